Background: an optimization exercise with open tools, aiming at small area and a short achievable clock period. Do not read the settings as production practice.
RTL that was checked went through simulation tests only; none was proved equivalent to the original.
Order is by start time. A run may have started before the one above it ended, and the first run may already hold edits.
Some runs may be left out. An edit can pass the tests and still lose a function that they never use.
The RTL of runs 2 to 4 was laid out without a check of its function.
Power is estimated from default activity; no workload was simulated.

==> flow/design.v <==
module branch_predictor #(
  parameter  int IDX_BITS = 5,
  localparam int TAG_BITS = 30 - IDX_BITS
) (
  input  logic        clk,
  input  logic        reset,
  input  logic [31:0] if_pc,
  output logic        pred_taken,
  output logic [31:0] pred_next_pc,
  input  logic        ex_valid,
  input  logic        ex_is_branch,
  input  logic        ex_is_jump,
  input  logic [31:0] ex_pc,
  input  logic [31:0] ex_target,
  input  logic        ex_taken
);
  localparam int ENTRIES = 1 << IDX_BITS;
  logic                valid_r   [ENTRIES];
  logic [TAG_BITS-1:0] tag_r     [ENTRIES];
  logic [31:0]         target_r  [ENTRIES];
  logic                is_jump_r [ENTRIES];
  logic [1:0]          ctr_r     [ENTRIES];
  logic [IDX_BITS-1:0] if_idx_s;
  logic [TAG_BITS-1:0] if_tag_s;
  logic [IDX_BITS-1:0] ex_idx_s;
  logic [TAG_BITS-1:0] ex_tag_s;
  logic [IDX_BITS-1:0] pht_rd_idx_s;
  logic [IDX_BITS-1:0] pht_wr_idx_s;
  logic                if_hit_s;
  logic                ex_hit_s;
  logic                upd_s;
  logic                taken_s;
  logic                wr_s;
  logic [1:0]          ctr_nxt_s;
  logic                unused_s;
  assign if_idx_s = if_pc[IDX_BITS+1:2];
  assign if_tag_s = if_pc[31:IDX_BITS+2];
  assign ex_idx_s = ex_pc[IDX_BITS+1:2];
  assign ex_tag_s = ex_pc[31:IDX_BITS+2];
  assign unused_s = ^{if_pc[1:0], ex_pc[1:0]};
  logic [IDX_BITS-1:0] ghr_r;
  assign pht_rd_idx_s = if_idx_s ^ ghr_r;
  assign pht_wr_idx_s = ex_idx_s ^ ghr_r;
  always_ff @(posedge clk) begin
    if (reset) begin
      ghr_r <= {IDX_BITS{1'b0}};
    end else if (upd_s && !ex_is_jump) begin
      ghr_r <= {ghr_r[IDX_BITS-2:0], ex_taken};
    end else begin
      ghr_r <= ghr_r;
    end
  end
  always_comb begin
    if_hit_s   = valid_r[if_idx_s] && (tag_r[if_idx_s] == if_tag_s);
    pred_taken = if_hit_s && (is_jump_r[if_idx_s] || ctr_r[pht_rd_idx_s][1]);
    if (pred_taken) begin
      pred_next_pc = target_r[if_idx_s];
    end else begin
      pred_next_pc = if_pc + 32'd4;
    end
  end
  always_comb begin
    upd_s    = ex_valid && (ex_is_branch || ex_is_jump);
    taken_s  = ex_is_jump || ex_taken;
    ex_hit_s = valid_r[ex_idx_s] && (tag_r[ex_idx_s] == ex_tag_s);
    wr_s     = upd_s && (ex_hit_s || taken_s);
    if (ex_is_jump) begin
      ctr_nxt_s = 2'b11;
    end else if (!ex_hit_s) begin
      ctr_nxt_s = 2'b10;
    end else if (taken_s) begin
      ctr_nxt_s = (ctr_r[pht_wr_idx_s] == 2'b11) ? 2'b11 : ctr_r[pht_wr_idx_s] + 2'b01;
    end else begin
      ctr_nxt_s = (ctr_r[pht_wr_idx_s] == 2'b00) ? 2'b00 : ctr_r[pht_wr_idx_s] - 2'b01;
    end
  end
  always_ff @(posedge clk) begin
    if (reset) begin
      for (int i = 0; i < ENTRIES; i++) begin
        valid_r[i] <= 1'b0;
        ctr_r[i]   <= 2'b01;
      end
    end else if (wr_s) begin
      valid_r[ex_idx_s]   <= 1'b1;
      tag_r[ex_idx_s]     <= ex_tag_s;
      target_r[ex_idx_s]  <= ex_target;
      is_jump_r[ex_idx_s] <= ex_is_jump;
      ctr_r[pht_wr_idx_s] <= ctr_nxt_s;
    end else begin
      valid_r[ex_idx_s] <= valid_r[ex_idx_s];
    end
  end
endmodule
==> flow/run.sh <==
#!/bin/bash
# synth_recipe.tcl (not shown) runs the flow's synth.tcl, then flattens the netlist and writes it again
# the make line also repeats each setting of config.mk as NAME=value (left out here)
make -C /OpenROAD-flow-scripts/flow DESIGN_CONFIG=/design/flow/config.mk WORK_HOME=/design/flow/orfs CLKGATE_MAP_FILE= SYNTH_SCRIPT=/design/flow/synth_recipe.tcl finish
==> flow/config.mk <==
export PLATFORM = sky130hd
export DESIGN_NAME = branch_predictor
export DESIGN_NICKNAME = branch_predictor
export VERILOG_FILES = /design/flow/design.v
export SDC_FILE = /design/flow/constraint.sdc
export NUM_CORES = 4
export LEC_CHECK = 0
export CAP_MARGIN = 20
export CORE_MARGIN = 2
export CORE_UTILIZATION = 40
export SLEW_MARGIN = 20
==> flow/constraint.sdc <==
create_clock -name core_clock -period 7.5 [get_ports {clk}]
set_input_delay 1.5000 -clock core_clock [delete_from_list [all_inputs] [get_ports {clk}]]
set_output_delay 1.5000 -clock core_clock [all_outputs]
set_load 0.01 [all_outputs]
==> results of run 1 <==
## path summary, 6_finish.rpt
path | cells past startpoint | slack, ns | to
worst min-delay path | 2 | 0.60 | ghr_r[3]
worst max-delay path | 16 | 0.08 | pred_next_pc[13]
worst min register to register | 2 | 0.60 | ghr_r[3]
worst max register to register | 11 | 2.79 | ctr_r[29][0]
## power groups by stage
stage	clock network, uW	registers [uW]	logic, uW
after CTS	10000	12100	1760
after global routing	10400	12100	1850
after detailed placement	0	12300	1750
after floorplan	0	12300	951
final	9900	12100	1790
after global placement	0	12300	1730
## area by class of cell
class | instances | area [um^2] | area share
diodes | 6 | 15.0 | 0.000150
clock buffers | 244 | 5190 | 0.0518
clock inverters | 122 | 1310 | 0.0130
inverters | 10 | 47.5 | 0.000474
multi-input cells | 2156 | 24700 | 0.247
flip-flops and latches | 1957 | 58700 | 0.586
well taps | 2805 | 3510 | 0.0350
repair buffers | 559 | 6700 | 0.0669
## worst max-delay path: stages
cell,delay (ns)
buf_12,0.20
buf_16,0.22
buf_16,0.21
mux2i_2,0.31
o221ai_1,0.16
a211oi_2,0.22
nor3_1,0.11
or4b_1,0.58
or4b_4,0.54
nor4_4,0.29
buf_4,0.18
and2_2,0.20
buf_12,0.17
mux2i_1,0.22
buf_4,0.19
clkdlybuf4s50_1,0.56
## layout by cell type (no fill, tap or decap), types with 56 or more instances in the layout
cell             synthesis  routed
o21ai_0                 61      59
mux4_2                 504     504
o22ai_1                199     198
edfxtp_1              1952    1952
nor4_1                  56      56
clkdlybuf4s50_1          0     105
buf_4                   14     248
clkbuf_16                0     203
mux2i_1                596     594
buf_12                   2     170
nor2_1                  76      75
## what timing repair did
action,4_1_cts,5_1_grt
gates cloned,1,2
setup buffers,1,0
pin swaps,1,0
gates resized for setup,13,21
setup endpoints to repair,22,26
## cells by family (layout without fill, tap and decap cells)
group                      after synthesis  count (layout)
and+or+nand+nor                        479             479
DFF                                   1957            1957
adders and majority gates                3               3
xor gates and xnor gates                57              57
muxes                                 1115            1115
buffers and inverters                  336             935
other                                    0               6
AOI/OAI and AO/OA                      502             502
## registers in the layout (all words and copies together) (netlist names)
| signal | cells |
|---|---|
| ctr_r | 64 |
| ghr_r | 5 |
| is_jump_r | 32 |
| tag_r | 800 |
| target_r | 1024 |
| valid_r | 32 |
## stage by stage
step                      setup TNS (ns)  setup slack (ns)  hold slack [ns]  cell area (um^2)
after floorplan                 -2707.45             -1.46            0.537             84700
after global placement             -1.12            -0.120            0.590             93500
after detailed placement          -0.872            -0.114            0.595             93500
after CTS                              0            0.0191            0.606            100000
after global routing                   0           0.00251            0.652            100000
final                                  0            0.0832            0.602            100000
## Yosys cell counts (7+ instances only)
cell	number	area, um^2
o21ai_0	61	305
nand3b_1	7	52.6
xor2_1	27	236
and3b_1	8	70.1
and2_1	16	100
buf_6	18	203
or4b_1	10	100
buf_4	14	105
a22o_1	8	70.1
mux2i_1	596	5970
nand4_1	32	200
o22ai_1	199	1240
nor3b_1	7	52.6
mux4_2	504	11400
buf_1	22	82.6
nor4_1	56	350
edfxtp_1	1952	58600
buf_2	102	510
nor3_1	54	270
nand3_1	41	205
a211oi_1	10	75.1
nand2_1	54	203
nand4b_1	28	245
inv_1	10	37.5
xnor2_1	30	263
mux2_2	13	146
nor4b_1	22	193
a21oi_1	32	160
o41ai_1	20	175
clkbuf_1	167	627
nor2b_1	11	68.8
nor2_1	76	285
a22oi_1	21	158
or2_2	9	56.3
a221oi_1	36	315
o221ai_1	41	359
and3_1	11	68.8
a21o_1	21	158
## metal layers
| metal | up-vias | part of all wire | GRT usage |
|---|---|---|---|
| met5 | - | 0.00015 | 0 |
| met4 | 6 | 0.052 | 0.117 |
| met3 | 572 | 0.088 | 0.0428 |
| met2 | 2703 | 0.46 | 0.386 |
| met1 | 26100 | 0.40 | 0.340 |
| li1 | 19800 | - | - |
==> impl_metrics.yaml, run 1 <==
floorplan:
  dieArea_mm2: 0.215
  die_height_um: 464
  fp-row-count: 168
  coreArea_mm2: 0.210
  start_util: 0.403
  io_pins: 135
  die_w_um: 464
hold_path:
  hp-start: "ghr_r[2]"
  hp-class: "reg2reg"
pwr:
  internal_power_uw: 18300
  total_leakage_power_uw: 0.0326
  swShare: 0.231
  clkPwrFrac: 0.416
  power_density_mw_per_mm2: 237
  power_switching_uw: 5490
  sequentialPowerShare: 0.509
  finalPower_uw: 23800
  ir_drop_mv: 0.243
  p_comb_frac: 0.075
grt:
  grt_max_degree: 118
  grt_pass1_vias: 48500
  overflow: 0
  antenna_found_initial: 11
  grt_use_total: 0.248
  grt_first_pass_wirelength_mm: 378
setup_path:
  required_ns: 6.00
  crit_arrival_ns: 5.92
  worstSetupPathType: "in2out"
  critPathLaunch: "if_pc[3]"
  worst-path-max-fanout: 19
  cp-end-kind: "primary output"
  timing.rr.start: "tag_r[22][18]"
  start_kind: "input pin"
timing:
  tightest_slew_ns: 1.15
  fmax_ghz: 0.135
  timing.final.crit_share: 0.989
  rsz0062_at_grt: "no"
  finClkSkew_ns: 0.0734
  setup_violations: 0
  hold_viol: 0
  slew_violations: 0
  period_minus_slack_ns: 7.42
  slew_headroom: 0.234
synthesis:
  synth_comb_area_leader: "multiplexers"
  synth_nets: 4552
  synth_compound_area_frac: 0.0410
  syn_inst: 4449
  synth-edff-count: 1952
  ys_seq_elements: 1957
  avgSynthCellArea_um2: 19.0
  yosys_warnings: 1
  syn-cell-area_mm2: 0.0847
  synthSimpleGateAreaFrac: 0.0337
  synthXorXnorAreaFrac: 0.00589
  yosys_most_used_dff: "edfxtp_1"
  synth-adder-area-share: 0.000384
  synthMuxAreaShare: 0.207
  synth-seq-area-share: 0.693
  synth.distinct_cells: 81
  synthArstFlopShare: 0
cells_and_area:
  fillers: 17300
  drive_above_1_share: 0.266
  nNetsFinal: 4988
  final_cells: 7859
  area_growth_pct: 18.3
  final_util: 0.477
clock_tree:
  htreeDepth: 4
  numCtsBuffers: 201
  cts.sinks: 1957
  postCtsHoldBufs: 0
  cts_root_buf: "clkbuf_16"
  clk_latency_ns: 0.90
  cts.reportedPaths.clkPinSlew_ns: 0.06
  cts_tree: "done"
  clock_path_buffers: 3
routing:
  first_pass_iters: 6
  drt_wl_total_mm: 273
  wl_per_cell_um: 34.8
  num_vias: 49200
  ant_nets: 0
  initialDrtViolationCount: 6963
  vias_per_cell: 6.25
  drc_errors: 0
place:
  place_hpwl_mm: 171
  io_buffer_count: 132
  dp.cells: 7484
  gp_congestion: 0.903
job:
  maxCapViolCount: 0
status:
  status: "timing/DRC/antenna clean"
==> run 2: changes to the inputs <==
==> flow/design.v (replaced) <==
module branch_predictor #(
  parameter  int IDX_BITS = 5,
  localparam int TAG_BITS = 30 - IDX_BITS
) (
  input  logic        clk,
  input  logic        reset,
  input  logic [31:0] if_pc,
  output logic        pred_taken,
  output logic [31:0] pred_next_pc,
  input  logic        ex_valid,
  input  logic        ex_is_branch,
  input  logic        ex_is_jump,
  input  logic [31:0] ex_pc,
  input  logic [31:0] ex_target,
  input  logic        ex_taken
);
  localparam int ENTRIES = 1 << IDX_BITS;
  localparam int DW      = 1 + 32 + TAG_BITS;    
  logic [DW-1:0]       ent_q   [ENTRIES];
  logic [ENTRIES-1:0]  valid_q;
  logic [1:0]          ctr_q   [ENTRIES];
  logic [IDX_BITS-1:0] ghr_q;
  logic [IDX_BITS-1:0] if_idx, ex_idx, rd_p, wr_p;
  logic [TAG_BITS-1:0] if_tag, ex_tag;
  logic [ENTRIES-1:0]  if_sel, ex_sel, rd_sel, wr_sel;
  logic [DW-1:0]       if_ent;
  logic [TAG_BITS:0]   ex_vt;
  logic                if_v, if_dir;
  logic                if_hit, ex_hit, upd, taken, wr;
  logic [1:0]          ex_ctr, ctr_nxt;
  logic [DW-1:0]       wdata;
  logic                unused;
  assign if_idx = if_pc[IDX_BITS+1:2];
  assign if_tag = if_pc[31:IDX_BITS+2];
  assign ex_idx = ex_pc[IDX_BITS+1:2];
  assign ex_tag = ex_pc[31:IDX_BITS+2];
  assign unused = ^{if_pc[1:0], ex_pc[1:0]};
  assign rd_p   = if_idx ^ ghr_q;
  assign wr_p   = ex_idx ^ ghr_q;
  always_comb begin
    if_ent = '0;
    if_v   = 1'b0;
    if_dir = 1'b0;
    ex_vt  = '0;
    ex_ctr = '0;
    for (int k = 0; k < ENTRIES; k++) begin
      if_sel[k] = (if_idx == IDX_BITS'(k));
      ex_sel[k] = (ex_idx == IDX_BITS'(k));
      rd_sel[k] = (rd_p   == IDX_BITS'(k));
      wr_sel[k] = (wr_p   == IDX_BITS'(k));
      if_ent = if_ent | (ent_q[k] & {DW{if_sel[k]}});
      if_v   = if_v   | (valid_q[k] & if_sel[k]);
      if_dir = if_dir | (ctr_q[k][1] & rd_sel[k]);
      ex_vt  = ex_vt  | ({valid_q[k], ent_q[k][TAG_BITS-1:0]} & {(TAG_BITS+1){ex_sel[k]}});
      ex_ctr = ex_ctr | (ctr_q[k] & {2{wr_sel[k]}});
    end
  end
  assign if_hit       = if_v && (if_ent[TAG_BITS-1:0] == if_tag);
  assign pred_taken   = if_hit && (if_ent[DW-1] || if_dir);
  assign pred_next_pc = pred_taken ? if_ent[DW-2:TAG_BITS] : (if_pc + 32'd4);
  assign upd    = ex_valid && (ex_is_branch || ex_is_jump);
  assign taken  = ex_is_jump || ex_taken;
  assign ex_hit = ex_vt[TAG_BITS] && (ex_vt[TAG_BITS-1:0] == ex_tag);
  assign wr     = upd && (ex_hit || taken) && !reset;
  assign wdata  = {ex_is_jump, ex_target, ex_tag};
  always_comb begin
    if (ex_is_jump)      ctr_nxt = 2'b11;
    else if (!ex_hit)    ctr_nxt = 2'b10;
    else if (ex_taken)   ctr_nxt = (ex_ctr == 2'b11) ? 2'b11 : ex_ctr + 2'b01;
    else                 ctr_nxt = (ex_ctr == 2'b00) ? 2'b00 : ex_ctr - 2'b01;
  end
  always_ff @(posedge clk) begin
    if (reset)                   ghr_q <= '0;
    else if (upd && !ex_is_jump) ghr_q <= {ghr_q[IDX_BITS-2:0], ex_taken};
  end
  for (genvar k = 0; k < ENTRIES; k++) begin : g_ent
    always_ff @(posedge clk) begin
      if (wr && ex_sel[k]) ent_q[k] <= wdata;
      valid_q[k] <= !reset && (valid_q[k] || (wr && ex_sel[k]));
      if (reset)                  ctr_q[k] <= 2'b01;
      else if (wr && wr_sel[k])   ctr_q[k] <= ctr_nxt;
    end
  end
endmodule
==> run 2 against run 1 <==
Net effect:
- the layout now fails its checks (negative setup slack)
- design area is 0.11% higher
- synthesized cell count is 17% higher
- combinational power hardly changed
- worst hold slack worse by 0.12 ns
- flip-flop and latch count stayed put
- clock skew is 0.0087 ns higher
- area after synthesis is 5.7% lower
==> impl_metrics.yaml, run 2 <==
cells_and_area:
  largest_reg_flops: 1856
  top_register: "ent_q"
  final_common_cell: "edfxtp_1"
  drive_above_1_share: 0.237
  most-common-layout-cells: "1856 x edfxtp_1, 657 x buf_4, 601 x a22oi_1"
  area_growth_pct: 25.6
  largestRegisters: "ent_q (1856), ctr_q (64), valid_q (32)"
  nNetsFinal: 6181
clock_tree:
  postCtsHoldBufs: 0
  cts.reportedPaths.clkPinSlew_ns: 0.06
  cts_root_buf: "clkbuf_16"
  htreeDepth: 4
  cts_tree: "done"
  clock_path_buffers: 3
  clk_latency_ns: 0.92
  numCtsBuffers: 203
  cts.sinks: 1957
synthesis:
  synth-seq-area-share: 0.723
  yosysMostFrequentCell: "edfxtp_1"
  syn_inst: 5210
  avgSynthCellArea_um2: 15.3
  yosys-top-cells-count: "1856 x edfxtp_1, 601 x a22oi_1, 320 x nand3_1, 255 x nand4_1, 230 x clkbuf_1"
  yosys_most_used_dff: "edfxtp_1"
  yosys_warnings: 3
  ys_seq_elements: 1957
  synth.area.top_cells: "edfxtp_1 70%, a22oi_1 5.6%, dfxtp_1 2.5%, mux2i_1 2.0%, nand3_1 2.0%"
  netlist.area_leader.share: 0.698
  yosys.area.top_type: "edfxtp_1"
  synth-edff-count: 1856
  synth.distinct_cells: 91
  synth_nets: 5318
  synthArstFlopShare: 0
  syn-cell-area_mm2: 0.0799
floorplan:
  fp-row-count: 164
  die_w_um: 451
  coreArea_mm2: 0.199
  dieArea_mm2: 0.203
  start_util: 0.401
  io_pins: 135
  die_height_um: 451
grt:
  antenna_found_initial: 31
  grt_max_degree: 58
  grt_use_total: 0.393
  grt_first_pass_wirelength_mm: 538
  grt_pass1_vias: 58300
  overflow: 0
setup_path:
  required_ns: 6.00
  cp_cell_sequence: "clkdlybuf4s15_1 > buf_4 > ha_4 > and3_4 > ha_4 > buf_4 > buf_4 > a222oi_1 > o221ai_1 > nor4_1 > buf_12 > xnor2_1 > nor4_2 > nand4_1 > buf_6 > buf_16 > mux2i_1 > clkdlybuf4s15_1"
  cpPeakStageDelay_ns: 0.78
  crit_arrival_ns: 6.14
  start_kind: "input pin"
  worst-path-max-fanout: 16
  critPathMostFrequentCell: "buf_4"
  cp-end-kind: "primary output"
  cpMaxStageDelayCell: "nor4_1"
  worstSetupPathType: "in2out"
timing:
  hold_viol: 0
  slew_violations: 0
  timing.final.crit_share: 1.02
  setup_violations: 27
  finClkSkew_ns: 0.0821
  rsz0062_at_grt: "yes"
  hold-worst-slack_ns: 0.485
  period_minus_slack_ns: 7.64
  slew_headroom: 0.193
  tightest_slew_ns: 1.20
  setup_ws_ns: -0.138
  fmax_ghz: 0.131
status:
  status: "finished with violations"
  violations: "negative setup slack"
pwr:
  p_comb_frac: 0.073
  swShare: 0.238
  sequentialPowerShare: 0.496
  power_density_mw_per_mm2: 242
  internal_power_uw: 18500
  power_switching_uw: 5770
  clkPwrFrac: 0.431
  ir_drop_mv: 0.260
  total_leakage_power_uw: 0.0336
routing:
  first_pass_iters: 9
  drc_errors: 0
  wl_per_cell_um: 45.8
  initialDrtViolationCount: 13700
  ant_nets: 0
  num_vias: 63000
  drt_wl_total_mm: 409
  vias_per_cell: 7.06
hold_path:
  hp-class: "reg2reg"
place:
  io_buffer_count: 132
  place_ws_ns: -1.05
  place_hpwl_mm: 270
  gp_congestion: 1.05
job:
  maxCapViolCount: 0
## run 2: cells by family (layout without fill, tap and decap cells)
kind of cell,count (synthesis),count (layout),synth area share
AOI/OAI and AO/OA,1262,1262,0.127
DFF,1957,1957,0.723
buffers and inverters,405,1439,0.0213
adders and majority gates,8,8,0.00119
muxes,210,210,0.0278
other,0,24,0
xor gates and xnor gates,75,75,0.00822
and+or+nand+nor,1293,1293,0.0913
## run 2: worst max-delay path: cells and delay by family
family	cells	cell delay, ns
and+or+nand+nor	4	1.47
AOI/OAI and AO/OA	2	0.70
xor gates and xnor gates	1	0.07
muxes	1	0.17
adders and majority gates	2	0.46
buffers and inverters	8	1.72
## run 2: layer usage
metal / routed length (um) / vias up / track usage / part of all wire
li1: - / 23600 / - / -
met5: 136 / - / 0 / 0.00033
met2: 170000 / 6200 / 0.561 / 0.42
met1: 145000 / 31600 / 0.510 / 0.35
met4: 36000 / 22 / 0.272 / 0.088
met3: 57600 / 1571 / 0.122 / 0.14
## run 2: power groups by stage
stage | clock network, uW | logic (uW) | registers (uW)
after floorplan | 0 | 551 | 12300
after global placement | 0 | 1640 | 12300
after detailed placement | 0 | 1640 | 12300
after CTS | 10500 | 1650 | 12000
after global routing | 10900 | 1740 | 12000
final | 10500 | 1760 | 12000
## run 2: final timing paths
kind            startpoint          endpoint  slack (ns)  depth (start not counted)
max reg2reg  ent_q[17][15]      ent_q[1][18]        2.54                         15
max               if_pc[2]  pred_next_pc[31]       -0.14                         18
min             valid_q[3]        valid_q[3]        0.48                          2
min reg2reg     valid_q[3]        valid_q[3]        0.48                          2
## run 2: repair_timing
action,in CTS,in global routing
setup endpoints to repair,33,33
pin swaps,13,14
setup buffers,24,2
gates resized for setup,134,32
gates cloned,4,0
## run 2: cell type report
cell class,instances,area [um^2]
inverters,31,134
repair buffers,1032,11000
fillers,16700,98700
clock inverters,123,1440
flip-flops and latches,1957,57800
well taps,2656,3320
diodes,24,60.1
clock buffers,253,5380
multi-input cells,2848,21200
## run 2: per-stage QoR
stage	power, uW	TNS (ns)	utilization	cell area [um^2]	cells
after global routing	24700	-0.460	0.504	100000	8902
final	24200	-2.06	0.504	100000	8924
after detailed placement	13900	-32.94	0.467	93000	8493
after global placement	13900	-45.85	0.467	92900	8492
after floorplan	12800	0	-	79900	5210
after CTS	24200	-0.195	0.503	100000	8897
==> run 3: changes to the inputs <==
--- a/flow/config.mk
+++ b/flow/config.mk
@@ -8,4 +8,5 @@
 export CAP_MARGIN = 20
 export CORE_MARGIN = 2
 export CORE_UTILIZATION = 40
+export SETUP_SLACK_MARGIN = 1.5
 export SLEW_MARGIN = 20
==> run 3 against run 2 <==
Net effect:
- the run now finishes clean
- utilization is 0.15 points higher
- clock power is 5% lower
- synthesized cell count stayed put
- non-clock buffer count is 16 higher
- worst hold slack worse by 0.012 ns
- register-to-register slack better by 0.14 ns
- first-iteration DRC count is 5.5% lower
- sequential share of layout area is 0.17 points lower
==> impl_metrics.yaml, run 3 <==
status:
  status: "timing/DRC/antenna clean"
synthesis:
  synthArstFlopShare: 0
  avgSynthCellArea_um2: 15.3
  synth-seq-area-share: 0.723
  synth.distinct_cells: 91
  synth.area.top_cells: "edfxtp_1 70%, a22oi_1 5.6%, dfxtp_1 2.5%, mux2i_1 2.0%, nand3_1 2.0%"
  netlist.area_leader.share: 0.698
  yosys_most_used_dff: "edfxtp_1"
  syn_inst: 5210
  syn-cell-area_mm2: 0.0799
  yosys.area.top_type: "edfxtp_1"
  yosys-top-cells-count: "1856 x edfxtp_1, 601 x a22oi_1, 320 x nand3_1, 255 x nand4_1, 230 x clkbuf_1"
  yosys_warnings: 3
  ys_seq_elements: 1957
  yosysMostFrequentCell: "edfxtp_1"
  synth-edff-count: 1856
  synth_nets: 5318
setup_path:
  worst_path_dominant_cell_family: "simple AND/OR/NAND/NOR gates"
  critPathLaunch: "if_pc[5]"
  worstRegToRegCells: 16
  critPathMostFrequentCell: "buf_6"
  cpMaxStageDelayCell: "nor3_4"
  rrSetupSlack_ns: 2.68
  cp-end-kind: "primary output"
  cp_cell_sequence: "buf_6 > buf_4 > and3_4 > ha_4 > buf_6 > a222oi_1 > nand4_1 > nor3_4 > buf_6 > xnor2_2 > nand4_1 > buf_4 > nor4_4 > nand4_1 > buf_6 > buf_12 > mux2_4 > buf_6"
  crit_cells: 18
  crit_buf_inv: 8
  worst-path-max-fanout: 9
  cpPeakStageDelay_ns: 0.63
  crit_path_end: "pred_next_pc[0]"
  crit_arrival_ns: 5.70
  worstSetupPathType: "in2out"
  required_ns: 6.00
  start_kind: "input pin"
  timing.rr.start: "ent_q[27][3]"
  worst_r2r_endpoint: "ent_q[29][0]"
timing:
  setup_violations: 0
  rsz0062_at_grt: "yes"
  hold_viol: 0
  fmax_ghz: 0.139
  hold-worst-slack_ns: 0.473
  slew_headroom: 0.184
  finalSetupTns_ns: 0
  slew_violations: 0
  tightest_slew_ns: 1.22
  timing.final.crit_share: 0.961
  finClkSkew_ns: 0.0680
  period_minus_slack_ns: 7.20
place:
  place_hpwl_mm: 269
  gp_congestion: 1.08
  io_buffer_count: 132
  placed_cell_area_mm2: 0.0933
clock_tree:
  cts_tree: "done"
  cts.reportedPaths.clkPinSlew_ns: 0.06
  cts.sinks: 1957
  htreeDepth: 4
  clock_path_buffers: 3
  postCtsHoldBufs: 0
  cts_root_buf: "clkbuf_16"
  clk_latency_ns: 0.91
  numCtsBuffers: 201
grt:
  overflow: 0
  grt_use_total: 0.390
  grt_max_degree: 74
  grt_first_pass_wirelength_mm: 535
  antenna_found_initial: 38
  grt_pass1_vias: 58900
pwr:
  ir_drop_mv: 0.237
  power_density_mw_per_mm2: 237
  total_leakage_power_uw: 0.0335
job:
  maxCapViolCount: 0
routing:
  first_pass_iters: 9
  vias_per_cell: 7.05
  drc_errors: 0
  initialDrtViolationCount: 12900
  num_vias: 63000
  wl_per_cell_um: 45.4
  ant_nets: 0
  drt_wl_total_mm: 405
cells_and_area:
  top_register: "ent_q"
  final_common_cell: "edfxtp_1"
  largest_reg_flops: 1856
  final_util: 0.506
  nNetsFinal: 6195
  drive_above_1_share: 0.246
  largestRegisters: "ent_q (1856), ctr_q (64), valid_q (32)"
  fin_area_mm2: 0.101
  area_growth_pct: 25.9
  most-common-layout-cells: "1856 x edfxtp_1, 658 x buf_4, 600 x a22oi_1"
floorplan:
  fp-row-count: 164
  dieArea_mm2: 0.203
  coreArea_mm2: 0.199
  io_pins: 135
  die_height_um: 451
  start_util: 0.401
  die_w_um: 451
hold_path:
  hp-start: "valid_q[22]"
  hp-class: "reg2reg"
-- run 3: cell counts after synthesis --
Identical to the previous run, type by type.
-- run 3: repair_timing --
action                     4_1_cts  5_1_grt
setup buffers                   28        6
hold endpoints to repair         0        0
pin swaps                       25        3
resized for setup              239       18
setup endpoints to repair     1770      932
cloned                           2        0
-- run 3: worst min path at each step --
stage	slack (ns)	to	depth (start not counted)
finish	0.47	valid_q[22]	2
global route	0.49	valid_q[16]	2
CTS	0.47	valid_q[16]	2
detailed placement	0.46	valid_q[16]	2
global placement	0.46	valid_q[22]	2
floorplan	0.44	valid_q[11]	2
-- run 3: stage by stage --
step / power (uW) / std cells / setup WS [ns]
detailed placement: 13900 / 8503 / -1.12
CTS: 23800 / 8905 / 0.560
global route: 24300 / 8918 / 0.327
finish: 23800 / 8934 / 0.295
global placement: 13900 / 8501 / -1.49
floorplan: 12800 / 5210 / 1.38
-- run 3: layout make-up --
cell class,count,area [um^2]
Fill cell,16700,98400
Tap cell,2656,3320
Clock buffer,260,5330
Timing Repair Buffer,1048,11200
Antenna cell,22,55.1
Inverter,31,141
Multi-Input combinational cell,2848,21700
Clock inverter,112,1150
Sequential cell,1957,57800
-- run 3: report_power, final --
part | total [uW] | switching (uW) | internal (uW) | leakage, uW
registers | 12000 | 24.7 | 12000 | 0.0175
logic | 1800 | 1230 | 561 | 0.0128
clock network | 10000 | 4490 | 5530 | 0.00314
-- run 3: tightest hold or removal path: stages, from the launching register on --
cell and delay [ns]:
dfxtp_1 0.31, inv_1 0.06, a21oi_1 0.05
-- run 3: logic make-up after synthesis --
kind of cell	count (synthesis)	share of synthesized area
buffers and inverters	405	0.0213
AOI/OAI and AO/OA	1262	0.127
xor gates and xnor gates	75	0.00822
adders and majority gates	8	0.00119
DFF	1957	0.723
and+or+nand+nor	1293	0.0913
muxes	210	0.0278
-- run 3: per-layer routing --
layer	share of wire	wire length [um]	vias up	GRT usage
met5	0.00052	211	-	0.000473
met1	0.35	143000	31500	0.505
met4	0.091	36700	24	0.278
li1	-	-	23600	-
met3	0.14	58700	1626	0.125
met2	0.41	167000	6151	0.552
==> run 4: changes to the inputs <==
--- a/flow/config.mk
+++ b/flow/config.mk
@@ -8,5 +8,6 @@
 export CAP_MARGIN = 20
 export CORE_MARGIN = 2
 export CORE_UTILIZATION = 40
-export SETUP_SLACK_MARGIN = 1.5
+export CTS_BUF_LIST = sky130_fd_sc_hd__clkbuf_4 sky130_fd_sc_hd__clkbuf_8
+export CTS_CLUSTER_SIZE = 30
 export SLEW_MARGIN = 20
==> run 4 against run 3 <==
Net effect:
- the layout now fails its checks (negative setup slack)
- critical path type unchanged
- die area unchanged
- via count up 1.8%
- setup slack worse by 0.39 ns
- clock power about the same
- critical endpoint is now pred_next_pc[1]
- non-clock buffer count down 16
- worst hold slack better by 0.012 ns
==> impl_metrics.yaml, run 4 <==
synthesis:
  synth_comb_area_leader: "compound AO/OA/AOI/OAI gates"
  ys_seq_elements: 1957
  synth.area.top_cells: "edfxtp_1 70%, a22oi_1 5.6%, dfxtp_1 2.5%, mux2i_1 2.0%, nand3_1 2.0%"
  synth-seq-area-share: 0.723
  synthArstFlopShare: 0
  synth-edff-count: 1856
  avgSynthCellArea_um2: 15.3
  yosys-top-cells-count: "1856 x edfxtp_1, 601 x a22oi_1, 320 x nand3_1, 255 x nand4_1, 230 x clkbuf_1"
  yosysMostFrequentCell: "edfxtp_1"
  synth.distinct_cells: 91
  syn-cell-area_mm2: 0.0799
  synth_compound_area_frac: 0.127
  yosys_most_used_dff: "edfxtp_1"
  synth-adder-area-share: 0.00119
  yosys_warnings: 3
  syn_inst: 5210
  yosys.area.top_type: "edfxtp_1"
  synth_nets: 5318
  synthXorXnorAreaFrac: 0.00822
  synthSimpleGateAreaFrac: 0.0913
  netlist.area_leader.share: 0.698
  synthMuxAreaShare: 0.0278
floorplan:
  die_height_um: 451
  coreArea_mm2: 0.199
  dieArea_mm2: 0.203
  fp-row-count: 164
  die_w_um: 451
  io_pins: 135
  start_util: 0.401
pwr:
  total_leakage_power_uw: 0.0337
  ir_drop_mv: 0.203
  power_density_mw_per_mm2: 235
cells_and_area:
  largest_reg_flops: 1856
  top_register: "ent_q"
  area_growth_pct: 25.0
  fillers: 16900
  nNetsFinal: 6318
  largestRegisters: "ent_q (1856), ctr_q (64), valid_q (32)"
  final_common_cell: "edfxtp_1"
  drive_above_1_share: 0.262
  most-common-layout-cells: "1856 x edfxtp_1, 652 x buf_4, 601 x a22oi_1"
routing:
  ant_nets: 0
  initialDrtViolationCount: 13000
  wl_per_cell_um: 45.1
  num_vias: 64100
  first_pass_iters: 10
  drc_errors: 0
  drt_wl_total_mm: 412
  vias_per_cell: 7.02
timing:
  setup_ws_ns: -0.0913
  hold-worst-slack_ns: 0.484
  slew_headroom: 0.194
  finalSetupTns_ns: -1.12
  hold_viol: 0
  period_minus_slack_ns: 7.59
  fmax_ghz: 0.132
  timing.final.crit_share: 1.01
  slew_violations: 0
  setup_violations: 31
  finClkSkew_ns: 0.117
  tightest_slew_ns: 1.20
setup_path:
  worst_path_dominant_cell_family: "buffers and inverters"
  cpPeakStageDelay_ns: 0.47
  crit_arrival_ns: 6.09
  critPathMostFrequentCell: "buf_12"
  worstSetupPathType: "in2out"
  crit_buf_inv: 7
  cpMaxStageDelayCell: "a222oi_1"
  cp-end-kind: "primary output"
  start_kind: "input pin"
  worst-path-max-fanout: 7
  required_ns: 6.00
  cp_cell_sequence: "dlygate4sd2_1 > buf_4 > ha_4 > and3_4 > ha_4 > buf_12 > a222oi_1 > o221ai_1 > nor3_1 > xor2_1 > nand3_2 > nor4_4 > buf_4 > nand4_1 > buf_12 > buf_12 > mux2_2 > buf_2"
clock_tree:
  clock_path_buffers: 4
  cts.sinks: 1957
  cts_tree: "done"
  postCtsHoldBufs: 0
  numCtsBuffers: 340
  htreeDepth: 5
  cts.reportedPaths.clkPinSlew_ns: 0.06
  clk_latency_ns: 1.15
  cts_root_buf: "clkbuf_8"
place:
  gp_congestion: 1.05
  place_hpwl_mm: 270
  io_buffer_count: 132
grt:
  antenna_found_initial: 33
  grt_use_total: 0.396
  grt_pass1_vias: 59700
  grt_first_pass_wirelength_mm: 542
  grt_max_degree: 58
  overflow: 0
status:
  violations: "negative setup slack"
  status: "finished with violations"
hold_path:
  hp-class: "reg2reg"
job:
  maxCapViolCount: 0
[run 4: final timing paths]
kind	depth (start not counted)	slack [ns]	end	from
max	18	-0.09	pred_next_pc[1]	if_pc[3]
min	2	0.48	valid_q[3]	valid_q[3]
max reg2reg	15	2.55	ent_q[4][37]	ent_q[17][15]
min reg2reg	2	0.48	valid_q[3]	valid_q[3]
[run 4: what timing repair did]
item	4_1_cts	5_1_grt
gates cloned	4	0
pin swaps	12	16
setup endpoints to repair	33	33
resized for setup	132	54
setup buffers	25	0
[run 4: cell families after synthesis]
| family | Yosys count |
|---|---|
| flops | 1957 |
| mux | 210 |
| xor+xnor | 75 |
| fa+ha+maj | 8 |
| compound gates | 1262 |
| buf+inv | 405 |
| simple gates | 1293 |
[run 4: area by class of cell]
| class | count | area (um^2) | area share |
|---|---|---|---|
| Sequential cell | 1957 | 57800 | 0.578 |
| Multi-Input combinational cell | 2848 | 21200 | 0.213 |
| Timing Repair Buffer | 1032 | 10900 | 0.109 |
| Clock buffer | 443 | 5510 | 0.0551 |
| Tap cell | 2656 | 3320 | 0.0333 |
| Clock inverter | 143 | 932 | 0.00933 |
| Inverter | 31 | 134 | 0.00134 |
| Antenna cell | 27 | 67.6 | 0.000676 |
[run 4: stage by stage]
stage / area (um^2) / utilization / power [uW] / instances / setup slack [ns]
after global routing: 99800 / 0.502 / 23900 / 9116 / -0.0327
after global placement: 92900 / 0.467 / 13900 / 8492 / -1.43
after detailed placement: 93000 / 0.467 / 13900 / 8493 / -1.05
after floorplan: 79900 / - / 12800 / 5210 / 0.765
final: 99900 / 0.502 / 23500 / 9137 / -0.0913
after CTS: 99800 / 0.501 / 23400 / 9108 / -0.0193
[run 4: worst min-delay path: cells and delay by family, from the launching register on]
kind / cells / cell delay (ns)
DFF: 1 / 0.33
buffers and inverters: 1 / 0.06
AOI/OAI and AO/OA: 1 / 0.05
[run 4: metal layers]
layer | share of wire | vias up | GRT usage
met5 | 0.00050 | - | 0
li1 | - | 23900 | -
met4 | 0.091 | 22 | 0.284
met3 | 0.15 | 1675 | 0.134
met1 | 0.35 | 32000 | 0.508
met2 | 0.41 | 6478 | 0.560
[run 4: where the power goes]
group	switching, uW	total [uW]	internal [uW]
combinational	1220	1760	539
clock	4520	9700	5180
sequential	23.2	12000	12000
==> run 5: changes to the inputs <==
==> flow/design.v (replaced) <==
module branch_predictor #(
  parameter  int IDX_BITS = 5,
  localparam int TAG_BITS = 30 - IDX_BITS
) (
  input  logic        clk,
  input  logic        reset,
  input  logic [31:0] if_pc,
  output logic        pred_taken,
  output logic [31:0] pred_next_pc,
  input  logic        ex_valid,
  input  logic        ex_is_branch,
  input  logic        ex_is_jump,
  input  logic [31:0] ex_pc,
  input  logic [31:0] ex_target,
  input  logic        ex_taken
);
  localparam int ENTRIES = 1 << IDX_BITS;
  logic [ENTRIES-1:0]                valid_q;
  logic [ENTRIES-1:0][TAG_BITS-1:0]  tag_q;
  logic [ENTRIES-1:0][31:0]          target_q;
  logic [ENTRIES-1:0]                isj_q;
  logic [ENTRIES-1:0][1:0]           ctr_q;
  logic [IDX_BITS-1:0]               ghr_q;
  logic [IDX_BITS-1:0] if_idx, ex_idx, rd_p, wr_p;
  logic [TAG_BITS-1:0] if_tag, ex_tag;
  logic [ENTRIES-1:0]  if_match;
  logic                if_hit, if_tkn, ex_hit, upd, taken, wr;
  logic [31:0]         if_seq, if_alt;
  logic [1:0]          ex_ctr, ctr_nxt;
  logic                unused;
  assign if_idx = if_pc[IDX_BITS+1:2];
  assign if_tag = if_pc[31:IDX_BITS+2];
  assign ex_idx = ex_pc[IDX_BITS+1:2];
  assign ex_tag = ex_pc[31:IDX_BITS+2];
  assign unused = ^{if_pc[1:0], ex_pc[1:0]};
  assign rd_p   = if_idx ^ ghr_q;
  assign wr_p   = ex_idx ^ ghr_q;
  for (genvar k = 0; k < ENTRIES; k++) begin : g_match
    assign if_match[k] = valid_q[k] && (tag_q[k] == if_tag) && (if_idx == IDX_BITS'(k));
  end
  assign if_hit       = |if_match;
  assign if_tkn       = isj_q[if_idx] || ctr_q[rd_p][1];
  assign if_seq       = if_pc + 32'd4;
  assign if_alt       = if_tkn ? target_q[if_idx] : if_seq;
  assign pred_taken   = if_hit && if_tkn;
  assign pred_next_pc = if_hit ? if_alt : if_seq;
  assign upd     = ex_valid && (ex_is_branch || ex_is_jump);
  assign taken   = ex_is_jump || ex_taken;
  assign ex_hit  = valid_q[ex_idx] && (tag_q[ex_idx] == ex_tag);
  assign wr      = upd && (ex_hit || taken) && !reset;
  assign ex_ctr  = ctr_q[wr_p];
  always_comb begin
    if (ex_is_jump)      ctr_nxt = 2'b11;
    else if (!ex_hit)    ctr_nxt = 2'b10;
    else if (ex_taken)   ctr_nxt = (ex_ctr == 2'b11) ? 2'b11 : ex_ctr + 2'b01;
    else                 ctr_nxt = (ex_ctr == 2'b00) ? 2'b00 : ex_ctr - 2'b01;
  end
  always_ff @(posedge clk) begin
    if (reset)                   ghr_q <= '0;
    else if (upd && !ex_is_jump) ghr_q <= {ghr_q[IDX_BITS-2:0], ex_taken};
  end
  for (genvar k = 0; k < ENTRIES; k++) begin : g_ent
    always_ff @(posedge clk) begin
      if (wr && ex_idx == IDX_BITS'(k)) begin
        tag_q[k]    <= ex_tag;
        target_q[k] <= ex_target;
        isj_q[k]    <= ex_is_jump;
      end
      valid_q[k] <= !reset && (valid_q[k] || (wr && ex_idx == IDX_BITS'(k)));
      if (reset)                               ctr_q[k] <= 2'b01;
      else if (wr && wr_p == IDX_BITS'(k))     ctr_q[k] <= ctr_nxt;
    end
  end
endmodule
--- a/flow/config.mk
+++ b/flow/config.mk
@@ -8,6 +8,8 @@
 export CAP_MARGIN = 20
 export CORE_MARGIN = 2
 export CORE_UTILIZATION = 40
-export CTS_BUF_LIST = sky130_fd_sc_hd__clkbuf_4 sky130_fd_sc_hd__clkbuf_8
-export CTS_CLUSTER_SIZE = 30
+export CTS_BUF_LIST = sky130_fd_sc_hd__clkbuf_8
+export CTS_CLUSTER_DIAMETER = 60
+export CTS_CLUSTER_SIZE = 12
+export SETUP_SLACK_MARGIN = 2
 export SLEW_MARGIN = 20
==> run 5 against run 4 <==
Net effect:
- now clean on timing, DRC and antenna
- critical endpoint is now pred_next_pc[15]
- register-to-register slack improved by 0.31 ns
- routed wire length is 21% lower
- critical path type unchanged
- worst hold slack got worse by 0.0014 ns
- largest power group unchanged
- largest cell class unchanged
- critical path depth fell by 2
==> impl_metrics.yaml, run 5 <==
routing:
  drt_wl_total_mm: 327
  wl_per_cell_um: 38.1
  ant_nets: 0
  first_pass_iters: 6
  drc_errors: 0
  num_vias: 53600
  vias_per_cell: 6.25
  initialDrtViolationCount: 8035
place:
  place_hpwl_mm: 205
  io_buffer_count: 132
  gp_congestion: 1.01
  dp.cells: 8156
synthesis:
  synth_nets: 5152
  synth.area.top_cells: "edfxtp_1 64%, mux4_2 13%, xnor2_1 8.2%, mux2i_1 2.8%, dfxtp_1 2.3%"
  avgSynthCellArea_um2: 17.2
  yosys-top-cells-count: "1856 x edfxtp_1, 810 x xnor2_1, 485 x mux4_2, 242 x mux2i_1, 218 x nand4_1"
  yosys_warnings: 1
  netlist.area_leader.share: 0.641
  synth-seq-area-share: 0.664
  ys_seq_elements: 1957
  synthArstFlopShare: 0
  syn-cell-area_mm2: 0.0870
  synth-edff-count: 1856
  syn_inst: 5044
  yosysMostFrequentCell: "edfxtp_1"
  yosys_most_used_dff: "edfxtp_1"
  yosys.area.top_type: "edfxtp_1"
  synth.distinct_cells: 72
timing:
  slew_headroom: 0.246
  finClkSkew_ns: 0.0806
  rsz0062_at_grt: "yes"
  hold_viol: 0
  setup_violations: 0
  timing.final.crit_share: 0.813
  period_minus_slack_ns: 6.10
  slew_violations: 0
  hold-worst-slack_ns: 0.483
  fmax_ghz: 0.164
  tightest_slew_ns: 1.13
  finalSetupTns_ns: 0
clock_tree:
  clock_path_buffers: 3
  htreeDepth: 4
  cts.reportedPaths.clkPinSlew_ns: 0.08
  cts_tree: "done"
  cts_root_buf: "clkbuf_8"
  clk_latency_ns: 1.03
  cts.sinks: 1957
  numCtsBuffers: 192
floorplan:
  start_util: 0.401
  die_height_um: 470
  dieArea_mm2: 0.221
  die_w_um: 470
  coreArea_mm2: 0.217
  fp-row-count: 171
  io_pins: 135
pwr:
  power_density_mw_per_mm2: 200
  finalPower_uw: 20600
  total_leakage_power_uw: 0.0323
  ir_drop_mv: 0.193
cells_and_area:
  fillers: 18300
  final_util: 0.476
  largestRegisters: "target_q (1024), tag_q (800), ctr_q (64)"
  top_register: "target_q"
  multi_input_area_mm2: 0.0292
  final_cells: 8574
  area_growth_pct: 18.7
  regArea_mm2: 0.0578
  most-common-layout-cells: "1856 x edfxtp_1, 787 x xnor2_1, 485 x mux4_2"
  nNetsFinal: 5755
  largest_reg_flops: 1024
  drive_above_1_share: 0.288
  final_common_cell: "edfxtp_1"
grt:
  antenna_found_initial: 21
  overflow: 0
  grt_first_pass_wirelength_mm: 442
  grt_pass1_vias: 52400
  grt_max_degree: 93
  grt_use_total: 0.290
job:
  maxCapViolCount: 0
setup_path:
  worstSetupPathType: "in2out"
  cp-end-kind: "primary output"
  required_ns: 6.00
  worst-path-max-fanout: 12
  crit_arrival_ns: 4.60
  start_kind: "input pin"
  worstRegToRegCells: 16
status:
  status: "timing/DRC/antenna clean"
hold_path:
  hp-class: "reg2reg"
  hold_path_depth: 2
-- run 5: changes by cell type after synthesis, moves of 113 or more --
cell | before | now
xnor2_1 | 32 | 810
nand3_1 | 320 | 112
a22oi_1 | 601 | 21
a221oi_1 | 131 | 18
a22o_1 | 147 | 15
and3_1 | 151 | 19
mux4_2 | 5 | 485
-- run 5: worst paths after layout --
check                   from  slack [ns]               end
setup reg to reg  tag_q[627]        2.86         tag_q[14]
setup / recovery   if_pc[20]        1.40  pred_next_pc[15]
hold / removal     ctr_q[51]        0.48         ctr_q[51]
hold reg to reg    ctr_q[51]        0.48         ctr_q[51]
-- run 5: stage by stage --
step / instance area (um^2) / setup slack [ns]
floorplan: 87300 / 1.47
global placement: 96000 / 0.377
detailed placement: 96000 / 0.384
CTS: 102000 / 1.54
global route: 103000 / 1.42
finish: 103000 / 1.40
-- run 5: final cells by class --
class | count | share of cell area
tap | 2854 | 0.0346
inverter | 13 | 0.000521
clock inverter | 58 | 0.00525
clock buffer | 195 | 0.0260
antenna | 14 | 0.000339
timing repair buffer | 728 | 0.0908
sequential | 1957 | 0.559
multi-input combinational | 2755 | 0.283
-- run 5: kinds of logic (layout without fill, tap and decap cells) --
family          after synthesis  count (layout)  synth area share
compound gates              288             288            0.0238
xor+xnor                    858             858            0.0864
fa+ha+maj                     8               8           0.00109
buf+inv                     332             994            0.0175
flops                      1957            1957             0.664
mux                         739             739             0.155
other cells                   0              14                 0
simple gates                862             862            0.0521
-- run 5: what timing repair did --
item,CTS,global route
hold buffers,0,0
resized for setup,470,104
cloned,27,1
pin swaps,68,44
setup buffers,88,35
endpoints found under the setup margin,79,631
-- run 5: layer usage --
layer | wire length, um | share of wire | global-route usage
met4 | 18100 | 0.055 | 0.137
met2 | 147000 | 0.45 | 0.441
met5 | 35 | 0.00011 | 0
met1 | 126000 | 0.38 | 0.390
met3 | 35800 | 0.11 | 0.0754
-- run 5: critical path, stage by stage --
cell and delay, ns:
buf_6 0.26, buf_6 0.23, buf_4 0.18, xnor2_1 0.21
nand4_1 0.21, nor3_1 0.24, nand3_1 0.18, nand4_1 0.19
nor4_4 0.08, a211oi_4 0.33, buf_12 0.20, buf_6 0.13
buf_12 0.12, mux2i_1 0.19, buf_4 0.18, buf_6 0.11
-- run 5: report_power, final --
| group | internal [uW] | switching, uW | total [uW] | leakage, uW |
|---|---|---|---|---|
| sequential | 12000 | 22.7 | 12000 | 0.0175 |
| combinational | 842 | 1370 | 2210 | 0.0131 |
| clock | 2610 | 3790 | 6400 | 0.00174 |
==> run 6: changes to the inputs <==
--- a/flow/config.mk
+++ b/flow/config.mk
@@ -7,7 +7,7 @@
 export LEC_CHECK = 0
 export CAP_MARGIN = 20
 export CORE_MARGIN = 2
-export CORE_UTILIZATION = 40
+export CORE_UTILIZATION = 50
 export CTS_BUF_LIST = sky130_fd_sc_hd__clkbuf_8
 export CTS_CLUSTER_DIAMETER = 60
 export CTS_CLUSTER_SIZE = 12
==> run 6 against run 5 <==
Net effect:
- clock skew shrank 0.0021 ns
- critical path depth shrank 2
- maximum frequency grew 0.27%
- highest routed layer unchanged
- sequential share of layout area is 1.8 points higher
- still clean on timing, DRC and antenna
==> impl_metrics.yaml, run 6 <==
timing:
  setup_ws_ns: 1.42
  slew_headroom: 0.278
  finalSetupTns_ns: 0
  rsz0062_at_grt: "yes"
  finClkSkew_ns: 0.0785
  slew_violations: 0
  timing.final.crit_share: 0.811
  period_minus_slack_ns: 6.08
  hold_viol: 0
  setup_violations: 0
  tightest_slew_ns: 1.08
  fmax_ghz: 0.165
synthesis:
  avgSynthCellArea_um2: 17.2
  synthArstFlopShare: 0
  synth_nets: 5152
  yosysMostFrequentCell: "edfxtp_1"
  synth.distinct_cells: 72
  synth-seq-area-share: 0.664
  syn_inst: 5044
  yosys_warnings: 1
  synth.area.top_cells: "edfxtp_1 64%, mux4_2 13%, xnor2_1 8.2%, mux2i_1 2.8%, dfxtp_1 2.3%"
  synth-edff-count: 1856
  yosys.area.top_type: "edfxtp_1"
  syn-cell-area_mm2: 0.0870
  ys_seq_elements: 1957
  yosys_most_used_dff: "edfxtp_1"
  yosys-top-cells-count: "1856 x edfxtp_1, 810 x xnor2_1, 485 x mux4_2, 242 x mux2i_1, 218 x nand4_1"
  netlist.area_leader.share: 0.641
grt:
  grt_first_pass_wirelength_mm: 416
  grt_max_degree: 131
  overflow: 0
  antenna_found_initial: 8
  grt_pass1_vias: 50800
  grt_use_total: 0.340
clock_tree:
  cts.sinks: 1957
  clk_latency_ns: 1.06
  htreeDepth: 4
  cts.reportedPaths.clkPinSlew_ns: 0.08
  postCtsHoldBufs: 0
  cts_tree: "done"
  numCtsBuffers: 189
  cts_root_buf: "clkbuf_8"
  clock_path_buffers: 3
routing:
  drt_wl_total_mm: 308
  met1_length_mm: 116
  ant_nets: 0
  first_pass_iters: 6
  met3_length_mm: 31.0
  initialDrtViolationCount: 8168
  vias_per_cell: 6.65
  wl_met2_mm: 143
  highest_layer: "met5"
  wl_per_cell_um: 39.0
  num_vias: 52600
  drc_errors: 0
floorplan:
  io_pins: 135
  coreArea_mm2: 0.173
  die_height_um: 421
  start_util: 0.501
  die_w_um: 421
  fp-row-count: 153
  dieArea_mm2: 0.177
cells_and_area:
  final_common_cell: "edfxtp_1"
  drive_above_1_share: 0.269
  largest_reg_flops: 1024
  most-common-layout-cells: "1856 x edfxtp_1, 795 x xnor2_1, 485 x mux4_2"
  largestRegisters: "target_q (1024), tag_q (800), ctr_q (64)"
  area_growth_pct: 15.1
  top_register: "target_q"
  nNetsFinal: 5614
setup_path:
  worst-path-max-fanout: 11
  cp-end-kind: "primary output"
  worstRegToRegCells: 13
  worst_r2r_endpoint: "tag_q[285]"
  crit_arrival_ns: 4.58
  cpMaxStageDelayCell: "nor4_1"
  cp_cell_sequence: "buf_6 > buf_12 > buf_4 > xor2_1 > nor4_1 > a31oi_1 > nand4_1 > nor4_2 > a211oi_4 > buf_6 > buf_12 > buf_16 > mux2i_4 > clkdlybuf4s15_2"
  start_kind: "input pin"
  worstSetupPathType: "in2out"
  cpPeakStageDelay_ns: 0.61
  required_ns: 6.00
  rrSetupSlack_ns: 2.59
  timing.rr.start: "tag_q[652]"
pwr:
  power_switching_uw: 5070
  clkPwrFrac: 0.311
  sequentialPowerShare: 0.587
  internal_power_uw: 15400
  swShare: 0.248
  ir_drop_mv: 0.223
  power_density_mw_per_mm2: 204
  total_leakage_power_uw: 0.0311
  p_comb_frac: 0.102
place:
  io_buffer_count: 132
  place_ws_ns: 0.500
  gp_congestion: 1.06
  place_hpwl_mm: 189
status:
  status: "timing/DRC/antenna clean"
job:
  maxCapViolCount: 0
hold_path:
  hold_path_end: "ctr_q[43]"
  hold_path_depth: 2
  hp-start: "ctr_q[43]"
  hp-class: "reg2reg"
-- run 6: changes by cell type in the layout (fill, tap and decap cells not counted), moves of 7 or more --
cell	before	now
nor2_1	108	100
buf_2	35	50
xnor2_2	21	13
clkdlybuf4s50_1	38	31
nor2_4	37	45
buf_6	80	56
diode_2	14	6
buf_16	39	28
xnor2_1	787	795
buf_4	313	274
buf_12	196	119
inv_1	30	43
-- run 6: through the flow --
stage / util / power, uW / hold WS, ns / instance area, um^2 / std cells
5_1_grt: 0.577 / 21000 / 0.498 / 100000 / 7904
6_report: 0.577 / 20400 / 0.479 / 100000 / 7908
4_1_cts: 0.571 / 20400 / 0.481 / 99000 / 7848
2_1_floorplan: - / 13200 / 0.440 / 87300 / 5044
3_3_place_gp: 0.539 / 14100 / 0.455 / 93500 / 7512
3_5_place_dp: 0.539 / 14100 / 0.468 / 93500 / 7512
-- run 6: worst max-delay path by stage --
stage	endpoint	from	slack, ns	cells past startpoint
global route	pred_next_pc[6]	if_pc[17]	1.41	15
floorplan	isj_q[23]	ex_pc[2]	1.47	12
detailed placement	pred_next_pc[23]	if_pc[3]	0.50	15
CTS	pred_next_pc[23]	if_pc[2]	1.44	14
finish	pred_next_pc[6]	if_pc[28]	1.42	14
global placement	pred_next_pc[23]	if_pc[3]	0.53	15
-- run 6: cells by family after synthesis --
group | count (synthesis) | synth area share
flip-flops | 1957 | 0.664
AND/OR/NAND/NOR | 862 | 0.0521
adder cells (fa/ha/maj) | 8 | 0.00109
multiplexers | 739 | 0.155
buffers and inverters | 332 | 0.0175
XOR/XNOR | 858 | 0.0864
AO/OA/AOI/OAI | 288 | 0.0238
-- run 6: final cells by class --
class / instances / area (um^2)
Tap cell: 2325 / 2910
Sequential cell: 1957 / 57800
Multi-Input combinational cell: 2755 / 29100
Fill cell: 13300 / 73300
Timing Repair Buffer: 590 / 7010
Clock buffer: 190 / 2620
Clock inverter: 72 / 624
Inverter: 13 / 50.0
Antenna cell: 6 / 15.0
-- run 6: repair_timing --
item / 4_1_cts / 5_1_grt
gates resized for setup: 400 / 128
setup buffers: 54 / 48
setup endpoints to repair: 845 / 184
gates cloned: 20 / 6
pin swaps: 35 / 51
-- run 6: critical path, delay by kind of cell --
family                    cells  cell delay [ns]
AOI/OAI and AO/OA             2             0.42
muxes                         1             0.24
buffers and inverters         7             1.47
and+or+nand+nor               3             0.82
xor gates and xnor gates      1             0.09
-- run 6: power groups by stage --
stage	logic [uW]	registers, uW	clock network, uW
finish	2090	12000	6350
global route	2130	12000	6820
CTS	1990	12000	6440
detailed placement	1860	12300	0
global placement	1860	12300	0
floorplan	1000	12200	0
-- run 6: metal layers --
| layer | vias up | track usage |
|---|---|---|
| met2 | 3373 | 0.529 |
| li1 | 20800 | - |
| met3 | 709 | 0.0669 |
| met4 | 4 | 0.171 |
| met1 | 27700 | 0.460 |
| met5 | - | 0 |
==> run 7: changes to the inputs <==
--- a/flow/config.mk
+++ b/flow/config.mk
@@ -11,5 +11,5 @@
 export CTS_BUF_LIST = sky130_fd_sc_hd__clkbuf_8
 export CTS_CLUSTER_DIAMETER = 60
 export CTS_CLUSTER_SIZE = 12
-export SETUP_SLACK_MARGIN = 2
+export SETUP_SLACK_MARGIN = 2.2
 export SLEW_MARGIN = 20
==> run 7 against run 6 <==
Net effect:
- clock power increased by 2%
- setup slack better by 0.027 ns
- utilization shrank 0.056 points
- highest routed layer unchanged
==> impl_metrics.yaml, run 7 <==
clock_tree:
  htreeDepth: 4
  clock_path_buffers: 3
  cts.sinks: 1957
  cts_root_buf: "clkbuf_8"
  postCtsHoldBufs: 0
  cts.reportedPaths.clkPinSlew_ns: 0.08
  cts_tree: "done"
  numCtsBuffers: 193
  clk_latency_ns: 1.03
synthesis:
  synth_compound_area_frac: 0.0238
  yosys_warnings: 1
  avgSynthCellArea_um2: 17.2
  synthMuxAreaShare: 0.155
  synth.distinct_cells: 72
  synthArstFlopShare: 0
  synth_comb_area_leader: "multiplexers"
  synthXorXnorAreaFrac: 0.0864
  synth-edff-count: 1856
  syn_inst: 5044
  synth-adder-area-share: 0.00109
  yosysMostFrequentCell: "edfxtp_1"
  synth.area.top_cells: "edfxtp_1 64%, mux4_2 13%, xnor2_1 8.2%, mux2i_1 2.8%, dfxtp_1 2.3%"
  ys_seq_elements: 1957
  synth_nets: 5152
  yosys-top-cells-count: "1856 x edfxtp_1, 810 x xnor2_1, 485 x mux4_2, 242 x mux2i_1, 218 x nand4_1"
  yosys_most_used_dff: "edfxtp_1"
  synth-seq-area-share: 0.664
  synthSimpleGateAreaFrac: 0.0521
  yosys.area.top_type: "edfxtp_1"
  syn-cell-area_mm2: 0.0870
  netlist.area_leader.share: 0.641
grt:
  grt_use_total: 0.350
  grt_first_pass_wirelength_mm: 426
  overflow: 0
  grt_pass1_vias: 51700
  met2_usage: 0.530
  antenna_found_initial: 17
  grt-busiest-layer: "met2"
  grt.met3_usage: 0.0704
  grt_max_degree: 76
  grtUsageMet1: 0.471
timing:
  timing.final.crit_share: 0.807
  setup_violations: 0
  period_minus_slack_ns: 6.05
  hold_viol: 0
  slew_violations: 0
  finalSetupTns_ns: 0
  setup_ws_ns: 1.45
  tightest_slew_ns: 1.11
  finClkSkew_ns: 0.0548
  slew_headroom: 0.259
  rsz0062_at_grt: "yes"
  fmax_ghz: 0.165
routing:
  num_vias: 52400
  drt_wl_total_mm: 314
  ant_nets: 0
  initialDrtViolationCount: 7649
  first_pass_iters: 6
  drc_errors: 0
  vias_per_cell: 6.64
  wl_per_cell_um: 39.8
floorplan:
  io_pins: 135
  fp-row-count: 153
  die_w_um: 421
  die_height_um: 421
  start_util: 0.501
  coreArea_mm2: 0.173
  dieArea_mm2: 0.177
pwr:
  p_comb_frac: 0.102
  clkPwrFrac: 0.314
  power_switching_uw: 5090
  ir_drop_mv: 0.223
  power_density_mw_per_mm2: 206
  total_leakage_power_uw: 0.0311
  sequentialPowerShare: 0.583
  internal_power_uw: 15500
  swShare: 0.247
cells_and_area:
  final_util: 0.577
  final_common_cell: "edfxtp_1"
  largestRegisters: "target_q (1024), tag_q (800), ctr_q (64)"
  top_register: "target_q"
  area_growth_pct: 15.0
  most-common-layout-cells: "1856 x edfxtp_1, 790 x xnor2_1, 485 x mux4_2"
  largest_reg_flops: 1024
  final_cells: 7894
  drive_above_1_share: 0.269
  nNetsFinal: 5605
  fillers: 13400
hold_path:
  hp-class: "reg2reg"
setup_path:
  cp-end-kind: "primary output"
  crit_buf_inv: 8
  cp_cell_sequence: "buf_12 > buf_12 > buf_6 > xnor2_1 > nand4_1 > buf_4 > nor4_2 > nand4_1 > nand4_1 > nor4_2 > a211oi_4 > buf_6 > buf_6 > buf_4 > nand2_1 > o21ai_2 > buf_2"
  worst-path-max-fanout: 9
  worst_path_dominant_cell_family: "buffers and inverters"
  crit_arrival_ns: 4.55
  cpMaxStageDelayCell: "nand4_1"
  cpPeakStageDelay_ns: 0.35
  required_ns: 6.00
  start_kind: "input pin"
  worstSetupPathType: "in2out"
job:
  maxCapViolCount: 0
place:
  gp_congestion: 1.00
  place_ws_ns: 0.336
  io_buffer_count: 132
  dp.cells: 7518
  place_hpwl_mm: 194
status:
  status: "timing/DRC/antenna clean"
[run 7: path summary, 6_finish.rpt]
path / from / endpoint / slack [ns] / depth (start not counted)
setup / recovery: if_pc[20] / pred_next_pc[27] / 1.45 / 17
hold / removal: ctr_q[15] / ctr_q[15] / 0.48 / 2
setup reg to reg: tag_q[546] / target_q[905] / 2.83 / 13
hold reg to reg: ctr_q[15] / ctr_q[15] / 0.48 / 2
[run 7: power groups by stage]
stage,clock network (uW),registers [uW],logic [uW]
final,6470,12000,2100
after global routing,6950,12000,2150
after CTS,6570,12000,2050
after detailed placement,0,12300,1870
after global placement,0,12300,1870
after floorplan,0,12200,1000
[run 7: worst min-delay path: cells and delay by family (launching register included)]
kind / cells / cell delay, ns
flip-flops: 1 / 0.33
multiplexers: 1 / 0.05
AND/OR/NAND/NOR: 1 / 0.06
[run 7: cell families (layout without fill, tap and decap cells)]
family | after synthesis | in the layout
AO/OA/AOI/OAI | 288 | 288
XOR/XNOR | 858 | 858
adder cells (fa/ha/maj) | 8 | 8
buffers and inverters | 332 | 853
flip-flops | 1957 | 1957
multiplexers | 739 | 739
other | 0 | 4
AND/OR/NAND/NOR | 862 | 862
[run 7: stage by stage]
stage	power [uW]	cell area [um^2]	hold slack, ns
2_1_floorplan	13200	87300	0.440
3_5_place_dp	14100	93500	0.467
4_1_cts	20600	99600	0.483
3_3_place_gp	14100	93500	0.460
6_report	20600	100000	0.480
5_1_grt	21100	100000	0.506
[run 7: cell type report]
| class | instances | area, um^2 | area share |
|---|---|---|---|
| Timing Repair Buffer | 577 | 6770 | 0.0677 |
| Clock inverter | 66 | 602 | 0.00602 |
| Tap cell | 2325 | 2910 | 0.0291 |
| Sequential cell | 1957 | 57800 | 0.577 |
| Antenna cell | 4 | 10.0 | 0.000100 |
| Clock buffer | 197 | 2710 | 0.0271 |
| Inverter | 13 | 51.3 | 0.000513 |
| Multi-Input combinational cell | 2755 | 29200 | 0.292 |
[run 7: what timing repair did]
item / CTS / global route
setup buffers: 74 / 11
gates cloned: 18 / 3
gates resized for setup: 474 / 52
pin swaps: 61 / 24
setup endpoints to repair: 1969 / 221
[run 7: layer usage]
layer / routed length (um) / up-vias / share of wire
li1: - / 20800 / -
met1: 118000 / 27600 / 0.38
met2: 142000 / 3216 / 0.45
met3: 30700 / 750 / 0.098
met4: 23000 / 8 / 0.073
met5: 60 / - / 0.00019
==> run 8: changes to the inputs <==
==> flow/flow/run.sh (new file) <==
#!/bin/bash
# Standard layout, with the fetch-side ports (if_pc, pred_next_pc, pred_taken) kept together on
# one edge so the combinational fetch path does not cross the die twice.
set -e
here=$(pwd)
export IO_CONSTRAINTS="$here/flow/io.tcl"
bash standard.sh > "$here/standard.log" 2>&1
==> flow/flow/io.tcl (new file) <==
# fetch-side ports together on the bottom edge, execute-side ports on the top edge
set fetch_pins {}
for {set i 0} {$i < 32} {incr i} {
  lappend fetch_pins "if_pc\[$i\]" "pred_next_pc\[$i\]"
}
lappend fetch_pins pred_taken
set_io_pin_constraint -pin_names $fetch_pins -region bottom:*
==> flow/standard.sh (new file) <==
#!/bin/bash
# synth_recipe.tcl (not shown) runs the flow's synth.tcl, then flattens the netlist and writes it again
# the make line also repeats each setting of config.mk as NAME=value (left out here)
make -C /OpenROAD-flow-scripts/flow DESIGN_CONFIG=/design/flow/config.mk WORK_HOME=/design/flow/orfs CLKGATE_MAP_FILE= SYNTH_SCRIPT=/design/flow/synth_recipe.tcl "${@:-finish}"
removed: flow/run.sh
==> run 8 against run 7 <==
Net effect:
- still clean on timing, DRC and antenna
- first-iteration DRC count fell by 2.7%
- clock-buffer cell count grew 1
- register-to-register slack improved by 0.04 ns
- via count increased by 0.37%
- worst hold slack about the same
- power down 0.10%
- routed wire length increased by 1.8%
- flip-flop and latch count stayed put
- clock skew increased by 0.013 ns
- largest power group unchanged
- highest routed layer unchanged
==> impl_metrics.yaml, run 8 <==
grt:
  grt_first_pass_wirelength_mm: 431
  grt_use_total: 0.356
  overflow: 0
  grt_pass1_vias: 51100
  antenna_found_initial: 17
  grt_max_degree: 105
pwr:
  p_comb_frac: 0.104
  ir_drop_mv: 0.191
  power_density_mw_per_mm2: 205
  sequentialPowerShare: 0.584
  swShare: 0.254
  clkPwrFrac: 0.312
  internal_power_uw: 15300
  total_leakage_power_uw: 0.0313
  power_switching_uw: 5210
status:
  status: "timing/DRC/antenna clean"
synthesis:
  yosys-top-cells-count: "1856 x edfxtp_1, 810 x xnor2_1, 485 x mux4_2, 242 x mux2i_1, 218 x nand4_1"
  syn_inst: 5044
  yosys_most_used_dff: "edfxtp_1"
  yosysMostFrequentCell: "edfxtp_1"
  yosys.area.top_type: "edfxtp_1"
  synth-edff-count: 1856
  ys_seq_elements: 1957
  syn-cell-area_mm2: 0.0870
  synth.area.top_cells: "edfxtp_1 64%, mux4_2 13%, xnor2_1 8.2%, mux2i_1 2.8%, dfxtp_1 2.3%"
  synth_nets: 5152
  yosys_warnings: 1
  avgSynthCellArea_um2: 17.2
  synth.distinct_cells: 72
  netlist.area_leader.share: 0.641
  synthArstFlopShare: 0
  synth-seq-area-share: 0.664
floorplan:
  dieArea_mm2: 0.177
  start_util: 0.501
  fp-row-count: 153
  io_pins: 135
  coreArea_mm2: 0.173
  die_height_um: 421
  die_w_um: 421
job:
  maxCapViolCount: 0
setup_path:
  crit_buf_inv: 8
  cpMaxStageDelayCell: "nor2_1"
  required_ns: 6.00
  cp_cell_sequence: "buf_2 > buf_12 > buf_4 > buf_4 > xnor2_1 > nand4_1 > nor2_1 > nand3_1 > nand4_1 > nor4_4 > a211oi_4 > buf_12 > buf_12 > mux2i_1 > buf_4 > buf_6"
  worstSetupPathType: "in2out"
  timing.rr.start: "tag_q[66]"
  worst-path-max-fanout: 6
  cp-end-kind: "primary output"
  worst_path_dominant_cell_family: "buffers and inverters"
  rrSetupSlack_ns: 2.87
  worst_r2r_endpoint: "target_q[139]"
  crit_arrival_ns: 4.49
  start_kind: "input pin"
  cpPeakStageDelay_ns: 0.35
  worstRegToRegCells: 12
place:
  gp_congestion: 1.04
  io_buffer_count: 132
  place_hpwl_mm: 201
  placed_cell_area_mm2: 0.0941
hold_path:
  hp-class: "reg2reg"
  hp-start: "ctr_q[15]"
  hold_path_depth: 2
  hold_path_end: "ctr_q[15]"
clock_tree:
  clk_latency_ns: 1.02
  clock_path_buffers: 3
  numCtsBuffers: 192
  cts_tree: "done"
  cts.sinks: 1957
  postCtsHoldBufs: 0
  cts_root_buf: "clkbuf_8"
  cts.reportedPaths.clkPinSlew_ns: 0.08
  htreeDepth: 4
cells_and_area:
  regArea_mm2: 0.0578
  area_growth_pct: 15.3
  largest_reg_flops: 1024
  multi_input_area_mm2: 0.0289
  fillers: 13400
  largestRegisters: "target_q (1024), tag_q (800), ctr_q (64)"
  drive_above_1_share: 0.270
  fin_area_mm2: 0.100
  most-common-layout-cells: "1856 x edfxtp_1, 799 x xnor2_1, 485 x mux4_2"
  nNetsFinal: 5652
  top_register: "target_q"
  final_common_cell: "edfxtp_1"
timing:
  period_minus_slack_ns: 5.99
  finalSetupTns_ns: 0
  fmax_ghz: 0.167
  finClkSkew_ns: 0.0673
  hold_viol: 0
  slew_violations: 0
  tightest_slew_ns: 1.16
  rsz0062_at_grt: "yes"
  slew_headroom: 0.225
  setup_violations: 0
  timing.final.crit_share: 0.799
routing:
  first_pass_iters: 8
  drc_errors: 0
  initialDrtViolationCount: 7442
  ant_nets: 0
  wl_per_cell_um: 40.2
  vias_per_cell: 6.62
  num_vias: 52600
  drt_wl_total_mm: 320
-- run 8: cell counts after synthesis --
No cell type changed its count.
-- run 8: cells by family after synthesis --
group / share of synthesized area
DFF: 0.664
and+or+nand+nor: 0.0521
xor gates and xnor gates: 0.0864
muxes: 0.155
buffers and inverters: 0.0175
AOI/OAI and AO/OA: 0.0238
adders and majority gates: 0.00109
-- run 8: layout make-up --
type | count | share of cell area
flip-flops and latches | 1957 | 0.576
inverters | 13 | 0.000549
multi-input cells | 2755 | 0.288
well taps | 2325 | 0.0290
clock inverters | 68 | 0.00562
diodes | 7 | 0.000175
repair buffers | 625 | 0.0734
clock buffers | 198 | 0.0272
-- run 8: worst max-delay path by stage --
stage               cells after the start  slack [ns]               end      start
finish                                 16        1.51   pred_next_pc[6]  if_pc[14]
global route                           17        1.53   pred_next_pc[6]  if_pc[11]
CTS                                    14        1.56  pred_next_pc[18]   if_pc[2]
detailed placement                     16        0.30        tag_q[281]   ex_pc[4]
global placement                       16        0.24        tag_q[281]   ex_pc[4]
floorplan                              12        1.47         isj_q[23]   ex_pc[2]
-- run 8: power groups by stage --
stage	clock [uW]	combinational [uW]	sequential [uW]
floorplan	0	1000	12200
global placement	0	1920	12300
detailed placement	0	1930	12300
CTS	6520	2070	12000
global route	6870	2180	12000
finish	6410	2150	12000
-- run 8: routing by layer --
metal | GRT usage | wire, um | up-vias
li1 | - | - | 20900
met1 | 0.470 | 118000 | 27900
met2 | 0.547 | 148000 | 3101
met3 | 0.0683 | 29900 | 678
met4 | 0.224 | 23600 | 6
met5 | 0 | 34 | -
-- run 8: stage by stage --
stage | total power [uW] | utilization | worst slack [ns] | hold slack (ns) | std cells
floorplan | 13200 | - | 1.47 | 0.440 | 5044
global placement | 14200 | 0.543 | 0.242 | 0.458 | 7541
detailed placement | 14200 | 0.543 | 0.299 | 0.463 | 7542
CTS | 20600 | 0.573 | 1.56 | 0.476 | 7900
global route | 21100 | 0.578 | 1.53 | 0.501 | 7945
finish | 20600 | 0.578 | 1.51 | 0.480 | 7948
-- run 8: timing repair --
item                        CTS  global route
setup buffers                76            36
gates cloned                 16             5
setup endpoints to repair  1904          1521
pin swaps                    27            27
resized for setup           321           115
-- run 8: worst register-to-register path: cells and delay by family (launching register included) --
kind / cells / cell delay (ns)
and+or+nand+nor: 3 / 0.96
buffers and inverters: 2 / 0.63
xor gates and xnor gates: 1 / 0.48
AOI/OAI and AO/OA: 5 / 1.25
DFF: 1 / 0.42
muxes: 1 / 0.54
==> run 9: changes to the inputs <==
==> flow/flow/run.sh (replaced) <==
#!/bin/bash
# Standard layout, with two changes:
#  - the fetch-side ports (if_pc, pred_next_pc, pred_taken) are kept together on one edge so the
#    combinational fetch path does not cross the die twice;
#  - clock tree synthesis without dummy balancing loads, in clusters of up to 16 sinks.
set -e
here=$(pwd)
export IO_CONSTRAINTS="$here/flow/io.tcl"
export CTS_ARGS="-sink_clustering_enable -repair_clock_nets -sink_clustering_size 16 -sink_clustering_max_diameter 70 -buf_list sky130_fd_sc_hd__clkbuf_8 -dont_use_dummy_load"
bash standard.sh > "$here/standard.log" 2>&1
==> run 9 against run 8 <==
Net effect:
- die area unchanged
- largest power group unchanged
- power shrank 5.7%
- global-route usage decreased by 0.19 points
- clock-buffer cell count down 47
==> impl_metrics.yaml, run 9 <==
status:
  status: "timing/DRC/antenna clean"
timing:
  timing.final.crit_share: 0.799
  slew_violations: 0
  hold_viol: 0
  period_minus_slack_ns: 5.99
  finClkSkew_ns: 0.0952
  finalSetupTns_ns: 0
  slew_headroom: 0.150
  fmax_ghz: 0.167
  tightest_slew_ns: 1.28
  rsz0062_at_grt: "yes"
  hold-worst-slack_ns: 0.481
  setup_violations: 0
setup_path:
  worstSetupPathType: "in2out"
  cp-end-kind: "primary output"
  crit_arrival_ns: 4.49
  start_kind: "input pin"
  worst-path-max-fanout: 12
  required_ns: 6.00
synthesis:
  yosys_warnings: 1
  yosys.area.top_type: "edfxtp_1"
  synth_nets: 5152
  netlist.area_leader.share: 0.641
  synth-edff-count: 1856
  syn-cell-area_mm2: 0.0870
  ys_seq_elements: 1957
  avgSynthCellArea_um2: 17.2
  yosys_most_used_dff: "edfxtp_1"
  yosys-top-cells-count: "1856 x edfxtp_1, 810 x xnor2_1, 485 x mux4_2, 242 x mux2i_1, 218 x nand4_1"
  synth.area.top_cells: "edfxtp_1 64%, mux4_2 13%, xnor2_1 8.2%, mux2i_1 2.8%, dfxtp_1 2.3%"
  synth.distinct_cells: 72
  synth-seq-area-share: 0.664
  syn_inst: 5044
  yosysMostFrequentCell: "edfxtp_1"
  synthArstFlopShare: 0
floorplan:
  die_w_um: 421
  start_util: 0.501
  coreArea_mm2: 0.173
  io_pins: 135
  die_height_um: 421
  dieArea_mm2: 0.177
  fp-row-count: 153
grt:
  overflow: 0
  grt_pass1_vias: 50600
  antenna_found_initial: 17
  grt_max_degree: 105
  grt_use_total: 0.354
  grt_first_pass_wirelength_mm: 429
cells_and_area:
  drive_above_1_share: 0.263
  final_common_cell: "edfxtp_1"
  largest_reg_flops: 1024
  largestRegisters: "target_q (1024), tag_q (800), ctr_q (64)"
  most-common-layout-cells: "1856 x edfxtp_1, 792 x xnor2_1, 485 x mux4_2"
  area_growth_pct: 14.2
  nNetsFinal: 5619
  top_register: "target_q"
clock_tree:
  htreeDepth: 4
  clock_path_buffers: 3
  cts.reportedPaths.clkPinSlew_ns: 0.08
  postCtsHoldBufs: 0
  cts.sinks: 1957
  clk_latency_ns: 0.96
  numCtsBuffers: 151
  cts_tree: "done"
  cts_root_buf: "clkbuf_8"
pwr:
  ir_drop_mv: 0.194
  total_leakage_power_uw: 0.0307
  power_density_mw_per_mm2: 195
routing:
  initialDrtViolationCount: 7211
  vias_per_cell: 6.67
  num_vias: 52300
  wl_per_cell_um: 40.7
  first_pass_iters: 8
  ant_nets: 0
  drc_errors: 0
  drt_wl_total_mm: 319
job:
  maxCapViolCount: 0
place:
  place_hpwl_mm: 201
  gp_congestion: 1.04
  io_buffer_count: 132
hold_path:
  hp-class: "reg2reg"
-- run 9: cell families after synthesis --
group | synth area share
muxes | 0.155
xor gates and xnor gates | 0.0864
DFF | 0.664
and+or+nand+nor | 0.0521
AOI/OAI and AO/OA | 0.0238
buffers and inverters | 0.0175
adders and majority gates | 0.00109
-- run 9: per-layer routing --
metal | GRT usage | up-vias | part of all wire
li1 | - | 20800 | -
met1 | 0.467 | 27800 | 0.37
met2 | 0.545 | 3042 | 0.46
met3 | 0.0658 | 687 | 0.092
met4 | 0.225 | 6 | 0.074
met5 | 0 | - | 0.00010
-- run 9: area by class of cell --
cell class,instances,area (um^2)
fill,13500,74100
sequential,1957,57800
multi-input combinational,2755,29000
timing repair buffer,633,7520
tap,2325,2910
clock buffer,151,2080
inverter,13,55.1
antenna,6,15.0
-- run 9: worst max-delay path, cell delays in order --
cell	delay [ns]
clkbuf_4	0.18
buf_16	0.18
buf_4	0.18
xnor2_2	0.18
nand4_1	0.17
nor2_2	0.22
nand4_1	0.32
nand4_1	0.26
nor4_4	0.08
a211oi_4	0.32
buf_12	0.21
buf_16	0.16
mux2i_1	0.20
clkdlybuf4s15_2	0.25
-- run 9: metrics by stage --
step / cell area, um^2 / setup WS (ns) / std cells / power [uW] / util
2_1_floorplan: 87300 / 1.47 / 5044 / 13200 / -
3_3_place_gp: 94100 / 0.242 / 7541 / 14200 / 0.543
3_5_place_dp: 94100 / 0.299 / 7542 / 14200 / 0.543
4_1_cts: 98200 / 1.56 / 7784 / 19400 / 0.566
5_1_grt: 99300 / 1.52 / 7837 / 19800 / 0.573
6_report: 99300 / 1.51 / 7840 / 19400 / 0.573
-- run 9: final timing paths --
path	start	to	slack, ns	cells past startpoint
max	if_pc[25]	pred_next_pc[23]	1.51	14
max reg2reg	tag_q[521]	target_q[148]	2.92	13
min reg2reg	ctr_q[15]	ctr_q[15]	0.48	2
min	ctr_q[15]	ctr_q[15]	0.48	2
-- run 9: power breakdown --
part | internal (uW) | leakage [uW] | switching [uW]
Sequential | 12000 | 0.0175 | 22.4
Combinational | 806 | 0.0121 | 1350
Clock | 1810 | 0.00109 | 3410
Total | 14600 | 0.0307 | 4790
-- run 9: timing repair --
item	4_1_cts	5_1_grt
pin swaps	27	48
setup endpoints to repair	1943	1783
setup buffers	75	45
gates resized for setup	335	140
gates cloned	16	5
==> run 10: changes to the inputs <==
--- a/flow/config.mk
+++ b/flow/config.mk
@@ -7,9 +7,10 @@
 export LEC_CHECK = 0
 export CAP_MARGIN = 20
 export CORE_MARGIN = 2
-export CORE_UTILIZATION = 50
+export CORE_UTILIZATION = 60
 export CTS_BUF_LIST = sky130_fd_sc_hd__clkbuf_8
-export CTS_CLUSTER_DIAMETER = 60
-export CTS_CLUSTER_SIZE = 12
+export CTS_CLUSTER_DIAMETER = 70
+export CTS_CLUSTER_SIZE = 16
+export PLACE_DENSITY = 0.75
 export SETUP_SLACK_MARGIN = 2.2
 export SLEW_MARGIN = 20
==> run 10 against run 9 <==
Net effect:
- still clean
- non-clock buffer count is 106 lower
- utilization increased by 10 points
- clock power decreased by 3%
- cell count down 6.8%
- global-route usage is 3.8 points higher
- worst hold slack better by 0.0014 ns
- critical path type unchanged
==> impl_metrics.yaml, run 10 <==
setup_path:
  worstSetupPathType: "in2out"
  worst_r2r_endpoint: "target_q[847]"
  worstRegToRegCells: 13
  timing.rr.start: "tag_q[521]"
  rrSetupSlack_ns: 2.72
  crit_arrival_ns: 4.57
  required_ns: 6.00
  critPathLaunch: "if_pc[2]"
  start_kind: "input pin"
  cp-end-kind: "primary output"
  worst-path-max-fanout: 12
grt:
  grt_max_degree: 108
  grt_use_total: 0.392
  antenna_found_initial: 9
  grt_first_pass_wirelength_mm: 396
  grt_pass1_vias: 50800
  overflow: 0
synthesis:
  synth.distinct_cells: 72
  netlist.area_leader.share: 0.641
  synth.area.top_cells: "edfxtp_1 64%, mux4_2 13%, xnor2_1 8.2%, mux2i_1 2.8%, dfxtp_1 2.3%"
  yosys.area.top_type: "edfxtp_1"
  yosysMostFrequentCell: "edfxtp_1"
  yosys-top-cells-count: "1856 x edfxtp_1, 810 x xnor2_1, 485 x mux4_2, 242 x mux2i_1, 218 x nand4_1"
  yosys_warnings: 1
  synthArstFlopShare: 0
  synth_nets: 5152
  synth-seq-area-share: 0.664
  synth-edff-count: 1856
  ys_seq_elements: 1957
  syn-cell-area_mm2: 0.0870
  yosys_most_used_dff: "edfxtp_1"
  syn_inst: 5044
  avgSynthCellArea_um2: 17.2
status:
  status: "timing/DRC/antenna clean"
routing:
  initialDrtViolationCount: 7844
  ant_nets: 0
  first_pass_iters: 8
  wl_per_cell_um: 39.4
  drt_wl_total_mm: 288
  num_vias: 52400
  drc_errors: 0
  vias_per_cell: 7.18
floorplan:
  coreArea_mm2: 0.144
  fp-row-count: 139
  die_height_um: 385
  start_util: 0.605
  dieArea_mm2: 0.148
  die_w_um: 385
  io_pins: 135
cells_and_area:
  drive_above_1_share: 0.238
  largest_reg_flops: 1024
  top_register: "target_q"
  largestRegisters: "target_q (1024), tag_q (800), ctr_q (64)"
  area_growth_pct: 11.2
  nNetsFinal: 5510
  most-common-layout-cells: "1856 x edfxtp_1, 806 x xnor2_1, 485 x mux4_2"
  final_common_cell: "edfxtp_1"
place:
  gp_congestion: 1.08
  place_hpwl_mm: 184
  io_buffer_count: 132
pwr:
  power_density_mw_per_mm2: 197
  clkPwrFrac: 0.265
  internal_power_uw: 14500
  total_leakage_power_uw: 0.0298
  power_switching_uw: 4570
  ir_drop_mv: 0.202
  p_comb_frac: 0.106
  sequentialPowerShare: 0.629
  swShare: 0.239
clock_tree:
  cts_tree: "done"
  clock_path_buffers: 3
  cts_root_buf: "clkbuf_8"
  htreeDepth: 4
  cts.reportedPaths.clkPinSlew_ns: 0.06
  numCtsBuffers: 148
  clk_latency_ns: 0.93
  cts.sinks: 1957
timing:
  finalSetupTns_ns: 0
  timing.final.crit_share: 0.809
  slew_violations: 0
  fmax_ghz: 0.165
  tightest_slew_ns: 1.25
  rsz0062_at_grt: "yes"
  hold_viol: 0
  slew_headroom: 0.164
  setup_violations: 0
  finClkSkew_ns: 0.120
  hold-worst-slack_ns: 0.482
  period_minus_slack_ns: 6.07
hold_path:
  hold_path_end: "ctr_q[47]"
  hp-start: "ctr_q[47]"
  hold_path_depth: 2
  hp-class: "reg2reg"
job:
  maxCapViolCount: 0
-- run 10: changes by cell type in the layout (fill, tap and decap cells not counted), sizes merged --
cell / change
inv: +1
clkdlybuf4s50: +13
clkinv: -1
bufbuf: -1
diode: -1
clkdlybuf4s15: +6
buf: -127
-- run 10: area by class of cell --
cell class | instances | area, um^2
fill | 9529 | 47100
inverter | 13 | 53.8
antenna | 5 | 12.5
tap | 1903 | 2380
multi-input combinational | 2755 | 28600
clock buffer | 148 | 2040
sequential | 1957 | 57800
timing repair buffer | 527 | 5900
-- run 10: metal layers --
metal | up-vias | part of all wire | GRT usage
met5 | - | 0.00022 | 0
met2 | 3921 | 0.45 | 0.590
li1 | 20600 | - | -
met4 | 10 | 0.078 | 0.253
met3 | 852 | 0.12 | 0.0880
met1 | 27100 | 0.35 | 0.521
-- run 10: cells by family (layout without fill, tap and decap cells) --
family / Yosys count / in the layout / share of synthesized area
flip-flops: 1957 / 1957 / 0.664
XOR/XNOR: 858 / 858 / 0.0864
adder cells (fa/ha/maj): 8 / 8 / 0.00109
AO/OA/AOI/OAI: 288 / 288 / 0.0238
buffers and inverters: 332 / 688 / 0.0175
multiplexers: 739 / 739 / 0.155
other: 0 / 5 / 0
AND/OR/NAND/NOR: 862 / 862 / 0.0521
-- run 10: critical path, stage by stage --
cell             delay, ns
buf_16                0.14
clkinvlp_4            0.16
ha_1                  0.24
nor2b_4               0.23
o2111ai_1             0.15
nor3_2                0.24
nand4_1               0.33
nand4_1               0.25
nor4_4                0.06
a211oi_4              0.34
buf_12                0.21
buf_16                0.18
nor2_2                0.06
a21oi_1               0.16
clkdlybuf4s15_2       0.25
-- run 10: what timing repair did --
action                     in CTS  in global routing
resized for setup             292                 72
pin swaps                      15                 16
setup buffers                  34                 26
hold buffers                    0                  0
setup endpoints to repair    1502                289
gates cloned                   10                  1
-- run 10: power by group through the flow --
stage | Combinational (uW) | Sequential, uW | Clock, uW
after global placement | 1850 | 12300 | 0
final | 2020 | 12000 | 5050
after floorplan | 1000 | 12200 | 0
after CTS | 1950 | 12000 | 5070
after global routing | 2050 | 12000 | 5400
after detailed placement | 1860 | 12300 | 0
-- run 10: stage by stage --
step	utilization	worst slack, ns	instances	power [uW]	cell area [um^2]
finish	0.672	1.43	7308	19100	96700
floorplan	-	1.47	5044	13200	87300
global placement	0.646	0.589	7084	14100	92900
detailed placement	0.646	0.562	7084	14100	92900
CTS	0.670	1.48	7276	19000	96300
global route	0.672	1.45	7304	19500	96700
-- run 10: worst max-delay path by stage --
stage / endpoint
2_1_floorplan: isj_q[23]
3_3_place_gp: pred_next_pc[5]
3_5_place_dp: pred_next_pc[0]
4_1_cts: pred_next_pc[10]
5_1_grt: pred_next_pc[11]
6_report: pred_next_pc[16]
==> run 11: changes to the inputs <==
==> flow/flow/run.sh (replaced) <==
#!/bin/bash
# Standard layout, with two changes:
#  - the fetch-side ports (if_pc, pred_next_pc, pred_taken) are kept together on one edge so the
#    combinational fetch path does not cross the die twice;
#  - clock tree synthesis without dummy balancing loads, in clusters of up to 14 sinks.
set -e
here=$(pwd)
export IO_CONSTRAINTS="$here/flow/io.tcl"
export CTS_ARGS="-sink_clustering_enable -repair_clock_nets -sink_clustering_size 14 -sink_clustering_max_diameter 70 -buf_list sky130_fd_sc_hd__clkbuf_8 -dont_use_dummy_load"
bash standard.sh > "$here/standard.log" 2>&1
--- a/flow/config.mk
+++ b/flow/config.mk
@@ -10,7 +10,7 @@
 export CORE_UTILIZATION = 60
 export CTS_BUF_LIST = sky130_fd_sc_hd__clkbuf_8
 export CTS_CLUSTER_DIAMETER = 70
-export CTS_CLUSTER_SIZE = 16
+export CTS_CLUSTER_SIZE = 14
 export PLACE_DENSITY = 0.75
-export SETUP_SLACK_MARGIN = 2.2
+export SETUP_SLACK_MARGIN = 2.0
 export SLEW_MARGIN = 20
==> run 11 against run 10 <==
Net effect:
- first-iteration DRC count grew 5.1%
- utilization rose by 0.31 points
- largest power group unchanged
- via count increased by 0.39%
- clock skew down 0.029 ns
- maximum frequency is 0.78% higher
- die area is the same
- routed wire length up 1.7%
- synthesized cell count is the same
- global-route usage about the same
- design area grew 0.45%
==> impl_metrics.yaml, run 11 <==
pwr:
  ir_drop_mv: 0.209
  total_leakage_power_uw: 0.0299
  clkPwrFrac: 0.272
  power_density_mw_per_mm2: 199
  power_switching_uw: 4640
  p_comb_frac: 0.107
  swShare: 0.240
  sequentialPowerShare: 0.622
  internal_power_uw: 14700
cells_and_area:
  most-common-layout-cells: "1856 x edfxtp_1, 805 x xnor2_1, 485 x mux4_2"
  drive_above_1_share: 0.244
  regArea_mm2: 0.0578
  final_common_cell: "edfxtp_1"
  area_growth_pct: 11.7
  largest_reg_flops: 1024
  fillers: 9378
  multi_input_area_mm2: 0.0287
  largestRegisters: "target_q (1024), tag_q (800), ctr_q (64)"
  final_util: 0.675
  nNetsFinal: 5513
  top_register: "target_q"
grt:
  grt_use_total: 0.392
  grt_max_degree: 100
  grt_first_pass_wirelength_mm: 395
  overflow: 0
  grt_pass1_vias: 50300
  antenna_found_initial: 7
floorplan:
  coreArea_mm2: 0.144
  die_height_um: 385
  fp-row-count: 139
  start_util: 0.605
  die_w_um: 385
  dieArea_mm2: 0.148
  io_pins: 135
clock_tree:
  postCtsHoldBufs: 0
  cts_root_buf: "clkbuf_8"
  clk_latency_ns: 0.97
  cts_tree: "done"
  htreeDepth: 4
  numCtsBuffers: 162
  cts.sinks: 1957
  clock_path_buffers: 3
  cts.reportedPaths.clkPinSlew_ns: 0.07
setup_path:
  timing.rr.start: "tag_q[652]"
  worstRegToRegCells: 12
  cp_cell_sequence: "buf_2 > buf_16 > xnor2_1 > nand4_1 > nor3_4 > and3_1 > a31oi_4 > nand4_1 > nor4_4 > a211oi_4 > buf_12 > buf_12 > buf_8 > nor2_4 > a21oi_2 > buf_2"
  cp-end-kind: "primary output"
  rrSetupSlack_ns: 2.52
  worst-path-max-fanout: 35
  crit_arrival_ns: 4.52
  required_ns: 6.00
  worst_r2r_endpoint: "target_q[149]"
  worstSetupPathType: "in2out"
  cpPeakStageDelay_ns: 0.33
  cpMaxStageDelayCell: "xnor2_1"
  start_kind: "input pin"
synthesis:
  syn-cell-area_mm2: 0.0870
  netlist.area_leader.share: 0.641
  synthArstFlopShare: 0
  yosys_warnings: 1
  synth_nets: 5152
  yosysMostFrequentCell: "edfxtp_1"
  ys_seq_elements: 1957
  synth-edff-count: 1856
  avgSynthCellArea_um2: 17.2
  synth.distinct_cells: 72
  yosys.area.top_type: "edfxtp_1"
  synth-seq-area-share: 0.664
  syn_inst: 5044
  yosys_most_used_dff: "edfxtp_1"
  yosys-top-cells-count: "1856 x edfxtp_1, 810 x xnor2_1, 485 x mux4_2, 242 x mux2i_1, 218 x nand4_1"
  synth.area.top_cells: "edfxtp_1 64%, mux4_2 13%, xnor2_1 8.2%, mux2i_1 2.8%, dfxtp_1 2.3%"
timing:
  slew_violations: 0
  tightest_slew_ns: 1.10
  fmax_ghz: 0.166
  slew_headroom: 0.266
  finalSetupTns_ns: 0
  finClkSkew_ns: 0.0911
  period_minus_slack_ns: 6.02
  rsz0062_at_grt: "yes"
  setup_violations: 0
  timing.final.crit_share: 0.803
  hold_viol: 0
routing:
  first_pass_iters: 8
  drt_wl_total_mm: 293
  drc_errors: 0
  wl_per_cell_um: 40.1
  vias_per_cell: 7.20
  ant_nets: 0
  num_vias: 52600
  initialDrtViolationCount: 8244
hold_path:
  hold_path_depth: 2
  hold_path_end: "ctr_q[27]"
  hp-class: "reg2reg"
  hp-start: "ctr_q[27]"
status:
  status: "timing/DRC/antenna clean"
place:
  gp_congestion: 1.05
  place_hpwl_mm: 182
  io_buffer_count: 132
job:
  maxCapViolCount: 0
run 11: cell counts after synthesis:
Identical to the previous run, type by type.
run 11: layout make-up:
class,count,share of cell area
antenna,4,0.000103
clock buffer,162,0.0230
inverter,13,0.000541
multi-input combinational,2755,0.296
sequential,1957,0.594
tap,1903,0.0245
timing repair buffer,516,0.0615
run 11: routing by layer:
| layer | global-route usage | wire length (um) |
|---|---|---|
| met1 | 0.520 | 101000 |
| met2 | 0.593 | 132000 |
| met3 | 0.0832 | 35400 |
| met4 | 0.258 | 24200 |
| met5 | 0 | 14 |
run 11: power by group through the flow:
stage                     sequential (uW)  clock (uW)  combinational [uW]
after floorplan                     12200           0                1000
after global placement              12300           0                1860
after detailed placement            12300           0                1870
after CTS                           12000        5280                1950
after global routing                12000        5620                2080
final                               12000        5250                2060
run 11: worst max-delay path, delay by kind of cell:
family	cells	cell delay, ns
compound gates	3	0.54
xor+xnor	1	0.33
buf+inv	6	1.00
simple gates	6	1.10
run 11: what timing repair did:
action                                  4_1_cts  5_1_grt
endpoints found under the setup margin     1451      508
pin swaps                                    14       30
setup buffers                                32       29
resized for setup                           210      194
gates cloned                                  9        6
run 11: worst max-delay path by stage:
| stage | startpoint | end | slack, ns |
|---|---|---|---|
| 6_report | if_pc[19] | pred_next_pc[8] | 1.48 |
| 5_1_grt | if_pc[2] | pred_next_pc[4] | 1.52 |
| 4_1_cts | if_pc[15] | pred_next_pc[16] | 1.51 |
| 3_5_place_dp | if_pc[22] | pred_next_pc[23] | 0.53 |
| 3_3_place_gp | if_pc[22] | pred_next_pc[16] | 0.52 |
| 2_1_floorplan | ex_pc[2] | isj_q[23] | 1.47 |
run 11: per-stage QoR:
step           instance area (um^2)  power, uW  cells  setup WS, ns  hold slack [ns]
3_3_place_gp                  92900      14100   7068         0.520            0.458
2_1_floorplan                 87300      13200   5044          1.47            0.440
4_1_cts                       96300      19200   7271          1.51            0.481
5_1_grt                       97100      19700   7308          1.52            0.498
6_report                      97200      19300   7310          1.48            0.483
3_5_place_dp                  92900      14100   7068         0.529            0.466
run 11: kinds of logic (layout without fill, tap and decap cells):
logic type,count (synthesis),count (layout),share of synthesized area
AOI/OAI and AO/OA,288,288,0.0238
xor gates and xnor gates,858,858,0.0864
adders and majority gates,8,8,0.00109
buffers and inverters,332,691,0.0175
DFF,1957,1957,0.664
muxes,739,739,0.155
other,0,4,0
and+or+nand+nor,862,862,0.0521

-- re-timing with driven ports --
The results above use ideal ports. As a check the final layouts listed here were re-extracted and re-timed, cells and wires unchanged. Step 1 assumes that a clkbuf_16 drives the clock port and a buf_2 every other input. Step 2 times the ports against the registers' clock, not the clock port: input delays grow and output delays shrink by t, the midpoint of the rising clock arrivals with the driver on. a / b / c = ideal / step 1 / step 2; a / b = the first two.
| run | t, ns | setup WS [ns] | hold slack, ns | worst slew at a driven data input, ns |
|---|---|---|---|---|
| run 1 | 0.957 | 0.083 / -0.109 / -0.275 | 0.602 / 0.602 / 0.602 | 0.28 |
| run 2 | 0.962 | -0.138 / -0.162 / -0.162 | 0.485 / 0.485 / 0.485 | 0.32 |
| run 3 | 0.958 | 0.295 / 0.251 / 0.251 | 0.473 / 0.473 / 0.473 | 0.25 |
| run 4 | 1.179 | -0.091 / -0.111 / -0.111 | 0.484 / 0.484 / 0.484 | 0.34 |
| run 5 | 1.076 | 1.405 / 1.239 / 0.908 | 0.483 / 0.483 / 0.483 | 0.23 |
| run 6 | 1.095 | 1.421 / 1.232 / 0.806 | 0.479 / 0.479 / 0.479 | 0.22 |
| run 7 | 1.087 | 1.448 / 1.357 / 1.125 | 0.480 / 0.480 / 0.480 | 0.14 |
| run 8 | 1.079 | 1.510 / 1.308 / 1.033 | 0.480 / 0.480 / 0.480 | 0.28 |
| run 9 | 1.002 | 1.511 / 1.284 / 1.150 | 0.481 / 0.481 / 0.481 | 0.31 |
| run 10 | 0.948 | 1.429 / 1.139 / 0.940 | 0.482 / 0.482 / 0.482 | 0.36 |
| run 11 | 1.003 | 1.476 / 1.273 / 0.837 | 0.483 / 0.483 / 0.483 | 0.31 |
Met with ideal ports but missed after step 2: setup timing in run 1. For run 11, which loses most, drivers alone change the setup slack by -0.203 ns; drivers and shift together by -0.639 ns.
